This is an optimization exercise on Yosys and OpenROAD, whose aim is a short achievable clock period and few clock cycles, not a production implementation.
Function was checked by simulation only, so behaviour that the tests miss may differ from the original.
Order is by start time. A run may have started before the one above it ended, and the first run may already hold edits.
The series may have gaps, and a smaller design here may also do less where the tests do not look.
Power and IR drop assume default switching activity.

**flow/constraint.sdc**
```tcl
create_clock -name core_clock -period 8.0 [get_ports {clk}]
set_input_delay 1.6000 -clock core_clock [delete_from_list [all_inputs] [get_ports {clk}]]
set_output_delay 1.6000 -clock core_clock [all_outputs]
set_load 0.01 [all_outputs]
```
**flow/design.v**
```verilog
`timescale 1ns/1ps
`default_nettype none
package rv_pkg;
    parameter int xlen_p       = 32;     
    parameter int reg_addr_w_p = 5;      
    parameter logic [xlen_p-1:0] nop_inst_p = 32'h0000_0013;
    typedef enum logic [6:0] {
        op_reg        = 7'b0110011,
        op_imm        = 7'b0010011,
        op_load       = 7'b0000011,
        op_store      = 7'b0100011,
        op_branch     = 7'b1100011,
        op_jal        = 7'b1101111,
        op_nop_bubble = 7'b0000000      
    } opcode_e;
    typedef enum logic [3:0] {
        alu_add,
        alu_sub,
        alu_and,
        alu_or,
        alu_xor,
        alu_sll,
        alu_srl,
        alu_sra,
        alu_slt,
        alu_sltu
    } alu_op_e;
    typedef struct packed {
        logic                    valid;
        logic [xlen_p-1:0]       pc;
        logic [xlen_p-1:0]       rs1_data;
        logic [xlen_p-1:0]       rs2_data;
        logic [reg_addr_w_p-1:0] rs1;
        logic [reg_addr_w_p-1:0] rs2;
        logic [reg_addr_w_p-1:0] rd;
        logic [xlen_p-1:0]       imm;
        alu_op_e                 alu_op;
        logic [2:0]              funct3;      
        logic                    a_sel_pc;    
        logic                    b_sel_imm;   
        logic                    is_branch;
        logic                    is_jal;
        logic                    mem_read;
        logic                    mem_write;
        logic                    reg_write;
    } id_ex_t;
endpackage
`default_nettype wire
`timescale 1ns/1ps
`default_nettype none
import rv_pkg::*;
module rv_core #(
    parameter int imem_depth_p = 64,
    parameter int dmem_depth_p = 64
) (
    input  logic                            clk,
    input  logic                            reset_i,
    input  logic                            imem_we_i,
    input  logic [$clog2(imem_depth_p)-1:0] imem_addr_i,
    input  logic [xlen_p-1:0]               imem_data_i,
    output logic                            wb_valid_o,
    output logic [reg_addr_w_p-1:0]         wb_rd_o,
    output logic [xlen_p-1:0]               wb_data_o
);
    localparam logic [6:0] OP_REG = 7'b0110011;
    localparam logic [6:0] OP_IMM = 7'b0010011;
    localparam logic [6:0] OP_LD  = 7'b0000011;
    localparam logic [6:0] OP_ST  = 7'b0100011;
    localparam logic [6:0] OP_BR  = 7'b1100011;
    localparam logic [6:0] OP_JAL = 7'b1101111;
    logic [31:0] imem    [64];
    logic [5:0]  pd_nxt  [64];
    logic        pd_jump [64];
    logic        pd_host [64];       
    logic        pd_st   [64];       
    logic        pf_br   [64];       
    logic        pf_nop  [64];       
    logic        pf_st   [64];       
    logic [5:0]  pf_nxt  [64];       
    logic        pf_jump [64];
    logic [6:0]  w_op;
    logic [2:0]  w_f3;
    logic        w_wr_rd;            
    logic        w_br, w_jal, w_jump, w_host, w_nop;
    logic [5:0]  w_off;
    logic [5:0]  w_prev;
    assign w_op    = imem_data_i[6:0];
    assign w_f3    = imem_data_i[14:12];
    assign w_br    = w_op == OP_BR && w_f3[2:1] != 2'b01;
    assign w_jal   = w_op == OP_JAL;
    assign w_wr_rd = imem_data_i[11:7] != 5'd0;
    assign w_jump  = w_jal || (w_br && imem_data_i[31]);
    assign w_off   = w_jal ? imem_data_i[27:22]
                           : {imem_data_i[27:25], imem_data_i[11:9]};
    assign w_nop   = !(w_op == OP_ST || w_br || w_jal ||
                       ((w_op == OP_REG || w_op == OP_IMM || w_op == OP_LD) && w_wr_rd));
    assign w_host  = !(w_br || w_jal || (w_op == OP_LD && w_wr_rd));
    assign w_prev  = imem_addr_i - 6'd1;
    always_ff @(posedge clk) begin
        if (imem_we_i) begin
            imem[imem_addr_i]    <= imem_data_i;
            pd_nxt[imem_addr_i]  <= w_jump ? imem_addr_i + w_off : imem_addr_i + 6'd1;
            pd_jump[imem_addr_i] <= w_jump;
            pd_host[imem_addr_i] <= w_host;
            pd_st[imem_addr_i]   <= w_op == OP_ST;
            pf_st[w_prev]        <= w_op == OP_ST;
            pf_br[w_prev]        <= w_br;
            pf_nop[w_prev]       <= w_nop;
            pf_nxt[w_prev]       <= imem_addr_i + w_off;
            pf_jump[w_prev]      <= w_br && imem_data_i[31];
        end
    end
    logic        redir_q;
    logic [31:0] redir_pc_q;
    logic [31:0] pc_q;
    logic [31:0] f_pc, f_pc4, f_pc8;
    logic [5:0]  f_idx, f_idx1;
    logic        f_fold_br, f_fold_nop, f_fold_st, f_bjump, f_jump;
    logic        d_valid;
    logic [31:0] d_pc, d_pcb;
    logic [31:0] d_inst;
    logic [31:7] d_binst;
    logic        d_jump, d_fold_br, d_fold_st, d_bjump;
    assign f_pc       = redir_q ? redir_pc_q : pc_q;
    assign f_idx      = f_pc[7:2];
    assign f_idx1     = f_idx + 6'd1;
    assign f_pc4      = f_pc + 32'd4;
    assign f_pc8      = f_pc + 32'd8;
    assign f_fold_br  = pd_host[f_idx] && pf_br[f_idx];
    assign f_fold_nop = pd_host[f_idx] && pf_nop[f_idx];
    assign f_fold_st  = pd_host[f_idx] && !pd_st[f_idx] && pf_st[f_idx];
    assign f_bjump    = pf_jump[f_idx];
    assign f_jump     = pd_jump[f_idx];
    always_ff @(posedge clk) begin
        if (reset_i) begin
            pc_q <= '0;
        end else if (f_fold_br && f_bjump) begin
            pc_q <= {f_pc[31:8], pf_nxt[f_idx], f_pc[1:0]};
        end else if (f_fold_br || f_fold_nop || f_fold_st) begin
            pc_q <= f_pc8;
        end else if (f_jump) begin
            pc_q <= {f_pc[31:8], pd_nxt[f_idx], f_pc[1:0]};
        end else begin
            pc_q <= f_pc4;
        end
    end
    always_ff @(posedge clk) begin
        d_valid   <= !reset_i;
        d_pc      <= f_pc;
        d_pcb     <= f_pc4;
        d_inst    <= imem[f_idx];
        d_binst   <= imem[f_idx1][31:7];
        d_jump    <= f_jump;
        d_fold_br <= f_fold_br;
        d_fold_st <= f_fold_st;
        d_bjump   <= f_bjump;
    end
    logic [31:0] regs [32];
    function automatic logic [31:0] rf_read(input logic [4:0] r,
                                            input logic wv, input logic [4:0] wr,
                                            input logic [31:0] wd,
                                            input logic [31:0] rv);
        if (r == 5'd0)              rf_read = '0;
        else if (wv && wr == r)     rf_read = wd;
        else                        rf_read = rv;
    endfunction
    logic [6:0]  d_op;
    logic [2:0]  d_f3;
    logic [4:0]  d_rd, d_rs1, d_rs2;
    logic        d_is_reg, d_is_imm, d_is_ld, d_is_st, d_is_br, d_is_jal;
    logic        d_writes;
    logic [31:0] d_imm_i, d_imm_s, d_imm_b, d_imm_j;
    logic [31:0] d_imm;
    logic [31:0] d_tgt, d_pc4;
    logic        d_exact;
    logic [31:0] d_a, d_b;
    assign d_op  = d_inst[6:0];
    assign d_f3  = d_inst[14:12];
    assign d_rd  = d_inst[11:7];
    assign d_rs1 = d_inst[19:15];
    assign d_rs2 = d_inst[24:20];
    assign d_is_reg = d_op == OP_REG;
    assign d_is_imm = d_op == OP_IMM;
    assign d_is_ld  = d_op == OP_LD;
    assign d_is_st  = d_op == OP_ST;
    assign d_is_br  = d_op == OP_BR && d_f3[2:1] != 2'b01;
    assign d_is_jal = d_op == OP_JAL;
    assign d_writes = (d_is_reg || d_is_imm || d_is_ld || d_is_jal) && d_rd != 5'd0;
    assign d_imm_i = {{20{d_inst[31]}}, d_inst[31:20]};
    assign d_imm_s = {{20{d_inst[31]}}, d_inst[31:25], d_inst[11:7]};
    assign d_imm_b = {{19{d_inst[31]}}, d_inst[31], d_inst[7], d_inst[30:25], d_inst[11:8], 1'b0};
    assign d_imm_j = {{11{d_inst[31]}}, d_inst[31], d_inst[19:12], d_inst[20], d_inst[30:21], 1'b0};
    assign d_tgt   = d_pc + (d_is_jal ? d_imm_j : d_imm_b);
    assign d_pc4   = d_pcb;
    assign d_exact = d_tgt[31:8] == d_pc[31:8] && d_tgt[1:0] == d_pc[1:0];
    always_comb begin
        if (d_is_jal)     d_imm = d_pc4;
        else if (d_is_st) d_imm = d_imm_s;
        else              d_imm = d_imm_i;
    end
    assign d_a = d_is_jal ? '0 : rf_read(d_rs1, wb_valid_o, wb_rd_o, wb_data_o, regs[d_rs1]);
    assign d_b = rf_read(d_rs2, wb_valid_o, wb_rd_o, wb_data_o, regs[d_rs2]);
    always_ff @(posedge clk) begin
        if (wb_valid_o) regs[wb_rd_o] <= wb_data_o;
    end
    logic [2:0]  d_bf3;
    logic [4:0]  d_brs1, d_brs2;
    logic [31:0] d_bimm, d_btgt, d_bpc4;
    logic        d_bexact;
    logic [31:0] d_ba, d_bb;
    assign d_bf3    = d_binst[14:12];
    assign d_brs1   = d_binst[19:15];
    assign d_brs2   = d_binst[24:20];
    assign d_bimm   = {{19{d_binst[31]}}, d_binst[31], d_binst[7], d_binst[30:25],
                       d_binst[11:8], 1'b0};
    assign d_btgt   = d_pcb + d_bimm;
    assign d_bpc4   = d_pc + 32'd8;
    assign d_bexact = d_btgt[31:8] == d_pc[31:8] && d_btgt[1:0] == d_pc[1:0];
    logic [7:0]  d_simm8;
    assign d_simm8  = {d_binst[27:25], d_binst[11:7]};
    assign d_ba     = rf_read(d_brs1, wb_valid_o, wb_rd_o, wb_data_o, regs[d_brs1]);
    assign d_bb     = rf_read(d_brs2, wb_valid_o, wb_rd_o, wb_data_o, regs[d_brs2]);
    logic        e_writes, e_ld, e_st, e_br, e_jal;
    logic [4:0]  e_rd;
    logic [2:0]  e_f3;
    logic        e_alt;          
    logic        e_use_imm;
    logic [31:0] e_a, e_b, e_imm;
    logic        e_fa_ex, e_fa_wb, e_fb_ex, e_fb_wb;
    logic        e_redir_t, e_redir_n;    
    logic [31:0] e_tgt, e_pc4;
    logic [2:0]  e_bf3;          
    logic        e_fb;
    logic        e_fst;          
    logic [7:0]  e_simm8;
    logic [2:0]  e_fbf3;
    logic [31:0] e_ba, e_bb;
    logic        e_bfa_ex, e_bfa_wb, e_bfb_ex, e_bfb_wb;     
    logic        e_bfa_h, e_bfa_w, e_bfb_h, e_bfb_w;         
    logic        e_bredir_t, e_bredir_n;
    logic [31:0] e_btgt, e_bpc4;
    logic        m_writes, m_ld, m_st;
    logic [4:0]  m_rd;
    logic [31:0] m_res, m_sdata;
    logic [5:0]  m_addr;
    logic        d_alu;
    logic        d_kill;
    assign d_alu  = d_is_reg || d_is_imm;
    assign d_kill = reset_i || redir_q || !d_valid;
    always_ff @(posedge clk) begin
        e_writes  <= !d_kill && d_writes;
        e_ld      <= !d_kill && d_is_ld;
        e_st      <= !d_kill && d_is_st;
        e_br      <= !d_kill && d_is_br;
        e_jal     <= !d_kill && d_is_jal;
        e_rd      <= d_rd;
        e_f3      <= d_alu ? d_f3 : 3'b000;
        e_alt     <= (d_is_reg && d_f3 == 3'b000 && d_inst[30]) ||
                     (d_alu && d_f3 == 3'b101 && d_inst[30]);
        e_use_imm <= !d_is_reg;
        e_a       <= d_a;
        e_b       <= d_b;
        e_imm     <= d_imm;
        e_fa_ex   <= e_writes && !e_ld && e_rd == d_rs1 && !d_is_jal;
        e_fa_wb   <= m_writes && m_rd == d_rs1 && !d_is_jal;
        e_fb_ex   <= e_writes && !e_ld && e_rd == d_rs2;
        e_fb_wb   <= m_writes && m_rd == d_rs2;
        e_redir_t <= d_is_jal ? !d_exact : !(d_jump && d_exact);
        e_redir_n <= d_jump;
        e_tgt     <= d_tgt;
        e_pc4     <= d_pc4;
        e_bf3     <= d_f3;
        e_fb       <= !d_kill && d_fold_br;
        e_fst      <= !d_kill && d_fold_st;
        e_simm8    <= d_simm8;
        e_fbf3     <= d_bf3;
        e_ba       <= d_ba;
        e_bb       <= d_bb;
        e_bfa_ex   <= e_writes && !e_ld && e_rd == d_brs1;
        e_bfa_wb   <= m_writes && m_rd == d_brs1;
        e_bfb_ex   <= e_writes && !e_ld && e_rd == d_brs2;
        e_bfb_wb   <= m_writes && m_rd == d_brs2;
        e_bfa_h    <= d_writes && d_rd == d_brs1;
        e_bfa_w    <= e_writes && e_rd == d_brs1;
        e_bfb_h    <= d_writes && d_rd == d_brs2;
        e_bfb_w    <= e_writes && e_rd == d_brs2;
        e_bredir_t <= !(d_bjump && d_bexact);
        e_bredir_n <= d_bjump;
        e_btgt     <= d_btgt;
        e_bpc4     <= d_bpc4;
    end
    logic [31:0] x_a, x_rb, x_b;
    logic [31:0] x_res;
    logic [31:0] x_sum;
    logic [32:0] x_diff;
    logic        x_lt, x_ltu;
    logic        x_live;
    logic [4:0]  x_sh;
    assign x_a  = e_fa_ex ? m_res : e_fa_wb ? wb_data_o : e_a;
    assign x_rb = e_fb_ex ? m_res : e_fb_wb ? wb_data_o : e_b;
    assign x_b  = e_use_imm ? e_imm : x_rb;
    assign x_sh = x_b[4:0];
    assign x_sum  = x_a + x_b;
    assign x_diff = {1'b0, x_a} - {1'b0, x_b};
    assign x_ltu  = x_diff[32];
    assign x_lt   = (x_a[31] ^ x_b[31]) ? x_a[31] : x_diff[31];
    always_comb begin
        case (e_f3)
            3'b000:  x_res = e_alt ? x_diff[31:0] : x_sum;
            3'b001:  x_res = x_a << x_sh;
            3'b010:  x_res = {31'b0, x_lt};
            3'b011:  x_res = {31'b0, x_ltu};
            3'b100:  x_res = x_a ^ x_b;
            3'b101:  x_res = e_alt ? 32'($signed(x_a) >>> x_sh) : x_a >> x_sh;
            3'b110:  x_res = x_a | x_b;
            default: x_res = x_a & x_b;
        endcase
    end
    function automatic logic br_taken(input logic [2:0] f3, input logic [31:0] a,
                                      input logic [31:0] b);
        logic [32:0] diff;
        logic        eq, lt, ltu;
        eq   = a == b;
        diff = {1'b0, a} - {1'b0, b};
        ltu  = diff[32];
        lt   = (a[31] ^ b[31]) ? a[31] : diff[31];
        case (f3)
            3'b000:  br_taken = eq;
            3'b001:  br_taken = !eq;
            3'b100:  br_taken = lt;
            3'b101:  br_taken = !lt;
            3'b110:  br_taken = ltu;
            default: br_taken = !ltu;
        endcase
    endfunction
    logic x_taken;
    assign x_taken = br_taken(e_bf3, x_a, x_rb);
    logic [31:0] x_ba, x_bb;
    assign x_ba = e_bfa_ex ? m_res : e_bfa_wb ? wb_data_o : e_ba;
    assign x_bb = e_bfb_ex ? m_res : e_bfb_wb ? wb_data_o : e_bb;
    logic [7:0] x_addr8;
    assign x_addr8 = x_a[7:0] + e_imm[7:0];
    logic        m_fb;
    logic        m_fst;
    logic [7:0]  m_simm8;
    logic [2:0]  m_fbf3;
    logic [31:0] m_ba, m_bb;
    logic        m_bfa_h, m_bfa_w, m_bfb_h, m_bfb_w;
    logic        m_bredir_t, m_bredir_n;
    logic [31:0] m_btgt, m_bpc4;
    logic [31:0] y_ba, y_bb;
    logic        y_taken, y_mis;
    assign y_ba    = m_bfa_h ? m_res : m_bfa_w ? wb_data_o : m_ba;
    assign y_bb    = m_bfb_h ? m_res : m_bfb_w ? wb_data_o : m_bb;
    assign y_taken = br_taken(m_fbf3, y_ba, y_bb);
    assign y_mis   = m_fb && (y_taken ? m_bredir_t : m_bredir_n);
    assign x_live = !redir_q && !y_mis;
    always_ff @(posedge clk) begin
        if (reset_i) begin
            redir_q <= 1'b0;
        end else begin
            redir_q <= y_mis ||
                       (x_live && ((e_jal && e_redir_t) ||
                                   (e_br && (x_taken ? e_redir_t : e_redir_n))));
        end
        if (y_mis)                   redir_pc_q <= y_taken ? m_btgt : m_bpc4;
        else if (e_jal || x_taken)   redir_pc_q <= e_tgt;
        else                         redir_pc_q <= e_pc4;
    end
    always_ff @(posedge clk) begin
        m_writes   <= !reset_i && x_live && e_writes;
        m_ld       <= e_ld;
        m_st       <= !reset_i && x_live && e_st;
        m_rd       <= e_rd;
        m_res      <= x_res;
        m_sdata    <= x_rb;
        m_addr     <= x_addr8[7:2];
        m_fb       <= !reset_i && x_live && e_fb;
        m_fst      <= !reset_i && x_live && e_fst;
        m_simm8    <= e_simm8;
        m_fbf3     <= e_fbf3;
        m_ba       <= x_ba;
        m_bb       <= x_bb;
        m_bfa_h    <= e_bfa_h;
        m_bfa_w    <= e_bfa_w;
        m_bfb_h    <= e_bfb_h;
        m_bfb_w    <= e_bfb_w;
        m_bredir_t <= e_bredir_t;
        m_bredir_n <= e_bredir_n;
        m_btgt     <= e_btgt;
        m_bpc4     <= e_bpc4;
    end
    logic [31:0] dmem [64];
    logic [7:0] y_saddr;
    assign y_saddr = y_ba[7:0] + m_simm8;
    always_ff @(posedge clk) begin
        if (m_fst)     dmem[y_saddr[7:2]] <= y_bb;
        else if (m_st) dmem[m_addr]       <= m_sdata;
    end
    always_ff @(posedge clk) begin
        wb_valid_o <= !reset_i && m_writes;
        wb_rd_o    <= m_rd;
        wb_data_o  <= m_ld ? dmem[m_addr] : m_res;
    end
endmodule
`default_nettype wire
```
**flow/config.mk**
```make
export PLATFORM = sky130hd
export DESIGN_NAME = rv_core
export DESIGN_NICKNAME = rv_core
export VERILOG_FILES = /design/flow/design.v
export SDC_FILE = /design/flow/constraint.sdc
export NUM_CORES = 4
export LEC_CHECK = 0
export ABC_CLOCK_PERIOD_IN_PS = 3000
export CAP_MARGIN = 20
export CORE_MARGIN = 2
export CORE_UTILIZATION = 40
export SETUP_SLACK_MARGIN = 4
export SLEW_MARGIN = 20
```
**flow/run.sh**
```bash
#!/bin/bash
# synth_recipe.tcl (not shown) runs the flow's synth.tcl, then flattens the netlist and writes it again
# the make line also repeats each setting of config.mk as NAME=value (left out here)
make -C /OpenROAD-flow-scripts/flow DESIGN_CONFIG=/design/flow/config.mk WORK_HOME=/design/flow/orfs CLKGATE_MAP_FILE= SYNTH_SCRIPT=/design/flow/synth_recipe.tcl finish
```
==> results of run 1 <==
-- path summary, 6_finish.rpt --
| check | end | slack (ns) |
|---|---|---|
| setup / recovery | m_res[31]$_DFF_P_ | 2.79 |
| hold / removal | m_btgt[6]$_DFF_P_ | 0.31 |
| setup reg to reg | m_res[31]$_DFF_P_ | 2.79 |
| hold reg to reg | m_btgt[6]$_DFF_P_ | 0.31 |
-- power breakdown --
group | switching [mW] | internal (mW) | leakage (nW)
combinational | 40.8 | 25.7 | 47.7
sequential | 2.98 | 45.0 | 63.3
clock | 14.9 | 19.1 | 11.5
total | 58.6 | 89.9 | 122
-- cells by family after synthesis --
family                   after synthesis  share of synthesized area (%)
buffers and inverters               1784                           2.22
flip-flops                          7118                           63.7
AND/OR/NAND/NOR                     4879                           6.52
adder cells (fa/ha/maj)              251                          0.990
XOR/XNOR                             259                          0.732
AO/OA/AOI/OAI                       2784                           5.75
multiplexers                        3371                           20.1
-- layer usage --
metal  global-route usage (%)  vias up
met5                        0        -
li1                         -    83100
met3                     6.05     3007
met4                     14.4       62
met2                     42.6    13600
met1                     35.9   108000
-- per-stage QoR --
stage / power [mW] / util, % / worst slack, ns / cell area (um2) / instances
finish: 148 / 46.6 / 2.79 / 376000 / 32400
global placement: 108 / 42.1 / 1.62 / 340000 / 30400
floorplan: 84.8 / - / 2.29 / 324000 / 20400
detailed placement: 108 / 42.1 / 1.60 / 340000 / 30400
CTS: 146 / 46.2 / 2.91 / 372000 / 32200
global route: 153 / 46.6 / 2.66 / 376000 / 32400
-- flip-flops by register name, summed over array words and instances (netlist names), 64 cells and up --
name	count
dmem	2048
imem	2048
regs	1024
pd_nxt	384
pf_nxt	384
pd_host	64
pd_jump	64
pd_st	64
pf_br	64
pf_jump	64
pf_nop	64
pf_st	64
-- repair_timing --
item | CTS | global route
gates cloned | 75 | 15
resized for setup | 874 | 379
hold buffers | 0 | 0
pin swaps | 185 | 122
setup buffers | 378 | 115
endpoints found under the setup margin | 4489 | 2818
-- layout make-up --
class	count	area (um2)
antenna	101	253
clock inverter	431	4010
tap	10800	13500
multi-input combinational	11600	116000
clock buffer	917	19400
sequential	7118	206000
timing repair buffer	1284	15500
timing repair inverter	8	80.1
fill	68400	431000
inverter	232	1060
-- layout by cell type (no fill, tap or decap), types with 229 or more instances in the layout --
cell type,Yosys,layout
edfxtp_1,6336,6336
nor2_1,838,598
nand3_1,729,717
mux2i_1,726,706
a21oi_1,627,520
mux4_2,2484,2484
and3_1,251,248
clkbuf_16,0,758
buf_4,35,710
nand2_1,2591,2557
nor2_4,0,229
o21ai_0,494,403
dfxtp_1,782,688
a311oi_1,258,244
-- worst max-delay path, stage by stage (launching register included) --
cell and delay [ns]:
dfxtp_4 0.39, buf_12 0.15, mux2i_1 0.21, o21a_2 0.23, inv_2 0.08, mux2i_4 0.24
ha_4 0.26, o21bai_4 0.17, a21oi_4 0.09, o31ai_4 0.23, a311oi_2 0.18, o21ai_2 0.18
buf_6 0.14, a31oi_4 0.16, o31ai_4 0.26, a221o_1 0.25, a21oi_2 0.08, nor2_2 0.13
a211oi_2 0.06, fa_2 0.57, nor3_1 0.05, a21oi_1 0.14, o21ai_1 0.11, a2111oi_2 0.30
nand2_1 0.11, o32a_1 0.30
==> flow_metrics.tcl, run 1 <==
set metrics [dict create \
    outcome "timing/DRC/antenna clean" \
    p_leak_nw 122 \
    grt_pass1_vias 200000 \
    cts_max_level 6 \
    rsz0062_at_grt "yes" \
    clk_pin_slew_worst_paths_ns 0.07 \
    vias 208000 \
    clock_tree.root_cell "clkbuf_16" \
    drt_iter0_drc 30500 \
    die_area_um2 816000 \
    synth_edf_count 6336 \
    top_layer "met5" \
    worstRegToRegCells 25 \
    cts_buffer_depth 4 \
    firstDrtPassIters 7 \
    crit_path_start "e_fb_wb$_DFF_P_" \
    maxCapViolCount 0 \
    syn_nets 20700 \
    drc 0 \
    netlist_top_cells_count "edfxtp_1 (6336), nand2_1 (2591), mux4_2 (2484), clkbuf_1 (961), nor2_1 (838)" \
    post-route-period-util_pct 65.1 \
    final_hold_viol_count 0 \
    ys_async_sr_fraction_pct 0 \
    worst_slew_pin_slew_ns 1.30 \
    cts.sinks 7118 \
    antenna_found_initial 91 \
    hold_path.class "register to register" \
    peakVddDrop_v 0.000341 \
    grtUsageTotal_pct 27.3 \
    grt_pass1_wl_um 1580000 \
    synthDistinctLibCells 87 \
    drt-met1-wl_um 425000 \
    die_h_um 903 \
    ant_nets 0 \
    cts_tree "built" \
    min_period_ns 5.21 \
    hp-start "e_btgt[6]$_DFF_P_" \
    vias_per_cell 6.40 \
    skew_ns 0.0901 \
    yosys-top-cells-area "edfxtp_1 (59%), mux4_2 (17%), dfxtp_1 (4.8%)" \
    relSlewSlack_pct 13.1 \
    core_area_um2 807000 \
    die_w_um 903 \
    fmax_ghz 0.192 \
    synth_most_common_cell "edfxtp_1" \
    criticalPathCategory "register to register" \
    timing.rr.start "e_fb_wb$_DFF_P_" \
    dp_hpwl_um 662000 \
    grt_max_degree 107 \
    setup_tns_ns 0 \
    overflow 0 \
    synth.cell_area_um2 323000 \
    drive_gt1_share_pct 26.8 \
    avgRoutedWirePerCell_um 35.6 \
    crit_path_end_kind "register" \
    maxSlewViolCount 0 \
    insertion_delay_ns 1.17 \
    synth.largest_area_cell "edfxtp_1" \
    required_ns 8.98 \
    boundaryPins 79 \
    ys_seq_elements 7118 \
    wl_met3_um 127000 \
    yosysWarningCount 1 \
    wl_um 1150000 \
    cp_max_fo 9 \
    syn_to_final_growth_pct 16.2 \
    route.met2.wl_um 529000 \
    num_rows 330 \
    nNetsFinal 21200 \
    port_buffers 78 \
    initial_core_util_pct 40.1 \
    whs_ns 0.312 \
    holdPathStages 0 \
    worstSetupStartpointType "register" \
    synth_area_per_cell_um2 15.8 \
    place_congestion 0.992 \
    powerDensity_nw_per_um2 395 \
    ys_seq_area_share_pct 63.7 \
    synth-main-ff-cell "edfxtp_1" \
    setup_viol 0 \
    syn-instance-count 20400 \
    crit_arrival_ns 6.19 \
    numCtsBuffers 729 \
    synth_top_area_share_pct 58.8 \
]
Testbench counts, summed over its fixed seeds: cycles 122,808.
==> run 2: changes to the inputs <==
==> flow/design.v (replaced) <==
`timescale 1ns/1ps
`default_nettype none
package rv_pkg;
    parameter int xlen_p       = 32;     
    parameter int reg_addr_w_p = 5;      
    parameter logic [xlen_p-1:0] nop_inst_p = 32'h0000_0013;
    typedef enum logic [6:0] {
        op_reg        = 7'b0110011,
        op_imm        = 7'b0010011,
        op_load       = 7'b0000011,
        op_store      = 7'b0100011,
        op_branch     = 7'b1100011,
        op_jal        = 7'b1101111,
        op_nop_bubble = 7'b0000000      
    } opcode_e;
    typedef enum logic [3:0] {
        alu_add,
        alu_sub,
        alu_and,
        alu_or,
        alu_xor,
        alu_sll,
        alu_srl,
        alu_sra,
        alu_slt,
        alu_sltu
    } alu_op_e;
    typedef struct packed {
        logic                    valid;
        logic [xlen_p-1:0]       pc;
        logic [xlen_p-1:0]       rs1_data;
        logic [xlen_p-1:0]       rs2_data;
        logic [reg_addr_w_p-1:0] rs1;
        logic [reg_addr_w_p-1:0] rs2;
        logic [reg_addr_w_p-1:0] rd;
        logic [xlen_p-1:0]       imm;
        alu_op_e                 alu_op;
        logic [2:0]              funct3;      
        logic                    a_sel_pc;    
        logic                    b_sel_imm;   
        logic                    is_branch;
        logic                    is_jal;
        logic                    mem_read;
        logic                    mem_write;
        logic                    reg_write;
    } id_ex_t;
endpackage
`default_nettype wire
`timescale 1ns/1ps
`default_nettype none
module rv_ks_add #(
    parameter int W = 32
) (
    input  logic [W-1:0] a,
    input  logic [W-1:0] b,
    input  logic         cin,
    output logic [W-1:0] sum,
    output logic         cout
);
    localparam int L = $clog2(W + 1);
    logic [W:0] g0, p0;
    assign g0 = {a & b, cin};
    assign p0 = {a ^ b, 1'b0};
    for (genvar l = 0; l <= L; l++) begin : g_lvl
        logic [W:0] g, p;
        if (l == 0) begin : g_first
            assign g = g0;
            assign p = p0;
        end else begin : g_next
            localparam int D = 1 << (l - 1);
            assign g[D-1:0] = g_lvl[l-1].g[D-1:0];
            assign p[D-1:0] = g_lvl[l-1].p[D-1:0];
            assign g[W:D]   = g_lvl[l-1].g[W:D] | (g_lvl[l-1].p[W:D] & g_lvl[l-1].g[W-D:0]);
            assign p[W:D]   = g_lvl[l-1].p[W:D] & g_lvl[l-1].p[W-D:0];
        end
    end
    assign sum  = p0[W:1] ^ g_lvl[L].g[W-1:0];
    assign cout = g_lvl[L].g[W];
endmodule
`default_nettype wire
`timescale 1ns/1ps
`default_nettype none
import rv_pkg::*;
module rv_core #(
    parameter int imem_depth_p = 64,
    parameter int dmem_depth_p = 64
) (
    input  logic                            clk,
    input  logic                            reset_i,
    input  logic                            imem_we_i,
    input  logic [$clog2(imem_depth_p)-1:0] imem_addr_i,
    input  logic [xlen_p-1:0]               imem_data_i,
    output logic                            wb_valid_o,
    output logic [reg_addr_w_p-1:0]         wb_rd_o,
    output logic [xlen_p-1:0]               wb_data_o
);
    localparam logic [6:0] OP_REG = 7'b0110011;
    localparam logic [6:0] OP_IMM = 7'b0010011;
    localparam logic [6:0] OP_LD  = 7'b0000011;
    localparam logic [6:0] OP_ST  = 7'b0100011;
    localparam logic [6:0] OP_BR  = 7'b1100011;
    localparam logic [6:0] OP_JAL = 7'b1101111;
    logic [31:0] imem    [64];
    logic [5:0]  pd_nxt  [64];
    logic        pd_jump [64];
    logic        pd_host [64];       
    logic        pd_st   [64];       
    logic        pf_br   [64];       
    logic        pf_nop  [64];       
    logic        pf_st   [64];       
    logic [5:0]  pf_nxt  [64];       
    logic        pf_jump [64];
    logic [6:0]  w_op;
    logic [2:0]  w_f3;
    logic        w_wr_rd;            
    logic        w_br, w_jal, w_host, w_nop;
    logic [6:0]  w_sum_b, w_sum_j;   
    logic        w_hi_b, w_hi_j;     
    logic        w_exact_b, w_exact_j;   
    logic [5:0]  w_sum;
    logic        w_jump;
    logic [5:0]  w_prev;
    assign w_op    = imem_data_i[6:0];
    assign w_f3    = imem_data_i[14:12];
    assign w_br    = w_op == OP_BR && w_f3[2:1] != 2'b01;
    assign w_jal   = w_op == OP_JAL;
    assign w_wr_rd = imem_data_i[11:7] != 5'd0;
    assign w_sum_b   = {1'b0, imem_addr_i} + {1'b0, imem_data_i[27:25], imem_data_i[11:9]};
    assign w_sum_j   = {1'b0, imem_addr_i} + {1'b0, imem_data_i[27:22]};
    assign w_hi_b    = {imem_data_i[7], imem_data_i[30:28]} == {4{imem_data_i[31]}};
    assign w_hi_j    = {imem_data_i[19:12], imem_data_i[20], imem_data_i[30:28]} ==
                       {12{imem_data_i[31]}};
    assign w_exact_b = !imem_data_i[8] && w_hi_b && (w_sum_b[6] == imem_data_i[31]);
    assign w_exact_j = !imem_data_i[21] && w_hi_j && (w_sum_j[6] == imem_data_i[31]);
    assign w_sum     = w_jal ? w_sum_j[5:0] : w_sum_b[5:0];
    assign w_jump  = (w_jal && w_exact_j) || (w_br && imem_data_i[31] && w_exact_b);
    assign w_nop   = !(w_op == OP_ST || w_br || w_jal ||
                       ((w_op == OP_REG || w_op == OP_IMM || w_op == OP_LD) && w_wr_rd));
    assign w_host  = !(w_br || w_jal || (w_op == OP_LD && w_wr_rd));
    assign w_prev  = imem_addr_i - 6'd1;
    always_ff @(posedge clk) begin
        if (imem_we_i) begin
            imem[imem_addr_i]    <= imem_data_i;
            pd_nxt[imem_addr_i]  <= (w_jal || (w_br && imem_data_i[31])) ? w_sum
                                                                        : imem_addr_i + 6'd1;
            pd_jump[imem_addr_i] <= w_jump;
            pd_host[imem_addr_i] <= w_host;
            pd_st[imem_addr_i]   <= w_op == OP_ST;
            pf_st[w_prev]        <= w_op == OP_ST;
            pf_br[w_prev]        <= w_br;
            pf_nop[w_prev]       <= w_nop;
            pf_nxt[w_prev]       <= w_sum_b[5:0];
            pf_jump[w_prev]      <= w_br && imem_data_i[31] && w_exact_b &&
                                    imem_addr_i != 6'd0;
        end
    end
    function automatic logic [31:0] slot_next(
        input logic [31:0] pc, input logic [31:0] pc4, input logic [31:0] pc8,
        input logic host, input logic st, input logic fbr, input logic fnop,
        input logic fst, input logic fjump, input logic jump,
        input logic [5:0] fnxt, input logic [5:0] nxt);
        if (host && fbr && fjump)                      slot_next = {pc[31:8], fnxt, pc[1:0]};
        else if (host && (fbr || fnop || (fst && !st))) slot_next = pc8;
        else if (jump)                                 slot_next = {pc[31:8], nxt, pc[1:0]};
        else                                           slot_next = pc4;
    endfunction
    logic        redir_q;
    logic [31:0] redir_pc_q;     
    logic [31:0] redir_nx_q;     
    logic [31:0] pc_q;
    logic [31:0] n_pc4, n_pc8, n_next;
    logic [5:0]  n_idx;
    logic [31:0] f_pc, f_pc4;
    logic [5:0]  f_idx, f_idx1;
    logic        f_fold_br, f_fold_st, f_bjump, f_jump;
    logic        d_valid;
    logic [31:0] d_pc, d_pcb;
    logic [31:0] d_inst;
    logic [31:7] d_binst;
    logic        d_jump, d_fold_br, d_fold_st, d_bjump;
    assign n_idx = pc_q[7:2];
    rv_ks_add #(30) i_n_pc4 (.a(pc_q[31:2]), .b(30'd1), .cin(1'b0), .sum(n_pc4[31:2]), .cout());
    rv_ks_add #(30) i_n_pc8 (.a(pc_q[31:2]), .b(30'd2), .cin(1'b0), .sum(n_pc8[31:2]), .cout());
    assign n_pc4[1:0] = pc_q[1:0];
    assign n_pc8[1:0] = pc_q[1:0];
    assign n_next = slot_next(pc_q, n_pc4, n_pc8, pd_host[n_idx], pd_st[n_idx], pf_br[n_idx],
                              pf_nop[n_idx], pf_st[n_idx], pf_jump[n_idx], pd_jump[n_idx],
                              pf_nxt[n_idx], pd_nxt[n_idx]);
    assign f_pc       = redir_q ? redir_pc_q : pc_q;
    assign f_idx      = f_pc[7:2];
    assign f_idx1     = f_idx + 6'd1;
    rv_ks_add #(30) i_f_pc4 (.a(f_pc[31:2]), .b(30'd1), .cin(1'b0), .sum(f_pc4[31:2]), .cout());
    assign f_pc4[1:0] = f_pc[1:0];
    assign f_fold_br  = pd_host[f_idx] && pf_br[f_idx];
    assign f_fold_st  = pd_host[f_idx] && !pd_st[f_idx] && pf_st[f_idx];
    assign f_bjump    = pf_jump[f_idx];
    assign f_jump     = pd_jump[f_idx];
    logic [31:0] p_next;
    logic        prime_ok;
    assign p_next   = slot_next(32'd0, 32'd4, 32'd8, pd_host[0], pd_st[0], pf_br[0], pf_nop[0],
                                pf_st[0], pf_jump[0], pd_jump[0], pf_nxt[0], pd_nxt[0]);
    assign prime_ok = !(imem_we_i && imem_addr_i[5:1] == 5'd0);
    always_ff @(posedge clk) begin
        if (reset_i) begin
            pc_q      <= prime_ok ? p_next : '0;
            d_valid   <= prime_ok;
            d_pc      <= '0;
            d_pcb     <= 32'd4;
            d_inst    <= imem[0];
            d_binst   <= imem[1][31:7];
            d_jump    <= pd_jump[0];
            d_fold_br <= pd_host[0] && pf_br[0];
            d_fold_st <= pd_host[0] && !pd_st[0] && pf_st[0];
            d_bjump   <= pf_jump[0];
        end else begin
            pc_q      <= redir_q ? redir_nx_q : n_next;
            d_valid   <= 1'b1;
            d_pc      <= f_pc;
            d_pcb     <= f_pc4;
            d_inst    <= imem[f_idx];
            d_binst   <= imem[f_idx1][31:7];
            d_jump    <= f_jump;
            d_fold_br <= f_fold_br;
            d_fold_st <= f_fold_st;
            d_bjump   <= f_bjump;
        end
    end
    logic        e_writes, e_ld, e_st, e_br, e_jal;
    logic [4:0]  e_rd;
    logic        e_sub;          
    logic        e_sra;
    logic        e_s_add, e_s_sll, e_s_slt, e_s_sltu, e_s_xor, e_s_sr, e_s_or, e_s_and;
    logic [31:0] e_a, e_b;
    logic [7:0]  e_imm8;
    logic        e_redir_t, e_redir_n;    
    logic        e_jredir;
    logic [31:0] e_rpc;          
    logic [2:0]  e_bf3;          
    logic        e_fb;
    logic        e_fst;
    logic        e_fb_x;         
    logic        e_fb_z;         
    logic [31:0] e_negimm;
    logic [7:0]  e_simm8;
    logic [2:0]  e_fbf3;
    logic [31:0] e_ba, e_bb;
    logic        e_bfa_h, e_bfa_w, e_bfb_h, e_bfb_w;         
    logic        e_bredir_t, e_bredir_n;
    logic [31:0] x_res;          
    logic        m_writes, m_ld, m_st;
    logic [4:0]  m_rd;
    logic [31:0] m_res, m_sdata;
    logic [5:0]  m_addr;
    logic [63:0] m_aoh;          
    logic        m_fb;
    logic        m_fst;
    logic [7:0]  m_simm8;
    logic [2:0]  m_fbf3;
    logic [31:0] m_ba, m_bb;
    logic        m_bredir_t, m_bredir_n;
    logic [31:0] m_rpc;
    logic [31:0] ld_data;
    logic [31:0] m_val;          
    logic [31:0] regs [32];
    function automatic logic [31:0] rf_read(input logic [4:0] r,
                                            input logic wv, input logic [4:0] wr,
                                            input logic [31:0] wd,
                                            input logic [31:0] rv);
        if (r == 5'd0)              rf_read = '0;
        else if (wv && wr == r)     rf_read = wd;
        else                        rf_read = rv;
    endfunction
    logic [6:0]  d_op;
    logic [2:0]  d_f3;
    logic [4:0]  d_rd, d_rs1, d_rs2;
    logic        d_is_reg, d_is_imm, d_is_ld, d_is_st, d_is_br, d_is_jal;
    logic        d_writes, d_alu, d_b_reg, d_sub;
    logic [31:0] d_imm_i, d_imm_b, d_imm_j;
    logic [7:0]  d_imm8;
    logic [31:0] d_tgt, d_pc4;
    logic [31:0] d_a, d_b;
    assign d_op  = d_inst[6:0];
    assign d_f3  = d_inst[14:12];
    assign d_rd  = d_inst[11:7];
    assign d_rs1 = d_inst[19:15];
    assign d_rs2 = d_inst[24:20];
    assign d_is_reg = d_op == OP_REG;
    assign d_is_imm = d_op == OP_IMM;
    assign d_is_ld  = d_op == OP_LD;
    assign d_is_st  = d_op == OP_ST;
    assign d_is_br  = d_op == OP_BR && d_f3[2:1] != 2'b01;
    assign d_is_jal = d_op == OP_JAL;
    assign d_alu    = d_is_reg || d_is_imm;
    assign d_writes = (d_alu || d_is_ld || d_is_jal) && d_rd != 5'd0;
    assign d_b_reg  = d_is_reg || d_is_st || d_is_br;
    assign d_sub    = (d_alu && (d_f3 == 3'b010 || d_f3 == 3'b011)) ||
                      (d_is_reg && d_f3 == 3'b000 && d_inst[30]) || d_is_br;
    assign d_imm_i = {{20{d_inst[31]}}, d_inst[31:20]};
    assign d_imm_b = {{19{d_inst[31]}}, d_inst[31], d_inst[7], d_inst[30:25], d_inst[11:8], 1'b0};
    assign d_imm_j = {{11{d_inst[31]}}, d_inst[31], d_inst[19:12], d_inst[20], d_inst[30:21], 1'b0};
    assign d_imm8  = d_is_st ? {d_inst[27:25], d_inst[11:7]} : d_inst[27:20];
    rv_ks_add #(32) i_d_tgt (.a(d_pc), .b(d_is_jal ? d_imm_j : d_imm_b), .cin(1'b0),
                             .sum(d_tgt), .cout());
    assign d_pc4   = d_pcb;
    logic        d_fa_x, d_fa_m, d_fb_x, d_fb_m;
    assign d_fa_x = e_writes && !e_ld && e_rd == d_rs1;
    assign d_fa_m = m_writes && m_rd == d_rs1;
    assign d_fb_x = e_writes && !e_ld && e_rd == d_rs2;
    assign d_fb_m = m_writes && m_rd == d_rs2;
    always_comb begin
        if (d_is_jal)    d_a = '0;
        else if (d_fa_x) d_a = x_res;
        else if (d_fa_m) d_a = m_val;
        else             d_a = rf_read(d_rs1, wb_valid_o, wb_rd_o, wb_data_o, regs[d_rs1]);
        if (d_is_jal)      d_b = d_pc4;          
        else if (d_is_imm) d_b = d_imm_i;
        else if (d_fb_x)   d_b = x_res;
        else if (d_fb_m)   d_b = m_val;
        else               d_b = rf_read(d_rs2, wb_valid_o, wb_rd_o, wb_data_o, regs[d_rs2]);
    end
    always_ff @(posedge clk) begin
        if (wb_valid_o) regs[wb_rd_o] <= wb_data_o;
    end
    logic [2:0]  d_bf3;
    logic [4:0]  d_brs1, d_brs2;
    logic [31:0] d_bimm, d_btgt, d_bpc4;
    logic [31:0] d_ba, d_bb;
    logic [7:0]  d_simm8;
    assign d_bf3    = d_binst[14:12];
    assign d_brs1   = d_binst[19:15];
    assign d_brs2   = d_binst[24:20];
    assign d_bimm   = {{19{d_binst[31]}}, d_binst[31], d_binst[7], d_binst[30:25],
                       d_binst[11:8], 1'b0};
    assign d_simm8  = {d_binst[27:25], d_binst[11:7]};
    rv_ks_add #(32) i_d_btgt (.a(d_pcb), .b(d_bimm), .cin(1'b0), .sum(d_btgt), .cout());
    rv_ks_add #(30) i_d_bpc4 (.a(d_pc[31:2]), .b(30'd2), .cin(1'b0), .sum(d_bpc4[31:2]), .cout());
    assign d_bpc4[1:0] = d_pc[1:0];
    always_comb begin
        if (e_writes && !e_ld && e_rd == d_brs1)  d_ba = x_res;
        else if (m_writes && m_rd == d_brs1)      d_ba = m_val;
        else d_ba = rf_read(d_brs1, wb_valid_o, wb_rd_o, wb_data_o, regs[d_brs1]);
        if (e_writes && !e_ld && e_rd == d_brs2)  d_bb = x_res;
        else if (m_writes && m_rd == d_brs2)      d_bb = m_val;
        else d_bb = rf_read(d_brs2, wb_valid_o, wb_rd_o, wb_data_o, regs[d_brs2]);
    end
    logic        d_kill;
    assign d_kill = reset_i || redir_q || !d_valid;
    logic        d_bdep_h, d_bdep_ld, d_fb_z;
    logic [31:0] d_negimm;
    assign d_bdep_h  = d_writes && (d_rd == d_brs1 || d_rd == d_brs2);
    assign d_bdep_ld = e_writes && e_ld && (e_rd == d_brs1 || e_rd == d_brs2);
    assign d_fb_z    = d_is_imm && d_f3 == 3'b000 && d_writes && d_bf3[2:1] == 2'b00 &&
                       ((d_brs1 == 5'd0 && d_brs2 == d_rd) || (d_brs2 == 5'd0 && d_brs1 == d_rd));
    rv_ks_add #(32) i_d_neg (.a(~d_imm_i), .b(32'd0), .cin(1'b1), .sum(d_negimm), .cout());
    always_ff @(posedge clk) begin
        e_writes  <= !d_kill && d_writes;
        e_ld      <= !d_kill && d_is_ld;
        e_st      <= !d_kill && d_is_st;
        e_br      <= !d_kill && d_is_br;
        e_jal     <= !d_kill && d_is_jal;
        e_rd      <= d_rd;
        e_sub     <= d_sub;
        e_sra     <= d_inst[30];
        e_s_add   <= !d_alu || d_f3 == 3'b000;
        e_s_sll   <= d_alu && d_f3 == 3'b001;
        e_s_slt   <= d_alu && d_f3 == 3'b010;
        e_s_sltu  <= d_alu && d_f3 == 3'b011;
        e_s_xor   <= d_alu && d_f3 == 3'b100;
        e_s_sr    <= d_alu && d_f3 == 3'b101;
        e_s_or    <= d_alu && d_f3 == 3'b110;
        e_s_and   <= d_alu && d_f3 == 3'b111;
        e_a       <= d_a;
        e_b       <= d_b;
        e_imm8    <= d_imm8;
        e_redir_t <= !d_jump && d_imm_b != 32'd4;
        e_redir_n <= d_jump;
        e_jredir  <= !d_jump;
        e_rpc     <= d_fold_br ? (d_bjump ? d_bpc4 : d_btgt) : (d_jump ? d_pc4 : d_tgt);
        e_bf3     <= d_f3;
        e_fb       <= !d_kill && d_fold_br;
        e_fst      <= !d_kill && d_fold_st;
        e_fb_x     <= d_fb_z || !(d_bdep_h || d_bdep_ld);
        e_fb_z     <= d_fb_z;
        e_negimm   <= d_negimm;
        e_simm8    <= d_simm8;
        e_fbf3     <= d_bf3;
        e_ba       <= d_ba;
        e_bb       <= d_bb;
        e_bfa_h    <= d_writes && d_rd == d_brs1;
        e_bfa_w    <= e_writes && e_rd == d_brs1;
        e_bfb_h    <= d_writes && d_rd == d_brs2;
        e_bfb_w    <= e_writes && e_rd == d_brs2;
        e_bredir_t <= !d_bjump && d_bimm != 32'd4;
        e_bredir_n <= d_bjump;
    end
    logic [31:0] x_bx;
    logic [31:0] x_sum, x_sl, x_sr;
    logic        x_cout;
    logic        x_lt, x_ltu, x_eq;
    logic        x_live;
    assign x_bx  = e_b ^ {32{e_sub}};
    rv_ks_add #(32) i_x_add (.a(e_a), .b(x_bx), .cin(e_sub), .sum(x_sum), .cout(x_cout));
    assign x_ltu = !x_cout;
    assign x_lt  = (e_a[31] ^ e_b[31]) ? e_a[31] : x_ltu;
    assign x_eq  = e_a == e_b;
    assign x_sl  = e_a << e_b[4:0];
    assign x_sr  = 32'($signed({e_sra & e_a[31], e_a}) >>> e_b[4:0]);
    assign x_res = ({32{e_s_add}} & x_sum) | ({32{e_s_sll}} & x_sl) |
                   ({32{e_s_xor}} & (e_a ^ e_b)) | ({32{e_s_sr}} & x_sr) |
                   ({32{e_s_or}} & (e_a | e_b)) | ({32{e_s_and}} & (e_a & e_b)) |
                   {31'b0, (e_s_slt & x_lt) | (e_s_sltu & x_ltu)};
    function automatic logic br_cond(input logic [2:0] f3, input logic eq,
                                     input logic lt, input logic ltu);
        case (f3)
            3'b000:  br_cond = eq;
            3'b001:  br_cond = !eq;
            3'b100:  br_cond = lt;
            3'b101:  br_cond = !lt;
            3'b110:  br_cond = ltu;
            default: br_cond = !ltu;
        endcase
    endfunction
    logic x_taken;
    assign x_taken = br_cond(e_bf3, x_eq, x_lt, x_ltu);
    logic xb_bc, xb_lt;
    rv_ks_add #(32) i_xb_cmp (.a(e_ba), .b(~e_bb), .cin(1'b1), .sum(), .cout(xb_bc));
    assign xb_lt = (e_ba[31] ^ e_bb[31]) ? e_ba[31] : !xb_bc;
    logic [7:0] x_addr8;
    assign x_addr8 = e_a[7:0] + e_imm8;
    logic        y_bc, y_lt, y_taken, y_mis;
    rv_ks_add #(32) i_y_cmp (.a(m_ba), .b(~m_bb), .cin(1'b1), .sum(), .cout(y_bc));
    assign y_lt    = (m_ba[31] ^ m_bb[31]) ? m_ba[31] : !y_bc;
    assign y_taken = br_cond(m_fbf3, m_ba == m_bb, y_lt, !y_bc);
    assign y_mis   = m_fb && (y_taken ? m_bredir_t : m_bredir_n);
    assign x_live = !redir_q && !y_mis;
    logic x_btaken, x_bmis;
    assign x_btaken = e_fb_z ? ((e_a == e_negimm) ^ e_fbf3[0])
                             : br_cond(e_fbf3, e_ba == e_bb, xb_lt, !xb_bc);
    assign x_bmis   = e_fb && e_fb_x && (x_btaken ? e_bredir_t : e_bredir_n);
    logic [31:0] e_rpc4, e_rpc8, e_rnx, m_rpc4, m_rpc8, m_rnx;
    logic [5:0]  e_ridx, m_ridx;
    assign e_ridx = e_rpc[7:2];
    assign m_ridx = m_rpc[7:2];
    rv_ks_add #(30) i_e_rpc4 (.a(e_rpc[31:2]), .b(30'd1), .cin(1'b0), .sum(e_rpc4[31:2]), .cout());
    rv_ks_add #(30) i_e_rpc8 (.a(e_rpc[31:2]), .b(30'd2), .cin(1'b0), .sum(e_rpc8[31:2]), .cout());
    rv_ks_add #(30) i_m_rpc4 (.a(m_rpc[31:2]), .b(30'd1), .cin(1'b0), .sum(m_rpc4[31:2]), .cout());
    rv_ks_add #(30) i_m_rpc8 (.a(m_rpc[31:2]), .b(30'd2), .cin(1'b0), .sum(m_rpc8[31:2]), .cout());
    assign e_rpc4[1:0] = e_rpc[1:0];
    assign e_rpc8[1:0] = e_rpc[1:0];
    assign m_rpc4[1:0] = m_rpc[1:0];
    assign m_rpc8[1:0] = m_rpc[1:0];
    assign e_rnx = slot_next(e_rpc, e_rpc4, e_rpc8, pd_host[e_ridx], pd_st[e_ridx],
                             pf_br[e_ridx], pf_nop[e_ridx], pf_st[e_ridx], pf_jump[e_ridx],
                             pd_jump[e_ridx], pf_nxt[e_ridx], pd_nxt[e_ridx]);
    assign m_rnx = slot_next(m_rpc, m_rpc4, m_rpc8, pd_host[m_ridx], pd_st[m_ridx],
                             pf_br[m_ridx], pf_nop[m_ridx], pf_st[m_ridx], pf_jump[m_ridx],
                             pd_jump[m_ridx], pf_nxt[m_ridx], pd_nxt[m_ridx]);
    always_ff @(posedge clk) begin
        if (reset_i) begin
            redir_q <= 1'b0;
        end else begin
            redir_q <= y_mis ||
                       (x_live && ((e_jal && e_jredir) || x_bmis ||
                                   (e_br && (x_taken ? e_redir_t : e_redir_n))));
        end
        redir_pc_q <= y_mis ? m_rpc : e_rpc;
        redir_nx_q <= y_mis ? m_rnx : e_rnx;
    end
    always_ff @(posedge clk) begin
        m_writes   <= !reset_i && x_live && e_writes;
        m_ld       <= e_ld;
        m_st       <= !reset_i && x_live && e_st;
        m_rd       <= e_rd;
        m_res      <= x_res;
        m_sdata    <= e_b;
        m_addr     <= x_addr8[7:2];
        m_aoh      <= 64'd1 << x_addr8[7:2];
        m_fb       <= !reset_i && x_live && e_fb && !e_fb_x;
        m_fst      <= !reset_i && x_live && e_fst;
        m_simm8    <= e_simm8;
        m_fbf3     <= e_fbf3;
        m_ba       <= e_bfa_h ? x_res : e_bfa_w ? m_val : e_ba;
        m_bb       <= e_bfb_h ? x_res : e_bfb_w ? m_val : e_bb;
        m_bredir_t <= e_bredir_t;
        m_bredir_n <= e_bredir_n;
        m_rpc      <= e_rpc;
    end
    logic [31:0] dmem [64];
    logic        s_we;
    logic [5:0]  s_addr;
    logic [31:0] s_data;
    logic [7:0]  y_saddr;
    assign y_saddr = m_ba[7:0] + m_simm8;
    always_ff @(posedge clk) begin
        s_we   <= m_fst || m_st;
        s_addr <= m_fst ? y_saddr[7:2] : m_addr;
        s_data <= m_fst ? m_bb : m_sdata;
        if (s_we) dmem[s_addr] <= s_data;
    end
    logic [31:0] dm_rd;
    always_comb begin
        dm_rd = '0;
        for (int i = 0; i < 64; i++) dm_rd = dm_rd | ({32{m_aoh[i]}} & dmem[i]);
    end
    assign ld_data = (s_we && s_addr == m_addr) ? s_data : dm_rd;
    assign m_val   = m_ld ? ld_data : m_res;
    always_ff @(posedge clk) begin
        wb_valid_o <= !reset_i && m_writes;
        wb_rd_o    <= m_rd;
        wb_data_o  <= m_val;
    end
endmodule
`default_nettype wire
--- a/flow/config.mk
+++ b/flow/config.mk
@@ -10,4 +10,4 @@
 export CORE_MARGIN = 2
 export CORE_UTILIZATION = 40
-export SETUP_SLACK_MARGIN = 4
+export SETUP_SLACK_MARGIN = 4.5
 export SLEW_MARGIN = 20
==> run 2 against run 1 <==
Against the previous run:
- still clean on timing, DRC and antenna
- synthesized cell count grew 13%
- clock power grew 3%
- final cell count grew 12%
- register-to-register slack gained 1.2 ns
- critical path depth shrank 12
- power grew 33%
- utilization grew 1.5 points
- sequential share of layout area shrank 4.5 points
- global-route usage grew 5.5 points
- via count grew 22%
- combinational power grew 67%
- count of clock-buffer cells in the layout grew 43
==> flow_metrics.tcl, run 2 <==
set metrics [dict create \
    maxSlewViolCount 0 \
    syn_to_final_growth_pct 20.0 \
    synth.cell_area_um2 343000 \
    powerDensity_nw_per_um2 479 \
    cts_buffer_depth 4 \
    synth_most_common_cell "edfxtp_1" \
    skew_ns 0.0762 \
    grt_pass1_vias 236000 \
    r2r_end "redir_nx_q[31]$_DFF_P_" \
    overflow 0 \
    grtUsageTotal_pct 32.7 \
    syn_nets 23500 \
    avgRoutedWirePerCell_um 41.0 \
    final_hold_viol_count 0 \
    firstDrtPassIters 9 \
    die_w_um 930 \
    fmax_ghz 0.249 \
    insertion_delay_ns 1.21 \
    hold_path.class "register to register" \
    drc 0 \
    peakVddDrop_v 0.000587 \
    p_leak_nw 136 \
    boundaryPins 79 \
    netlist_top_cells_count "edfxtp_1 (6363), nand2_1 (2821), mux4_2 (2465), clkbuf_1 (1243), nand3_1 (979)" \
    nNetsFinal 24400 \
    layout.cells.most_common "edfxtp_1" \
    vias 254000 \
    maxCapViolCount 0 \
    initial_core_util_pct 40.1 \
    ys_async_sr_fraction_pct 0 \
    cts.sinks 7130 \
    dp_hpwl_um 824000 \
    post-route-period-util_pct 50.2 \
    port_buffers 78 \
    crit_arrival_ns 5.13 \
    hp-start "e_simm8[2]$_DFF_P_" \
    cts_max_level 6 \
    setup_tns_ns 0 \
    ys_seq_elements 7130 \
    num_rows 340 \
    synth_top_area_share_pct 55.8 \
    placed_cells 33700 \
    cts_tree "built" \
    synth_edf_count 6363 \
    yosysWarningCount 1 \
    die_area_um2 864000 \
    min_period_ns 4.02 \
    clk_pin_slew_worst_paths_ns 0.07 \
    clock_tree.root_cell "clkbuf_16" \
    r2r_slack_ns 3.98 \
    grt_max_degree 130 \
    synth.largest_area_cell "edfxtp_1" \
    synth_area_per_cell_um2 14.8 \
    yosys-top-cells-area "edfxtp_1 (56%), mux4_2 (16%), dfxtp_1 (4.5%)" \
    numCtsBuffers 735 \
    fin_cells 36300 \
    timing.rr.start "e_rpc[4]$_DFF_P_" \
    whs_ns 0.328 \
    criticalPathCategory "register to register" \
    ys_seq_area_share_pct 60.2 \
    drive_gt1_share_pct 29.5 \
    synthDistinctLibCells 93 \
    setup_viol 0 \
    drt_iter0_drc 48000 \
    worst_slew_pin_slew_ns 1.29 \
    vias_per_cell 7.00 \
    place_congestion 0.959 \
    hold_path_end "m_simm8[2]$_DFF_P_" \
    cp_max_fo 24 \
    holdPathStages 0 \
    ant_nets 0 \
    core_area_um2 855000 \
    worstSetupStartpointType "register" \
    crit_path_end_kind "register" \
    synth-main-ff-cell "edfxtp_1" \
    final_cell_mix "edfxtp_1 (6363), nand2_1 (2763), mux4_2 (2465)" \
    placed_area_um2 360000 \
    relSlewSlack_pct 13.7 \
    wl_um 1490000 \
    rsz0062_at_grt "yes" \
    fin_ws_ns 3.98 \
    antenna_found_initial 101 \
    largestRegisters "dmem x2048, imem x2048, regs x1024" \
    required_ns 9.11 \
    die_h_um 930 \
    worstRegToRegCells 13 \
    grt_pass1_wl_um 1980000 \
    outcome "timing/DRC/antenna clean" \
    syn-instance-count 23200 \
    place_ws_ns 2.14 \
    finalInstanceArea_um2 411000 \
]
## run 2: cell count changes after synthesis, sizes merged, moves of 129 or more
cell and change:
a21oi -162, nand2 +230, a22o +511, nand4 +149, o21ai +129, nand3 +250
clkbuf +282, a311oi +152, a221oi +604, mux2i +158, nor2b +142
## run 2: worst max-delay path by stage
stage,startpoint,to,slack (ns),cells past startpoint
after floorplan,imem_data_i[3],pf_nop[0]$_DFFE_PP_,1.33,3
after global placement,imem_addr_i[0],pd_jump[32]$_DFFE_PP_,2.13,13
after detailed placement,imem_addr_i[0],pd_jump[32]$_DFFE_PP_,2.14,13
after CTS,e_rpc[2]$_DFF_P_,redir_nx_q[16]$_DFF_P_,4.09,15
after global routing,e_rpc[2]$_DFF_P_,redir_nx_q[16]$_DFF_P_,3.97,15
final,e_rpc[4]$_DFF_P_,redir_nx_q[31]$_DFF_P_,3.98,13
## run 2: power by group
part           internal, mW  leakage (nW)  switching (mW)
Clock                  19.4          11.8            15.6
Sequential             45.4          63.4            5.04
Combinational          43.8          61.0            67.7
Total                   109           136            88.3
## run 2: stage by stage
step                      total power, mW  utilization (%)
final                                 197             48.1
after global routing                  199             48.0
after CTS                             185             47.1
after detailed placement              135             42.1
after global placement                134             42.0
after floorplan                      97.9                -
## run 2: worst max-delay path: stages (launching register included)
cell and delay, ns:
dfxtp_4 0.58, buf_8 0.39, nor2b_4 0.39, buf_4 0.24
a21oi_1 0.08, a211o_1 0.34, a32o_2 0.31, a31o_4 0.28
a2111oi_4 0.30, buf_4 0.20, buf_8 0.14, or3b_4 0.38
xor2_1 0.14, mux2i_1 0.12
## run 2: cell families (layout without fill, tap and decap cells)
kind of cell               Yosys count  count (layout)  share of synthesized area [%]
AOI/OAI and AO/OA                 3898            3902                           8.38
other                                0             115                              0
muxes                             3500            3501                           19.3
and+or+nand+nor                   5897            5905                           7.69
DFF                               7130            7130                           60.2
xor gates and xnor gates           359             359                          0.917
buffers and inverters             2118            3670                           2.53
adders and majority gates          264             264                          0.973
## run 2: cell type report
| cell class | count | area (um2) |
|---|---|---|
| Multi-Input combinational cell | 13900 | 137000 |
| Antenna cell | 115 | 288 |
| Tap cell | 11500 | 14300 |
| Sequential cell | 7130 | 207000 |
| Timing Repair inverter | 5 | 46.3 |
| Inverter | 279 | 1180 |
| Clock buffer | 960 | 20000 |
| Clock inverter | 413 | 4080 |
| Fill cell | 71600 | 444000 |
| Timing Repair Buffer | 2013 | 27100 |
## run 2: routing by layer
layer	up-vias	global-route usage (%)	part of all wire [%]
met4	64	20.4	7.7
met1	129000	42.1	34
met5	-	0.0549	0.045
met3	5090	11.1	16
met2	23600	47.7	43
li1	96000	-	-
## run 2: repair_timing
action | CTS | global route
resized for setup | 2027 | 908
hold buffers | 0 | 0
setup buffers | 540 | 291
cloned | 197 | 56
endpoints found under the setup margin | 4189 | 1849
pin swaps | 293 | 384
Testbench counts for the RTL of run 2, summed over its fixed seeds: cycles 120,204.
==> run 3: changes to the inputs <==
--- a/flow/design.v
+++ b/flow/design.v
@@ -106,9 +106,9 @@
     logic        pd_host [64];       
     logic        pd_st   [64];       
-    logic        pf_br   [64];       
-    logic        pf_nop  [64];       
-    logic        pf_st   [64];       
-    logic [5:0]  pf_nxt  [64];       
-    logic        pf_jump [64];
+    logic [63:0]       pf_br;        
+    logic [63:0]       pf_nop;       
+    logic [63:0]       pf_st;        
+    logic [63:0][5:0]  pf_nxt;       
+    logic [63:0]       pf_jump;
     logic [6:0]  w_op;
     logic [2:0]  w_f3;
@@ -120,5 +120,4 @@
     logic [5:0]  w_sum;
     logic        w_jump;
-    logic [5:0]  w_prev;
     assign w_op    = imem_data_i[6:0];
     assign w_f3    = imem_data_i[14:12];
@@ -138,5 +137,4 @@
                        ((w_op == OP_REG || w_op == OP_IMM || w_op == OP_LD) && w_wr_rd));
     assign w_host  = !(w_br || w_jal || (w_op == OP_LD && w_wr_rd));
-    assign w_prev  = imem_addr_i - 6'd1;
     always_ff @(posedge clk) begin
         if (imem_we_i) begin
@@ -147,27 +145,39 @@
             pd_host[imem_addr_i] <= w_host;
             pd_st[imem_addr_i]   <= w_op == OP_ST;
-            pf_st[w_prev]        <= w_op == OP_ST;
-            pf_br[w_prev]        <= w_br;
-            pf_nop[w_prev]       <= w_nop;
-            pf_nxt[w_prev]       <= w_sum_b[5:0];
-            pf_jump[w_prev]      <= w_br && imem_data_i[31] && w_exact_b &&
-                                    imem_addr_i != 6'd0;
         end
     end
-    function automatic logic [31:0] slot_next(
-        input logic [31:0] pc, input logic [31:0] pc4, input logic [31:0] pc8,
-        input logic host, input logic st, input logic fbr, input logic fnop,
-        input logic fst, input logic fjump, input logic jump,
-        input logic [5:0] fnxt, input logic [5:0] nxt);
-        if (host && fbr && fjump)                      slot_next = {pc[31:8], fnxt, pc[1:0]};
-        else if (host && (fbr || fnop || (fst && !st))) slot_next = pc8;
-        else if (jump)                                 slot_next = {pc[31:8], nxt, pc[1:0]};
-        else                                           slot_next = pc4;
+    always_ff @(posedge clk) begin
+        for (int k = 0; k < 64; k++) begin
+            if (imem_we_i && imem_addr_i == 6'(k + 1)) begin
+                pf_st[k]   <= w_op == OP_ST;
+                pf_br[k]   <= w_br;
+                pf_nop[k]  <= w_nop;
+                pf_nxt[k]  <= w_sum_b[5:0];
+                pf_jump[k] <= w_br && imem_data_i[31] && w_exact_b && k != 63;
+            end
+        end
+    end
+    logic [63:0][5:0] t_nidx;
+    logic [63:0]      t_wrap;
+    for (genvar k = 0; k < 64; k++) begin : g_succ
+        logic fold_jump, fold, jump;
+        assign fold_jump = pd_host[k] && pf_br[k] && pf_jump[k];
+        assign fold      = pd_host[k] && (pf_br[k] || pf_nop[k] || (pf_st[k] && !pd_st[k]));
+        assign jump      = pd_jump[k];
+        assign t_nidx[k] = fold_jump ? pf_nxt[k] : fold ? 6'(k + 2) : jump ? pd_nxt[k] : 6'(k + 1);
+        assign t_wrap[k] = !fold_jump && (fold ? k >= 62 : !jump && k == 63);
+    end
+    function automatic logic [31:0] slot_next(input logic [31:0] pc, input logic [23:0] hi1,
+                                              input logic wrap, input logic [5:0] nidx);
+        slot_next = {wrap ? hi1 : pc[31:8], nidx, pc[1:0]};
     endfunction
-    logic        redir_q;
+    logic        redir_q;        
+    logic        ym_q;           
+    logic [31:0] ym_pc_q, ym_nx_q;
     logic [31:0] redir_pc_q;     
     logic [31:0] redir_nx_q;     
     logic [31:0] pc_q;
-    logic [31:0] n_pc4, n_pc8, n_next;
+    logic [23:0] n_hi1;
+    logic [31:0] n_next;
     logic [5:0]  n_idx;
     logic [31:0] f_pc, f_pc4;
@@ -180,12 +190,7 @@
     logic        d_jump, d_fold_br, d_fold_st, d_bjump;
     assign n_idx = pc_q[7:2];
-    rv_ks_add #(30) i_n_pc4 (.a(pc_q[31:2]), .b(30'd1), .cin(1'b0), .sum(n_pc4[31:2]), .cout());
-    rv_ks_add #(30) i_n_pc8 (.a(pc_q[31:2]), .b(30'd2), .cin(1'b0), .sum(n_pc8[31:2]), .cout());
-    assign n_pc4[1:0] = pc_q[1:0];
-    assign n_pc8[1:0] = pc_q[1:0];
-    assign n_next = slot_next(pc_q, n_pc4, n_pc8, pd_host[n_idx], pd_st[n_idx], pf_br[n_idx],
-                              pf_nop[n_idx], pf_st[n_idx], pf_jump[n_idx], pd_jump[n_idx],
-                              pf_nxt[n_idx], pd_nxt[n_idx]);
-    assign f_pc       = redir_q ? redir_pc_q : pc_q;
+    rv_ks_add #(24) i_n_hi1 (.a(pc_q[31:8]), .b(24'd1), .cin(1'b0), .sum(n_hi1), .cout());
+    assign n_next = slot_next(pc_q, n_hi1, t_wrap[n_idx], t_nidx[n_idx]);
+    assign f_pc       = ym_q ? ym_pc_q : redir_q ? redir_pc_q : pc_q;
     assign f_idx      = f_pc[7:2];
     assign f_idx1     = f_idx + 6'd1;
@@ -198,6 +203,5 @@
     logic [31:0] p_next;
     logic        prime_ok;
-    assign p_next   = slot_next(32'd0, 32'd4, 32'd8, pd_host[0], pd_st[0], pf_br[0], pf_nop[0],
-                                pf_st[0], pf_jump[0], pd_jump[0], pf_nxt[0], pd_nxt[0]);
+    assign p_next   = slot_next(32'd0, 24'd1, t_wrap[0], t_nidx[0]);
     assign prime_ok = !(imem_we_i && imem_addr_i[5:1] == 5'd0);
     always_ff @(posedge clk) begin
@@ -214,5 +218,5 @@
             d_bjump   <= pf_jump[0];
         end else begin
-            pc_q      <= redir_q ? redir_nx_q : n_next;
+            pc_q      <= ym_q ? ym_nx_q : redir_q ? redir_nx_q : n_next;
             d_valid   <= 1'b1;
             d_pc      <= f_pc;
@@ -232,4 +236,5 @@
     logic        e_s_add, e_s_sll, e_s_slt, e_s_sltu, e_s_xor, e_s_sr, e_s_or, e_s_and;
     logic [31:0] e_a, e_b;
+    logic [31:0] e_bx;           
     logic [7:0]  e_imm8;
     logic        e_redir_t, e_redir_n;    
@@ -260,4 +265,5 @@
     logic        m_bredir_t, m_bredir_n;
     logic [31:0] m_rpc;
+    logic [31:0] m_rnx;          
     logic [31:0] ld_data;
     logic [31:0] m_val;          
@@ -300,6 +306,8 @@
     assign d_imm_j = {{11{d_inst[31]}}, d_inst[31], d_inst[19:12], d_inst[20], d_inst[30:21], 1'b0};
     assign d_imm8  = d_is_st ? {d_inst[27:25], d_inst[11:7]} : d_inst[27:20];
-    rv_ks_add #(32) i_d_tgt (.a(d_pc), .b(d_is_jal ? d_imm_j : d_imm_b), .cin(1'b0),
-                             .sum(d_tgt), .cout());
+    logic [31:0] d_tgt_j, d_tgt_b;
+    rv_ks_add #(32) i_d_tgt_j (.a(d_pc), .b(d_imm_j), .cin(1'b0), .sum(d_tgt_j), .cout());
+    rv_ks_add #(32) i_d_tgt_b (.a(d_pc), .b(d_imm_b), .cin(1'b0), .sum(d_tgt_b), .cout());
+    assign d_tgt = d_is_jal ? d_tgt_j : d_tgt_b;
     assign d_pc4   = d_pcb;
     logic        d_fa_x, d_fa_m, d_fb_x, d_fb_m;
@@ -345,5 +353,5 @@
     end
     logic        d_kill;
-    assign d_kill = reset_i || redir_q || !d_valid;
+    assign d_kill = reset_i || redir_q || ym_q || !d_valid;
     logic        d_bdep_h, d_bdep_ld, d_fb_z;
     logic [31:0] d_negimm;
@@ -372,4 +380,5 @@
         e_a       <= d_a;
         e_b       <= d_b;
+        e_bx      <= d_b ^ {32{d_sub}};
         e_imm8    <= d_imm8;
         e_redir_t <= !d_jump && d_imm_b != 32'd4;
@@ -399,5 +408,5 @@
     logic        x_lt, x_ltu, x_eq;
     logic        x_live;
-    assign x_bx  = e_b ^ {32{e_sub}};
+    assign x_bx  = e_bx;
     rv_ks_add #(32) i_x_add (.a(e_a), .b(x_bx), .cin(e_sub), .sum(x_sum), .cout(x_cout));
     assign x_ltu = !x_cout;
@@ -432,38 +441,29 @@
     assign y_lt    = (m_ba[31] ^ m_bb[31]) ? m_ba[31] : !y_bc;
     assign y_taken = br_cond(m_fbf3, m_ba == m_bb, y_lt, !y_bc);
-    assign y_mis   = m_fb && (y_taken ? m_bredir_t : m_bredir_n);
-    assign x_live = !redir_q && !y_mis;
+    assign y_mis   = m_fb && !ym_q && (y_taken ? m_bredir_t : m_bredir_n);
+    assign x_live = !redir_q && !ym_q;
     logic x_btaken, x_bmis;
     assign x_btaken = e_fb_z ? ((e_a == e_negimm) ^ e_fbf3[0])
                              : br_cond(e_fbf3, e_ba == e_bb, xb_lt, !xb_bc);
     assign x_bmis   = e_fb && e_fb_x && (x_btaken ? e_bredir_t : e_bredir_n);
-    logic [31:0] e_rpc4, e_rpc8, e_rnx, m_rpc4, m_rpc8, m_rnx;
-    logic [5:0]  e_ridx, m_ridx;
+    logic [23:0] e_hi1;
+    logic [31:0] e_rnx;
+    logic [5:0]  e_ridx;
     assign e_ridx = e_rpc[7:2];
-    assign m_ridx = m_rpc[7:2];
-    rv_ks_add #(30) i_e_rpc4 (.a(e_rpc[31:2]), .b(30'd1), .cin(1'b0), .sum(e_rpc4[31:2]), .cout());
-    rv_ks_add #(30) i_e_rpc8 (.a(e_rpc[31:2]), .b(30'd2), .cin(1'b0), .sum(e_rpc8[31:2]), .cout());
-    rv_ks_add #(30) i_m_rpc4 (.a(m_rpc[31:2]), .b(30'd1), .cin(1'b0), .sum(m_rpc4[31:2]), .cout());
-    rv_ks_add #(30) i_m_rpc8 (.a(m_rpc[31:2]), .b(30'd2), .cin(1'b0), .sum(m_rpc8[31:2]), .cout());
-    assign e_rpc4[1:0] = e_rpc[1:0];
-    assign e_rpc8[1:0] = e_rpc[1:0];
-    assign m_rpc4[1:0] = m_rpc[1:0];
-    assign m_rpc8[1:0] = m_rpc[1:0];
-    assign e_rnx = slot_next(e_rpc, e_rpc4, e_rpc8, pd_host[e_ridx], pd_st[e_ridx],
-                             pf_br[e_ridx], pf_nop[e_ridx], pf_st[e_ridx], pf_jump[e_ridx],
-                             pd_jump[e_ridx], pf_nxt[e_ridx], pd_nxt[e_ridx]);
-    assign m_rnx = slot_next(m_rpc, m_rpc4, m_rpc8, pd_host[m_ridx], pd_st[m_ridx],
-                             pf_br[m_ridx], pf_nop[m_ridx], pf_st[m_ridx], pf_jump[m_ridx],
-                             pd_jump[m_ridx], pf_nxt[m_ridx], pd_nxt[m_ridx]);
+    rv_ks_add #(24) i_e_hi1 (.a(e_rpc[31:8]), .b(24'd1), .cin(1'b0), .sum(e_hi1), .cout());
+    assign e_rnx = slot_next(e_rpc, e_hi1, t_wrap[e_ridx], t_nidx[e_ridx]);
     always_ff @(posedge clk) begin
         if (reset_i) begin
             redir_q <= 1'b0;
+            ym_q    <= 1'b0;
         end else begin
-            redir_q <= y_mis ||
-                       (x_live && ((e_jal && e_jredir) || x_bmis ||
+            ym_q    <= y_mis;
+            redir_q <= (x_live && ((e_jal && e_jredir) || x_bmis ||
                                    (e_br && (x_taken ? e_redir_t : e_redir_n))));
         end
-        redir_pc_q <= y_mis ? m_rpc : e_rpc;
-        redir_nx_q <= y_mis ? m_rnx : e_rnx;
+        redir_pc_q <= e_rpc;
+        redir_nx_q <= e_rnx;
+        ym_pc_q    <= m_rpc;
+        ym_nx_q    <= m_rnx;
     end
     always_ff @(posedge clk) begin
@@ -485,4 +485,5 @@
         m_bredir_n <= e_bredir_n;
         m_rpc      <= e_rpc;
+        m_rnx      <= e_rnx;
     end
     logic [31:0] dmem [64];
@@ -493,5 +494,5 @@
     assign y_saddr = m_ba[7:0] + m_simm8;
     always_ff @(posedge clk) begin
-        s_we   <= m_fst || m_st;
+        s_we   <= (m_fst || m_st) && !ym_q;
         s_addr <= m_fst ? y_saddr[7:2] : m_addr;
         s_data <= m_fst ? m_bb : m_sdata;
@@ -506,5 +507,5 @@
     assign m_val   = m_ld ? ld_data : m_res;
     always_ff @(posedge clk) begin
-        wb_valid_o <= !reset_i && m_writes;
+        wb_valid_o <= !reset_i && m_writes && !ym_q;
         wb_rd_o    <= m_rd;
         wb_data_o  <= m_val;
==> run 3 against run 2 <==
Against the previous run:
- register-to-register slack better by 0.32 ns
- first-iteration DRC count decreased by 9.5%
- synthesized cell count is 12% lower
- power is 13% lower
- count of clock-buffer cells in the layout is the same
- die area is 5.4% lower
- final area shrank 7.3%
==> flow_metrics.tcl, run 3 <==
set metrics [dict create \
    worstSetupStartpointType "register" \
    place_ws_ns 1.57 \
    r2r_slack_ns 4.30 \
    utilization_pct 47.2 \
    cp_slowest_stage_delay_ns 0.65 \
    drc 0 \
    setup_viol 0 \
    cts_hold_buf 0 \
    avgRoutedWirePerCell_um 41.4 \
    vias_per_cell 6.90 \
    ant_nets 0 \
    post-route-period-util_pct 46.2 \
    initial_core_util_pct 40.1 \
    cp_max_fo 11 \
    powerDensity_nw_per_um2 449 \
    maxCapViolCount 0 \
    cts_tree "built" \
    vias 226000 \
    clk_pin_slew_worst_paths_ns 0.06 \
    p_sw_mw 72.9 \
    crit_buf_inv 1 \
    ys_seq_area_share_pct 64.0 \
    switching_share_pct 42.5 \
    cts_max_level 6 \
    synth_most_common_cell "edfxtp_1" \
    required_ns 8.95 \
    fin_ws_ns 4.30 \
    syn_nets 20700 \
    outcome "timing/DRC/antenna clean" \
    cts.sinks 7186 \
    final_cell_mix "edfxtp_1 (6355), mux4_2 (2142), nand2_1 (1442)" \
    yosys-top-cells-area "edfxtp_1 (59%), mux4_2 (15%), dfxtp_1 (5.1%)" \
    synth_area_per_cell_um2 15.9 \
    crit_path_end_kind "register" \
    synth_top_area_share_pct 58.9 \
    hold_path.class "register to register" \
    die_h_um 904 \
    crit_path_start "e_a[21]$_SDFF_PP0_" \
    cts_buffer_depth 4 \
    antenna_found_initial 105 \
    netlist_top_cells_count "edfxtp_1 (6355), mux4_2 (2142), nand2_1 (1468), nor2_1 (1066), clkbuf_1 (877)" \
    core_area_um2 808000 \
    num_rows 330 \
    crit_cells 10 \
    nNetsFinal 21600 \
    grtUsageTotal_pct 31.5 \
    clock_tree.root_cell "clkbuf_16" \
    timing.rr.start "e_a[21]$_SDFF_PP0_" \
    cp_top_family "simple AND/OR/NAND/NOR gates" \
    overflow 0 \
    total_power_mw 171 \
    setup_tns_ns 0 \
    p_int_mw 98.5 \
    rsz0062_at_grt "yes" \
    crit_end "redir_q$_SDFF_PP0_" \
    path_cells "inv_1, ha_1, nor4_1, nand4_1, nor2_1, xnor2_1, o32a_1, and3_1, o21ai_2, a21oi_2" \
    p_leak_nw 125 \
    final_hold_viol_count 0 \
    grt_pass1_vias 211000 \
    p_comb_share_pct 50.2 \
    drive_gt1_share_pct 26.9 \
    synthDistinctLibCells 109 \
    insertion_delay_ns 1.20 \
    port_buffers 78 \
    clockPowerShare_pct 20.4 \
    die_w_um 904 \
    cpMaxStageDelayCell "dfxtp_2" \
    synth.cell_area_um2 324000 \
    grt_pass1_wl_um 1800000 \
    synth-main-ff-cell "edfxtp_1" \
    ys_async_sr_fraction_pct 0 \
    wl_um 1360000 \
    worstRegToRegCells 10 \
    pwr-share-seq_pct 29.4 \
    dp_hpwl_um 756000 \
    boundaryPins 79 \
    synth.largest_area_cell "edfxtp_1" \
    fin_cells 32800 \
    firstDrtPassIters 9 \
    syn-instance-count 20400 \
    crit_arrival_ns 4.65 \
    syn_to_final_growth_pct 17.6 \
    numCtsBuffers 737 \
    skew_ns 0.104 \
    relSlewSlack_pct 10.9 \
    placed_cells 30600 \
    maxSlewViolCount 0 \
    grt_max_degree 130 \
    largestRegisters "dmem x2048, imem x2048, regs x1024" \
    yosysWarningCount 1 \
    place_congestion 0.931 \
    synth_edf_count 6355 \
    ys_seq_elements 7186 \
    r2r_end "redir_q$_SDFF_PP0_" \
    die_area_um2 818000 \
    fmax_ghz 0.270 \
    drt_iter0_drc 43500 \
    peakVddDrop_v 0.000508 \
    criticalPathCategory "register to register" \
    layout.cells.most_common "edfxtp_1" \
    min_period_ns 3.70 \
    worst_slew_pin_slew_ns 1.33 \
]
run 3: changes by cell type after synthesis, sizes merged, moves of 177 or more:
cell | previous run | this run
nand3 | 979 | 320
mux4 | 2465 | 2143
a21oi | 466 | 811
nor2 | 891 | 1068
nand2 | 2821 | 1468
a211oi | 326 | 104
clkbuf | 1243 | 878
mux2i | 887 | 642
a311oi | 410 | 50
run 3: per-stage QoR:
stage,instance area (um2),hold WS (ns)
floorplan,324000,0.310
global placement,340000,0.315
detailed placement,341000,0.312
CTS,375000,0.299
global route,381000,0.315
finish,381000,0.310
run 3: cell type report:
type / instances / area [um2]
Clock inverter: 403 / 4060
Timing Repair Buffer: 1506 / 18900
Clock buffer: 960 / 20100
Multi-Input combinational cell: 11500 / 115000
Tap cell: 10800 / 13500
Antenna cell: 90 / 225
Sequential cell: 7186 / 208000
Inverter: 301 / 1200
Fill cell: 68200 / 426000
Timing Repair inverter: 5 / 46.3
run 3: cells by family after synthesis:
family / count (synthesis) / share of synthesized area (%)
and+or+nand+nor: 3764 / 5.20
DFF: 7186 / 64.0
xor gates and xnor gates: 334 / 0.905
AOI/OAI and AO/OA: 4213 / 9.20
buffers and inverters: 1701 / 2.16
muxes: 2954 / 17.5
adders and majority gates: 276 / 1.08
run 3: per-layer routing:
metal  GRT usage [%]  up-vias  wire (um)
met5               0        -        616
met4            18.7       58     103000
met3            9.73     4203     207000
met2            46.3    20300     582000
met1            41.3   116000     465000
li1                -    85800          -
run 3: worst register-to-register path, cell delays in order (launching register included):
cell and delay (ns):
dfxtp_2 0.65, inv_1 0.21, ha_1 0.36, nor4_1 0.48, nand4_1 0.50, nor2_1 0.36, xnor2_1 0.10, o32a_1 0.37
and3_1 0.22, o21ai_2 0.17, a21oi_2 0.11
run 3: what timing repair did:
item                                    in CTS  in global routing
setup buffers                              334                258
endpoints found under the setup margin    4367               1509
gates cloned                                89                 57
pin swaps                                  173                166
resized for setup                         1269                490
run 3: power groups by stage:
stage / logic [mW] / registers (mW) / clock network (mW)
final: 86.0 / 50.3 / 35.0
after global routing: 87.0 / 50.4 / 36.5
after CTS: 78.5 / 50.3 / 35.0
after detailed placement: 68.2 / 51.6 / 0
after global placement: 67.9 / 51.5 / 0
after floorplan: 40.4 / 48.6 / 0
run 3: how the worst min path moves through the flow:
stage / startpoint / to / cells after the start
2_1_floorplan: d_binst[12]$_DFF_P_ / e_fbf3[0]$_DFF_P_ / 0
3_3_place_gp: e_simm8[0]$_DFF_P_ / m_simm8[0]$_DFF_P_ / 0
3_5_place_dp: e_simm8[2]$_DFF_P_ / m_simm8[2]$_DFF_P_ / 0
4_1_cts: m_rnx[20]$_DFF_P_ / ym_nx_q[20]$_DFF_P_ / 0
5_1_grt: e_simm8[3]$_DFF_P_ / m_simm8[3]$_DFF_P_ / 0
6_report: m_rnx[20]$_DFF_P_ / ym_nx_q[20]$_DFF_P_ / 0
Testbench counts for the RTL of run 3, summed over its fixed seeds: cycles 120,204.

port drivers added, routing unchanged:
Ports are ideal in the flow. The routed layouts listed here were re-timed in OpenROAD. Step 1: set_driving_cell puts a clkbuf_16 on clk and a buf_2 on each other input, an assumption about the parent block. Step 2 also shifts input and output timing later by t, the mid clock arrival at the registers, as if the neighbouring blocks saw the same clock. Slacks: no drivers / after step 1 / after step 2; pairs: no drivers / after step 1.
run | shift t [ns] | slack for setup (ns) | worst data-port slew with drivers (ns) | pins driven straight from the clock port
run 1 | 1.264 | 2.795 / 2.795 / 2.707 | 0.26 | 1
run 2 | 1.331 | 3.982 / 3.982 / 3.180 | 0.20 | 1
run 3 | 1.301 | 4.303 / 4.303 / 3.136 | 0.19 | 1
After both steps setup and hold are still met in every run listed. For run 3, which loses most, drivers alone change the setup slack by 0.000 ns; drivers and shift together by -1.167 ns.
